Source: an optimization exercise on an open RTL-to-GDS flow (aim: a short achievable clock period and few clock cycles). Production flows keep margins and buffers that such runs may drop.
The RTL was checked by simulation tests, not by an equivalence proof against the original design.
Order is by start time. A run may have started before the one above it ended, and the first run may already hold edits.
Not every run is shown, and edits may drop behaviour that the tests do not exercise.
Power and IR drop assume default switching activity.

File: flow/config.mk
export PLATFORM = sky130hd
export DESIGN_NAME = kgp_risc_multicycle_core
export DESIGN_NICKNAME = kgp_risc_multicycle_core
export VERILOG_FILES = /design/flow/design.v
export SDC_FILE = /design/flow/constraint.sdc
export NUM_CORES = 4
export LEC_CHECK = 0
export CAP_MARGIN = 20
export CORE_MARGIN = 2
export CORE_UTILIZATION = 40
export SLEW_MARGIN = 20
File: flow/run.sh
#!/bin/bash
# synth_recipe.tcl (not shown) runs the flow's synth.tcl, then flattens the netlist and writes it again
# the make line also repeats each setting of config.mk as NAME=value (left out here)
make -C /OpenROAD-flow-scripts/flow DESIGN_CONFIG=/design/flow/config.mk WORK_HOME=/design/flow/orfs CLKGATE_MAP_FILE= SYNTH_SCRIPT=/design/flow/synth_recipe.tcl finish
File: flow/constraint.sdc
create_clock -name core_clock -period 6.0 [get_ports {i_clk}]
set_input_delay 1.2000 -clock core_clock [delete_from_list [all_inputs] [get_ports {i_clk}]]
set_output_delay 1.2000 -clock core_clock [all_outputs]
set_load 0.01 [all_outputs]
File: flow/design.v
module kgp_risc_multicycle_core #(
   parameter int          ADDR_W   = 10,
   parameter logic [31:0] RESET_PC = 32'h0
) (
   input  logic              i_clk,
   input  logic              i_rst,
   output logic              o_mem_req,
   output logic              o_mem_we,
   output logic [ADDR_W-1:0] o_mem_addr,
   output logic [31:0]       o_mem_wdata,
   input  logic [31:0]       i_mem_rdata,
   input  logic              i_mem_ack,
   input  logic              i_halt_req,
   output logic              o_halted,
   output logic              o_retire,
   output logic              o_illegal,
   output logic [31:0]       o_pc_out
);
   typedef enum logic [2:0] {S_FETCH, S_DECODE, S_EXEC, S_MEM, S_WB, S_HALT} state_t;
   state_t              r_state;
   logic [31:0]         r_pc, r_ir, r_a, r_b, r_res;
   logic                r_c;
   logic [31:0]         r_rf [32];
   logic                r_mem_req, r_mem_we, r_halted, r_retire, r_illegal;
   logic [ADDR_W-1:0]   r_mem_addr;
   logic [31:0]         r_mem_wdata;
   logic [5:0]  w_op, w_funct;
   logic [4:0]  w_rs, w_rt, w_shamt, w_dst;
   logic [31:0] w_sext, w_pc4, w_jaddr, w_baddr, w_ea, w_alu, w_target, w_npc;
   logic        w_cout, w_illegal, w_is_mem, w_is_sw, w_is_ctrl, w_wr_c, w_done;
   logic        w_unused;
   assign w_op     = r_ir[31:26];
   assign w_rs     = r_ir[25:21];
   assign w_rt     = r_ir[20:16];
   assign w_shamt  = r_ir[15:11];
   assign w_funct  = r_ir[10:5];
   assign w_sext   = {{16{r_ir[15]}}, r_ir[15:0]};
   assign w_pc4    = r_pc + 32'd4;
   assign w_jaddr  = {w_pc4[31:28], r_ir[25:0], 2'b00};
   assign w_baddr  = w_pc4 + {w_sext[29:0], 2'b00};
   assign w_ea     = r_a + w_sext;
   assign w_unused = ^{w_ea[31:ADDR_W+2], w_ea[1:0]};
   assign w_illegal = ((w_op == 6'd0) && (w_funct > 6'd6)) || (w_op > 6'd12);
   assign w_is_mem  = (w_op == 6'd3) || (w_op == 6'd4);
   assign w_is_sw   = (w_op == 6'd4);
   assign w_is_ctrl = (w_op >= 6'd5) || w_illegal;
   assign w_wr_c    = ((w_op == 6'd0) && (w_funct == 6'd0)) || (w_op == 6'd1);
   assign w_dst     = (w_op == 6'd3) ? w_rt : w_rs;
   always_comb begin
      w_alu  = '0;
      w_cout = 1'b0;
      case (w_op)
         6'd0: begin
            case (w_funct)
               6'd0:    {w_cout, w_alu} = {1'b0, r_a} + {1'b0, r_b};
               6'd1:    w_alu = -r_b;
               6'd2:    w_alu = r_a & r_b;
               6'd3:    w_alu = r_a ^ r_b;
               6'd4:    w_alu = r_a << w_shamt;
               6'd5:    w_alu = r_a >> w_shamt;
               6'd6:    w_alu = $signed(r_a) >>> w_shamt;
               default: ;
            endcase
         end
         6'd1:    {w_cout, w_alu} = {1'b0, r_a} + {1'b0, w_sext};
         6'd2:    w_alu = -w_sext;
         default: ;
      endcase
   end
   always_comb begin
      w_target = w_pc4;
      case (w_op)
         6'd5, 6'd6: w_target = w_jaddr;
         6'd7:       w_target = r_a;
         6'd8:       if (r_a == 32'd0) w_target = w_baddr;
         6'd9:       if (r_a != 32'd0) w_target = w_baddr;
         6'd10:      if (r_a[31])      w_target = w_baddr;
         6'd11:      if (r_c)          w_target = w_baddr;
         6'd12:      if (!r_c)         w_target = w_baddr;
         default:    ;
      endcase
   end
   assign w_done = ((r_state == S_EXEC) && w_is_ctrl) ||
                   ((r_state == S_MEM) && i_mem_ack && w_is_sw) ||
                   (r_state == S_WB);
   assign w_npc  = (r_state == S_EXEC) ? w_target : w_pc4;
   always_ff @(posedge i_clk or posedge i_rst) begin
      if (i_rst) begin
         r_state     <= S_FETCH;
         r_pc        <= RESET_PC;
         r_ir        <= '0;
         r_a         <= '0;
         r_b         <= '0;
         r_res       <= '0;
         r_c         <= 1'b0;
         for (int i = 0; i < 32; i++) r_rf[i] <= '0;
         r_mem_req   <= 1'b0;
         r_mem_we    <= 1'b0;
         r_mem_addr  <= '0;
         r_mem_wdata <= '0;
         r_halted    <= 1'b0;
         r_retire    <= 1'b0;
         r_illegal   <= 1'b0;
      end else begin
         r_retire  <= 1'b0;
         r_illegal <= 1'b0;
         case (r_state)
            S_FETCH: begin
               if (!r_mem_req) begin
                  r_mem_req  <= 1'b1;
                  r_mem_we   <= 1'b0;
                  r_mem_addr <= r_pc[ADDR_W+1:2];
               end else if (i_mem_ack) begin
                  r_mem_req <= 1'b0;
                  r_ir      <= i_mem_rdata;
                  r_state   <= S_DECODE;
               end
            end
            S_DECODE: begin
               r_a     <= r_rf[w_rs];
               r_b     <= r_rf[w_rt];
               r_state <= S_EXEC;
            end
            S_EXEC: begin
               r_res     <= w_alu;
               r_illegal <= w_illegal;
               if (w_wr_c) r_c <= w_cout;
               if (w_op == 6'd6) r_rf[31] <= w_pc4;
               if (w_is_mem) begin
                  r_mem_req   <= 1'b1;
                  r_mem_we    <= w_is_sw;
                  r_mem_addr  <= w_ea[ADDR_W+1:2];
                  r_mem_wdata <= r_b;
                  r_state     <= S_MEM;
               end else if (!w_is_ctrl) begin
                  r_state <= S_WB;
               end
            end
            S_MEM: begin
               if (i_mem_ack) begin
                  r_mem_req <= 1'b0;
                  r_res     <= i_mem_rdata;
                  if (!w_is_sw) r_state <= S_WB;
               end
            end
            S_WB: r_rf[w_dst] <= r_res;
            S_HALT: begin
               if (!i_halt_req) begin
                  r_halted   <= 1'b0;
                  r_mem_req  <= 1'b1;
                  r_mem_we   <= 1'b0;
                  r_mem_addr <= r_pc[ADDR_W+1:2];
                  r_state    <= S_FETCH;
               end
            end
            default: r_state <= S_FETCH;
         endcase
         if (w_done) begin
            r_pc     <= w_npc;
            r_retire <= 1'b1;
            if (i_halt_req) begin
               r_state   <= S_HALT;
               r_halted  <= 1'b1;
               r_mem_req <= 1'b0;
            end else begin
               r_state    <= S_FETCH;
               r_mem_req  <= 1'b1;
               r_mem_we   <= 1'b0;
               r_mem_addr <= w_npc[ADDR_W+1:2];
            end
         end
      end
   end
   assign o_mem_req   = r_mem_req;
   assign o_mem_we    = r_mem_we;
   assign o_mem_addr  = r_mem_addr;
   assign o_mem_wdata = r_mem_wdata;
   assign o_halted    = r_halted;
   assign o_retire    = r_retire;
   assign o_illegal   = r_illegal;
   assign o_pc_out    = r_pc;
endmodule
==> impl_metrics.csv, run 1 <==
group,metric,value,unit
global_route,grt_max_degree,130,
detailed_routing,ant_nets,0,
sta,rsz0062_at_grt,"no",
global_route,grt_pass1_vias,63388,
yosys,ys_dominant_reg_cell,"dfrtp_1",
setup_path,crit_slowest_cell,"xnor2_1",
placed_design,place_congestion,1.04,
clock_network,cts_tree,"done",
layout,fin_area,80600,um^2
layout,fin_nets,6659,
sta,relSlewSlack,0.0650,
setup_path,worstPathRequired,6.74,ns
setup_path,arrival,5.71,ns
power,max-vdd-ir-drop,311,uV
placed_design,io_buffers,114,
setup_path,crit_chain,"nand4_1 -> nor3_1 -> nand4_1 -> xnor2_1 -> ha_1 -> and3_1 -> and3_1 -> nand4_1 -> a31o_2 -> a31o_2 -> mux2i_1 -> a2111oi_0 -> mux2_2 -> a31oi_1",
detailed_routing,wl_per_cell,41.4,um
sta,final.min_clock_period,4.97,ns
detailed_routing,drt_iter0_drc,12461,
setup_path,start_kind,"flip-flop",
global_route,antenna_found_initial,26,
floorplan,start_util,0.402,
setup_path,slowest_delay,0.84,ns
floorplan,rows,154,
setup_path,path_common_cell,"nand4_1",
layout,area_growth_syn_to_layout,14.1,%
yosys,yosys.cell_count.top_type,"dfrtp_1",
flow_run,maxCapViolations,0,
detailed_routing,wirelength,372,mm
clock_network,post_cts_resized,0,
setup_path,crit_family,"simple AND/OR/NAND/NOR gates",
yosys,ys_seq_area_frac,0.437,
clock_network,clock_latency,0.84,ns
setup_path,path_max_fanout,8,
setup_path,endpoint_kind,"flip-flop",
power,p_leak,0.0356,uW
global_route,grt.total_usage,0.401,
layout,drive_gt1_frac,0.274,
sta,slew_viol_final,0,
clock_network,htreeDepth,4,
clock_network,cts_hold_buf,0,
layout,utilization,0.458,
hold_path,hold_class,"flip-flop to flip-flop",
yosys,synth_top_cell_area_share,0.437,
sta,finalSetupViolCount,0,
placed_design,post-place-ws,1.12,ns
sta,fin_crit_sh,0.829,
outcome,status,"finished clean",
detailed_routing,drc,0,
clock_network,cts-buffers-inserted,140,
placed_design,placed_cell_area,75700,um^2
detailed_routing,avgViaCountPerCell,7.46,
sta,hold_violations,0,
yosys,synth_common_cells,"1,235 x dfrtp_1, 1,048 x mux2_2, 423 x nand2_1",
floorplan,fp.dieW,424,um
yosys,synthesis.nets,6720,
sta,worst_pin_slew,1.40,ns
placed_design,place_inst,8717,
clock_network,cts_setup_buffers,0,
setup_path,critPathKind,"flip-flop to flip-flop",
floorplan,io-pin-count,115,
sta,tns,0,ns
clock_network,path_clk_slew,0.07,ns
sta,fin_worst_skew,0.0441,ns
yosys,synth_area,70700,um^2
clock_network,cts_max_path_buffers,3,
sta,setup_ws,1.03,ns
clock_network,clock_sinks,1235,
power,powerDensity,508,nW/um^2
yosys,synth_warnings,2,
placed_design,hpwlAfterDp,238,mm
yosys,ys_ff_latch,1235,
yosys,yosys.area.top_type,"dfrtp_1",
yosys,synth_cell_types,99,
yosys,postSynthCellCount,6580,
detailed_routing,vias,66975,
layout,fin_cells,8976,
floorplan,die-area,180000,um^2
global_route,grt_pass1_wl,510,mm
global_route,grt_overflow,0,
yosys,synth_area_leaders,"dfrtp_1 44%, mux2_2 17%, a221oi_1 4.3%, a22o_1 3.9%, a22oi_1 3.8%",
yosys,ys_async_sr_fraction,1.00,
setup_path,critPathBufInv,0,
clock_network,cts-root-buf,"clkbuf_16",
yosys,synth_edf_count,0,
yosys,syn_avg_cell_area,10.7,um^2
floorplan,die_h,424,um
detailed_routing,firstDrtPassIters,10,
floorplan,core,176000,um^2
sta,fmax,0.201,GHz
-- cell families after synthesis --
group | after synthesis | synth area share
DFF | 1235 | 0.437
xor gates and xnor gates | 137 | 0.0170
muxes | 1184 | 0.195
AOI/OAI and AO/OA | 1968 | 0.206
and+or+nand+nor | 1290 | 0.0869
adders and majority gates | 104 | 0.0187
buffers and inverters | 662 | 0.0389
-- sequential cells by signal, indices dropped and copies added, names as in the netlist --
signal and flops:
r_rf 1024, r_pc 32, r_res 32, r_state 3, r_mem_we 1, r_mem_wdata 32
r_a 32, r_halted 1, r_illegal 1, r_ir 32, r_retire 1, r_c 1
r_b 32, r_mem_req 1, r_mem_addr 10
-- stage by stage --
step / hold slack, ns / total power, uW
after floorplan: 0.472 / 22900
after global placement: 0.466 / 30500
after detailed placement: 0.462 / 30700
after CTS: 0.477 / 39700
after global routing: 0.496 / 41800
final: 0.474 / 41000
-- layout make-up --
class	count	area (um^2)
flip-flops and latches	1235	30900
clock inverters	55	667
inverters	44	169
diodes	7	17.5
well taps	2340	2930
fillers	16222	95300
repair buffers	415	3940
multi-input cells	4683	37900
clock buffers	197	4110
-- worst min-delay path, stage by stage, from the launching register on --
cell and delay (ns):
dfrtp_1 0.34, nand2_1 0.05, nand2_1 0.05
-- layer usage --
layer / share of wire / global-route usage / wire length (um) / up-vias
met3: 0.16 / 0.192 / 57600 / 1981
li1: - / - / - / 25392
met2: 0.40 / 0.562 / 150000 / 6216
met1: 0.35 / 0.480 / 130000 / 33344
met4: 0.089 / 0.284 / 33300 / 42
met5: 0.0020 / 0.00556 / 761 / -
-- report_power, final --
part           leakage [uW]  total, uW  internal (uW)  switching, uW
clock               0.00237       9120           5350           3770
sequential           0.0168      14100          10700           3410
combinational        0.0164      17800           6050          11700
total                0.0356      41000          22100          18900
-- worst paths after layout --
path | startpoint | endpoint | slack (ns) | depth (start not counted)
worst min-delay path | r_mem_wdata[6] | r_mem_wdata[6] | 0.47 | 2
worst max register to register | r_pc[5] | r_pc[31] | 1.03 | 14
worst max-delay path | r_pc[5] | r_pc[31] | 1.03 | 14
worst min register to register | r_mem_wdata[6] | r_mem_wdata[6] | 0.47 | 2
max in group asynchronous | i_rst | r_rf[5][18] | 3.48 | 4
min in group asynchronous | i_rst | r_rf[30][15] | 0.90 | 2
-- layout by cell type (no fill, tap or decap), types with 21 or more instances in the layout --
cell             Yosys  final
a21oi_1            256    255
clkbuf_8             4     29
nand2b_1            21     21
clkbuf_16            0    145
a21o_1              45     45
xnor2_1             82     82
buf_12               0     43
a221oi_1           350    350
a31oi_1             35     35
a22oi_1            360    360
clkbuf_1           421     23
mux2i_1             87     87
mux2_2            1048   1048
clkdlybuf4s50_1      0    114
clkinv_2             0     30
nor2_1             335    252
nor4_1              24     21
nor3_1              60     60
o211ai_1            31     31
mux4_2              49     49
nand3_1            120    120
xor2_1              55     55
ha_1               101    101
inv_1               42     41
o22ai_1             29     29
nor2_4               2     84
nand2_1            423    406
nand4_1            158    158
dfrtp_1           1235   1225
and3_1              28     28
buf_4                7    258
o21ai_0            249    249
a222oi_1            28     28
a22o_1             315    315
a211oi_1            43     43
o32ai_1             66     50
Testbench counts, summed over its fixed seeds: cycles 106,528.
==> run 2, diff against run 1 <==
==> flow/design.v (replaced) <==
module kgp_risc_multicycle_core #(
   parameter int          ADDR_W   = 10,
   parameter logic [31:0] RESET_PC = 32'h0
) (
   input  logic              i_clk,
   input  logic              i_rst,
   output logic              o_mem_req,
   output logic              o_mem_we,
   output logic [ADDR_W-1:0] o_mem_addr,
   output logic [31:0]       o_mem_wdata,
   input  logic [31:0]       i_mem_rdata,
   input  logic              i_mem_ack,
   input  logic              i_halt_req,
   output logic              o_halted,
   output logic              o_retire,
   output logic              o_illegal,
   output logic [31:0]       o_pc_out
);
   localparam int AW = ADDR_W;
   typedef enum logic [1:0] {S_RUN, S_DRAIN, S_HALT} state_t;
   state_t            r_st;
   logic              r_halted, r_retire, r_illegal;
   logic [31:0]       r_pc_out;
   logic              r_c;
   logic [31:0]       r_rf [32];
   logic              r_req, r_we, r_mdata, r_mld;
   logic [AW-1:0]     r_addr;
   logic [31:0]       r_wdata;
   logic [4:0]        r_mrt;
   logic [AW-1:0]     r_fnext;     
   logic              r_fdisc;     
   logic              r_irv, r_skv;
   logic [31:0]       r_ir, r_sk;
   logic [31:0]       r_dpc;       
   logic              e_v;
   logic [31:0]       e_a, e_b, e_pc4, e_tgt;
   logic [4:0]        e_rs, e_rt, e_dst, e_sh;
   logic [AW+1:0]     e_off;
   logic              e_bfix, e_wr, e_wc, e_ld, e_st, e_ill, e_pred;
   logic              e_j, e_br, e_bz, e_bnz, e_bltz, e_bcy, e_bncy;
   logic              e_sadd, e_sneg, e_sand, e_sxor, e_sshl, e_sshr, e_ssra, e_spb, e_spc;
   logic [32:0] e_sum;
   logic [31:0] e_res, e_npc;
   logic        e_az, e_taken, e_misp, e_mem;
   assign e_sum = {1'b0, e_a} + {1'b0, e_b};
   logic [31:0] e_sra;
   assign e_sra = $signed(e_a) >>> e_sh;
   always_comb begin
      e_res = '0;
      if (e_sadd) e_res = e_res | e_sum[31:0];
      if (e_sneg) e_res = e_res | (-e_b);
      if (e_sand) e_res = e_res | (e_a & e_b);
      if (e_sxor) e_res = e_res | (e_a ^ e_b);
      if (e_sshl) e_res = e_res | (e_a << e_sh);
      if (e_sshr) e_res = e_res | (e_a >> e_sh);
      if (e_ssra) e_res = e_res | e_sra;
      if (e_spb)  e_res = e_res | e_b;
      if (e_spc)  e_res = e_res | e_pc4;
   end
   assign e_az    = (e_a == 32'd0);
   assign e_taken = (e_bz & e_az) | (e_bnz & ~e_az) | (e_bltz & e_a[31]) |
                    (e_bcy & r_c) | (e_bncy & ~r_c);
   assign e_npc   = e_br ? e_a : (e_j | e_taken) ? e_tgt : e_pc4;
   assign e_misp  = e_br | ((e_bz | e_bnz | e_bltz | e_bcy | e_bncy) & (e_taken != e_pred));
   assign e_mem   = e_ld | e_st;
   logic [AW+1:0] e_ea;
   assign e_ea = e_a[AW+1:0] + e_off;
   logic port_free, e_fire, stop, flush, issue_d, m_done, m_ldone;
   assign port_free = ~r_req | i_mem_ack;
   assign e_fire    = e_v & ~r_mdata & (~e_mem | port_free);
   assign stop      = e_fire & i_halt_req;
   assign flush     = e_fire & (e_misp | i_halt_req);
   assign issue_d   = e_fire & e_mem;
   assign m_done    = r_mdata & i_mem_ack;
   assign m_ldone   = m_done & r_mld;
   logic [5:0]  d_op, d_fn;
   logic [4:0]  d_rs, d_rt, d_dst;
   logic [31:0] d_sext, d_pc4, d_jaddr, d_baddr, d_tgt, d_npc, d_ra, d_rb, d_a, d_b, d_bi;
   logic        d_j, d_cb, d_pred, d_r, d_ill, d_adv, byp_a, byp_b, d_bfix;
   assign d_op    = r_ir[31:26];
   assign d_rs    = r_ir[25:21];
   assign d_rt    = r_ir[20:16];
   assign d_fn    = r_ir[10:5];
   assign d_sext  = {{16{r_ir[15]}}, r_ir[15:0]};
   assign d_j     = (d_op == 6'd5) || (d_op == 6'd6);
   assign d_cb    = (d_op >= 6'd8) && (d_op <= 6'd12);
   assign d_pred  = d_j | (d_cb & r_ir[15]);
   assign d_pc4   = r_dpc + 32'd4;
   assign d_jaddr = {d_pc4[31:28], r_ir[25:0], 2'b00};
   assign d_baddr = d_pc4 + {d_sext[29:0], 2'b00};
   assign d_tgt   = d_j ? d_jaddr : d_baddr;
   assign d_npc   = d_pred ? d_tgt : d_pc4;
   assign d_r     = (d_op == 6'd0) && (d_fn <= 6'd6);
   assign d_ill   = ((d_op == 6'd0) && (d_fn > 6'd6)) || (d_op > 6'd12);
   assign d_dst   = (d_op == 6'd6) ? 5'd31 : d_rs;
   assign d_bfix  = (d_op == 6'd0) || (d_op == 6'd4);
   assign d_ra  = r_rf[d_rs];
   assign d_rb  = r_rf[d_rt];
   assign byp_a = e_v & e_wr & (e_dst == d_rs);
   assign byp_b = e_v & e_wr & (e_dst == d_rt) & d_bfix;
   assign d_bi  = (d_op == 6'd1) ? d_sext : (d_op == 6'd2) ? -d_sext : d_rb;
   assign d_a   = byp_a ? e_res : d_ra;
   assign d_b   = byp_b ? e_res : d_bi;
   assign d_adv = r_irv & ~r_mdata & (~e_v | e_fire);
   logic [5:0]    f_op;
   logic          f_j, f_bt, fetch_done, fetch_in, can_fetch, issue_f;
   logic [AW-1:0] f_seq, f_pred, f_addr;
   logic [31:0]   f_sext;
   logic [1:0]    occ;
   assign f_op   = i_mem_rdata[31:26];
   assign f_sext = {{16{i_mem_rdata[15]}}, i_mem_rdata[15:0]};
   assign f_j    = (f_op == 6'd5) || (f_op == 6'd6);
   assign f_bt   = (f_op >= 6'd8) && (f_op <= 6'd12) && i_mem_rdata[15];
   assign f_seq  = r_addr + 1'b1;
   assign f_pred = f_j  ? i_mem_rdata[AW-1:0] :
                   f_bt ? f_seq + f_sext[AW-1:0] : f_seq;
   assign fetch_done = r_req & ~r_mdata & i_mem_ack;
   assign fetch_in   = fetch_done & ~r_fdisc & ~flush;
   assign f_addr     = flush ? e_npc[AW+1:2] : fetch_in ? f_pred : r_fnext;
   assign occ        = flush ? 2'd0 :
                       2'(r_irv) + 2'(r_skv) + 2'(fetch_in) - 2'(d_adv);
   assign can_fetch  = ((r_st == S_RUN) & ~stop) | ((r_st == S_HALT) & ~i_halt_req);
   assign issue_f    = can_fetch & port_free & ~issue_d & (occ < 2'd2);
   always_ff @(posedge i_clk or posedge i_rst) begin
      if (i_rst) begin
         r_st      <= S_RUN;
         r_halted  <= 1'b0;
         r_retire  <= 1'b0;
         r_illegal <= 1'b0;
         r_pc_out  <= '0;
         r_c       <= 1'b0;
         for (int i = 0; i < 32; i++) r_rf[i] <= '0;
         r_req     <= 1'b0;
         r_we      <= 1'b0;
         r_mdata   <= 1'b0;
         r_mld     <= 1'b0;
         r_addr    <= '0;
         r_wdata   <= '0;
         r_mrt     <= '0;
         r_fnext   <= RESET_PC[AW+1:2];
         r_fdisc   <= 1'b0;
         r_irv     <= 1'b0;
         r_skv     <= 1'b0;
         r_ir      <= '0;
         r_sk      <= '0;
         r_dpc     <= RESET_PC;
         e_v       <= 1'b0;
         e_a       <= '0;
         e_b       <= '0;
         e_pc4     <= '0;
         e_tgt     <= '0;
         e_rs      <= '0;
         e_rt      <= '0;
         e_dst     <= '0;
         e_sh      <= '0;
         e_off     <= '0;
         e_bfix    <= 1'b0;
         e_wr      <= 1'b0;
         e_wc      <= 1'b0;
         e_ld      <= 1'b0;
         e_st      <= 1'b0;
         e_ill     <= 1'b0;
         e_pred    <= 1'b0;
         e_j       <= 1'b0;
         e_br      <= 1'b0;
         e_bz      <= 1'b0;
         e_bnz     <= 1'b0;
         e_bltz    <= 1'b0;
         e_bcy     <= 1'b0;
         e_bncy    <= 1'b0;
         e_sadd    <= 1'b0;
         e_sneg    <= 1'b0;
         e_sand    <= 1'b0;
         e_sxor    <= 1'b0;
         e_sshl    <= 1'b0;
         e_sshr    <= 1'b0;
         e_ssra    <= 1'b0;
         e_spb     <= 1'b0;
         e_spc     <= 1'b0;
      end else begin
         r_retire  <= e_fire;
         r_illegal <= e_fire & e_ill;
         if (e_fire) r_pc_out <= e_npc;
         if (e_fire & e_wc) r_c <= e_sum[32];
         if (e_fire & e_wr) r_rf[e_dst] <= e_res;
         if (m_ldone) r_rf[r_mrt] <= i_mem_rdata;
         if (issue_d) begin
            r_req   <= 1'b1;
            r_we    <= e_st;
            r_addr  <= e_ea[AW+1:2];
            r_wdata <= e_b;
            r_mdata <= 1'b1;
            r_mld   <= e_ld;
            r_mrt   <= e_rt;
         end else if (issue_f) begin
            r_req   <= 1'b1;
            r_we    <= 1'b0;
            r_addr  <= f_addr;
            r_mdata <= 1'b0;
         end else if (i_mem_ack) begin
            r_req   <= 1'b0;
            r_mdata <= 1'b0;
         end
         if (!issue_f) r_fnext <= f_addr;
         if (flush & r_req & ~r_mdata & ~i_mem_ack) r_fdisc <= 1'b1;
         else if (fetch_done) r_fdisc <= 1'b0;
         if (flush) begin
            r_irv <= 1'b0;
            r_skv <= 1'b0;
         end else if (d_adv) begin
            if (r_skv) begin
               r_ir <= r_sk;
               if (fetch_in) r_sk <= i_mem_rdata;
               else r_skv <= 1'b0;
            end else begin
               r_irv <= fetch_in;
               r_ir  <= i_mem_rdata;
            end
         end else if (!r_irv) begin
            r_irv <= fetch_in;
            r_ir  <= i_mem_rdata;
         end else if (fetch_in) begin
            r_skv <= 1'b1;
            r_sk  <= i_mem_rdata;
         end
         if (flush) r_dpc <= e_npc;
         else if (d_adv) r_dpc <= d_npc;
         if (flush) e_v <= 1'b0;
         else if (d_adv) e_v <= 1'b1;
         else if (e_fire) e_v <= 1'b0;
         if (d_adv) begin
            e_a    <= d_a;
            e_b    <= d_b;
            e_pc4  <= d_pc4;
            e_tgt  <= d_tgt;
            e_rs   <= d_rs;
            e_rt   <= d_rt;
            e_dst  <= d_dst;
            e_sh   <= r_ir[15:11];
            e_off  <= d_sext[AW+1:0];
            e_bfix <= d_bfix;
            e_wr   <= d_r | (d_op == 6'd1) | (d_op == 6'd2) | (d_op == 6'd6);
            e_wc   <= ((d_op == 6'd0) && (d_fn == 6'd0)) || (d_op == 6'd1);
            e_ld   <= (d_op == 6'd3);
            e_st   <= (d_op == 6'd4);
            e_ill  <= d_ill;
            e_pred <= d_pred;
            e_j    <= d_j;
            e_br   <= (d_op == 6'd7);
            e_bz   <= (d_op == 6'd8);
            e_bnz  <= (d_op == 6'd9);
            e_bltz <= (d_op == 6'd10);
            e_bcy  <= (d_op == 6'd11);
            e_bncy <= (d_op == 6'd12);
            e_sadd <= ((d_op == 6'd0) && (d_fn == 6'd0)) || (d_op == 6'd1);
            e_sneg <= (d_op == 6'd0) && (d_fn == 6'd1);
            e_sand <= (d_op == 6'd0) && (d_fn == 6'd2);
            e_sxor <= (d_op == 6'd0) && (d_fn == 6'd3);
            e_sshl <= (d_op == 6'd0) && (d_fn == 6'd4);
            e_sshr <= (d_op == 6'd0) && (d_fn == 6'd5);
            e_ssra <= (d_op == 6'd0) && (d_fn == 6'd6);
            e_spb  <= (d_op == 6'd2);
            e_spc  <= (d_op == 6'd6);
         end else if (m_ldone & e_v) begin
            if (e_rs == r_mrt) e_a <= i_mem_rdata;
            if (e_bfix && (e_rt == r_mrt)) e_b <= i_mem_rdata;
         end
         case (r_st)
            S_RUN: begin
               if (stop) begin
                  if (e_mem | (r_req & ~i_mem_ack)) r_st <= S_DRAIN;
                  else begin
                     r_st     <= S_HALT;
                     r_halted <= 1'b1;
                  end
               end
            end
            S_DRAIN: begin
               if (port_free) begin
                  if (i_halt_req) begin
                     r_st     <= S_HALT;
                     r_halted <= 1'b1;
                  end else r_st <= S_RUN;
               end
            end
            S_HALT: begin
               if (!i_halt_req) begin
                  r_st     <= S_RUN;
                  r_halted <= 1'b0;
               end
            end
            default: r_st <= S_RUN;
         endcase
      end
   end
   assign o_mem_req   = r_req;
   assign o_mem_we    = r_we;
   assign o_mem_addr  = r_addr;
   assign o_mem_wdata = r_wdata;
   assign o_halted    = r_halted;
   assign o_retire    = r_retire;
   assign o_illegal   = r_illegal;
   assign o_pc_out    = r_pc_out;
endmodule
==> impl_metrics.csv, run 2 <==
group,metric,value,unit
flow_run,maxCapViolations,0,
global_route,grt_pass1_vias,96924,
detailed_routing,ant_nets,0,
power,powerDensity,495,nW/um^2
global_route,grt.total_usage,0.605,
clock_network,cts-buffers-inserted,169,
placed_design,place_congestion,1.12,
yosys,synth_warnings,2,
clock_network,htreeDepth,4,
layout,top_register,"r_rf",
detailed_routing,vias,110309,
setup_path,path_common_cell,"nand4_1",
global_route,grt_pass1_wl,910,mm
sta,fin_worst_skew,0.0485,ns
clock_network,post_cts_resized,0,
layout,fillers,20974,
setup_path,start_kind,"flip-flop",
yosys,synth_area_leaders,"dfrtp_1 40%, nand2_1 8.2%, a22oi_1 7.6%, o21ai_0 6.0%, nand3_1 4.6%",
yosys,ys_seq_area_frac,0.402,
setup_path,path_max_fanout,31,
yosys,synth_cell_types,102,
sta,final.min_clock_period,5.41,ns
setup_path,worstPathRequired,6.79,ns
yosys,synth_common_cells,"1,915 x nand2_1, 1,404 x dfrtp_1, 1,052 x o21ai_0",
global_route,grt_overflow,0,
clock_network,cts_setup_buffers,0,
clock_network,cts-root-buf,"clkbuf_16",
setup_path,r2r_cells,12,
hold_path,hold_class,"flip-flop to flip-flop",
setup_path,arrival,6.19,ns
detailed_routing,wl_per_cell,49.9,um
placed_design,place_inst,13362,
detailed_routing,drc,0,
layout,fin_nets,10812,
clock_network,cts_tree,"done",
layout,multi_input_area,49100,um^2
placed_design,io_buffers,114,
floorplan,die-area,222000,um^2
yosys,postSynthCellCount,10884,
yosys,ys_ff_latch,1404,
clock_network,cts_hold_buf,0,
yosys,ys_async_sr_fraction,1.00,
floorplan,start_util,0.403,
layout,area_growth_syn_to_layout,15.7,%
outcome,status,"finished clean",
sta,rsz0062_at_grt,"no",
power,p_leak,0.0438,uW
global_route,grt_max_degree,151,
layout,fin_cells,13870,
clock_network,clock_sinks,1404,
sta,fin_crit_sh,0.901,
yosys,synthesis.nets,11010,
layout,largest_reg_flops,1024,
layout,final_common_cell,"nand2_1",
clock_network,path_clk_slew,0.06,ns
clock_network,clock_latency,0.92,ns
yosys,syn_avg_cell_area,8.03,um^2
yosys,yosys.cell_count.top_type,"nand2_1",
sta,finalSetupViolCount,0,
global_route,antenna_found_initial,139,
layout,drive_gt1_frac,0.128,
setup_path,crit_family,"simple AND/OR/NAND/NOR gates",
sta,fmax,0.185,GHz
setup_path,critPathKind,"flip-flop to flip-flop",
yosys,synth_edf_count,0,
setup_path,slowest_delay,0.79,ns
setup_path,crit_chain,"ha_1 -> nand4_1 -> nor3_1 -> o311ai_0 -> o21ai_1 -> a21oi_1 -> buf_4 -> nand4_1 -> nand4_1 -> buf_12 -> nand2_1 -> nand3_1",
floorplan,io-pin-count,115,
layout,seqCellArea,35100,um^2
sta,relSlewSlack,0.0684,
layout,utilization,0.466,
power,finalPower,50100,uW
setup_path,endpoint_kind,"flip-flop",
floorplan,core,217000,um^2
sta,slew_viol_final,0,
setup_path,critPathBufInv,2,
floorplan,fp.dieW,472,um
sta,hold_violations,0,
placed_design,hpwlAfterDp,456,mm
hold_path,worstHoldPathCells,2,
yosys,synth_top_cell_area_share,0.402,
layout,layout_common_cells,"1,865 x nand2_1, 1,399 x dfrtp_1, 1,051 x o21ai_0, 887 x a22oi_1, 788 x nand3_1",
yosys,synth_area,87400,um^2
sta,tns,0,ns
clock_network,cts_max_path_buffers,3,
setup_path,critical_path_depth,12,
power,max-vdd-ir-drop,343,uV
floorplan,die_h,472,um
detailed_routing,firstDrtPassIters,14,
sta,worst_pin_slew,1.39,ns
detailed_routing,avgViaCountPerCell,7.95,
floorplan,rows,171,
yosys,yosys.area.top_type,"dfrtp_1",
detailed_routing,wirelength,692,mm
setup_path,crit_slowest_cell,"nand4_1",
detailed_routing,drt_iter0_drc,22671,
yosys,ys_dominant_reg_cell,"dfrtp_1",
==> run 2: cell types whose count changed in the layout (fill, tap and decap cells not counted), sizes merged, moves of 212 or more <==
cell,previous run,this run
and3,28,240
a221oi,350,78
buf,301,666
a22oi,360,887
a22o,315,60
o21ai,256,1065
nand2,424,1915
a21oi,256,587
mux2,1048,101
nor2,341,736
nand3,120,805
==> run 2: final timing paths <==
check	startpoint	endpoint	slack (ns)
min in group asynchronous	i_rst	r_wdata[18]	0.96
worst max-delay path	e_a[11]	r_rf[9][27]	0.59
worst min-delay path	r_fnext[9]	r_fnext[9]	0.46
worst min register to register	r_fnext[9]	r_fnext[9]	0.46
worst max register to register	e_a[11]	r_rf[9][27]	0.59
max in group asynchronous	i_rst	r_rf[12][31]	3.38
==> run 2: routing by layer <==
layer	vias up	GRT usage	wire length [um]
met3	4607	0.378	116000
met2	13046	0.773	260000
met1	53105	0.664	228000
met4	64	0.581	85800
li1	39487	-	-
met5	-	0.0744	2060
==> run 2: through the flow <==
| step | setup WS, ns | cell area [um^2] | hold slack [ns] |
|---|---|---|---|
| 6_report | 0.594 | 101000 | 0.461 |
| 5_1_grt | 0.468 | 101000 | 0.479 |
| 4_1_cts | 0.771 | 100000 | 0.462 |
| 3_5_place_dp | 0.787 | 94900 | 0.449 |
| 3_3_place_gp | 0.284 | 94700 | 0.448 |
| 2_1_floorplan | -14.63 | 87400 | 0.430 |
==> run 2: area by class of cell <==
class,instances,area share
antenna,200,0.00495
clock buffer,242,0.0484
clock inverter,59,0.00718
inverter,66,0.00254
multi-input combinational,8282,0.485
sequential,1404,0.348
tap,2854,0.0353
timing repair buffer,763,0.0689
==> run 2: power by group <==
part	internal [uW]	switching, uW
combinational	7040	15900
clock	6090	4800
sequential	11900	4360
total	25000	25000
==> run 2: worst register-to-register path: stages (launching register included) <==
cell      delay (ns)
dfrtp_1         0.73
ha_1            0.79
nand4_1         0.26
nor3_1          0.51
o311ai_0        0.53
o21ai_1         0.49
a21oi_1         0.14
buf_4           0.17
nand4_1         0.09
nand4_1         0.79
buf_12          0.52
nand2_1         0.18
nand3_1         0.10
==> run 2: cell families (layout without fill, tap and decap cells) <==
kind of cell / after synthesis / in the layout / synth area share
multiplexers: 328 / 328 / 0.0467
other: 0 / 200 / 0
XOR/XNOR: 129 / 129 / 0.0129
AND/OR/NAND/NOR: 4300 / 4300 / 0.219
flip-flops: 1404 / 1404 / 0.402
adder cells (fa/ha/maj): 90 / 90 / 0.0131
buffers and inverters: 1198 / 1130 / 0.0537
AO/OA/AOI/OAI: 3435 / 3435 / 0.252
Testbench counts for the RTL of run 2, summed over its fixed seeds: cycles 39,047.
==> run 3, diff against run 2 <==
==> flow/design.v (replaced) <==
module kgp_risc_multicycle_core #(
   parameter int          ADDR_W   = 10,
   parameter logic [31:0] RESET_PC = 32'h0
) (
   input  logic              i_clk,
   input  logic              i_rst,
   output logic              o_mem_req,
   output logic              o_mem_we,
   output logic [ADDR_W-1:0] o_mem_addr,
   output logic [31:0]       o_mem_wdata,
   input  logic [31:0]       i_mem_rdata,
   input  logic              i_mem_ack,
   input  logic              i_halt_req,
   output logic              o_halted,
   output logic              o_retire,
   output logic              o_illegal,
   output logic [31:0]       o_pc_out
);
   localparam int AW = ADDR_W;
   typedef enum logic [1:0] {S_RUN, S_DRAIN, S_HALT} state_t;
   state_t            r_st;
   logic              r_halted, r_retire, r_illegal;
   logic [31:0]       r_pc_out;
   logic              r_c;
   logic [31:0]       r_rf [32];    
   logic [31:0]       r_rfv;        
   logic [31:0]       r_rfz;        
   logic              r_req, r_we;
   logic [AW-1:0]     r_addr;
   logic [AW-1:0]     r_faddr;     
   logic [31:0]       r_wdata;
   logic              r_mv, r_mis, r_mld, r_mwe;
   logic [4:0]        r_mrt;
   logic [AW-1:0]     r_maddr;
   logic [31:0]       r_mwdata;
   logic [31:0]       r_ras, r_ras4;
   logic              r_r31ok;      
   logic [AW-1:0]     r_fras;
   logic [31:0]       r_h [8];
   logic [7:0]        r_run;
   logic [AW-1:0]     r_lastf;
   logic              r_lb;                
   logic [AW-1:0]     r_lbp, r_lbt, r_lbb;  
   logic [AW-1:0]     r_fnext;     
   logic              r_fdisc;     
   logic              r_irv, r_skv;
   logic [31:0]       r_ir, r_sk;
   logic [16:0]       r_ir1, r_sk1;   
   logic              r_irp, r_skp;   
   logic [31:0]       r_irsa, r_irsb, r_sksa, r_sksb;   
   logic [31:0]       r_dpc4;      
   logic              e_v;
   logic [31:0]       e_a, e_b, e_pnpc, e_alt, e_pnpc4, e_alt4;
   logic [4:0]        e_rs, e_rt, e_dst, e_sh;
   logic [AW+1:0]     e_off;
   logic              e_bfix, e_wr, e_wc, e_ld, e_st, e_ill, e_pred;
   logic              e_cb, e_br, e_rok, e_bz, e_bnz, e_bltz, e_bcy, e_bncy;
   logic              e_az;         
   logic              e_sadd, e_sand, e_sxor, e_sshl, e_sshr, e_ssra, e_spb;
   logic              e_cin;       
   logic              r_wbv;
   logic [4:0]        r_wbd;
   logic [31:0]       r_wbq;
   logic [32:0] e_sum;
   logic [31:0] e_res, e_npc;
   logic        e_taken, e_misp, e_mem;
   logic [33:0] e_sumx;
   assign e_sumx = {1'b0, e_a, e_cin} + {1'b0, e_b, e_cin};
   assign e_sum  = e_sumx[33:1];
   logic [31:0] e_sra, e_shl, e_shr;
   assign e_sra = $signed(e_a) >>> e_sh;
   assign e_shl = e_a << e_sh;
   assign e_shr = e_a >> e_sh;
   logic e_zsum, e_zf;
   assign e_zsum = ((e_a ^ e_b) == {e_a[30:0] | e_b[30:0], e_cin});
   assign e_zf   = (e_sadd & e_zsum) | (e_sand & ~|(e_a & e_b)) | (e_sxor & (e_a == e_b)) |
                   (e_sshl & ~|e_shl) | (e_sshr & ~|e_shr) | (e_ssra & ~|e_sra) | (e_spb & ~|e_b);
   always_comb begin
      e_res = '0;
      if (e_sadd) e_res = e_res | e_sum[31:0];
      if (e_sand) e_res = e_res | (e_a & e_b);
      if (e_sxor) e_res = e_res | (e_a ^ e_b);
      if (e_sshl) e_res = e_res | e_shl;
      if (e_sshr) e_res = e_res | e_shr;
      if (e_ssra) e_res = e_res | e_sra;
      if (e_spb)  e_res = e_res | e_b;
   end
   assign e_taken = (e_bz & e_az) | (e_bnz & ~e_az) | (e_bltz & e_a[31]) |
                    (e_bcy & r_c) | (e_bncy & ~r_c);
   assign e_misp  = (e_br & ~e_rok) | (e_cb & (e_taken != e_pred));
   assign e_npc   = e_br ? e_a : (e_cb & (e_taken != e_pred)) ? e_alt : e_pnpc;
   logic [31:0] e_a4, e_npc4;
   assign e_a4    = e_a + 32'd4;
   assign e_npc4  = e_br ? e_a4 : (e_cb & (e_taken != e_pred)) ? e_alt4 : e_pnpc4;
   assign e_mem   = e_ld | e_st;
   logic [AW+1:0] e_ea;
   assign e_ea = e_a[AW+1:0] + e_off;
   logic port_free, e_fire, stop, flush, issue_e, issue_m, m_wait, m_done, m_ldone, r_mdata;
   assign port_free = ~r_req | i_mem_ack;
   logic r_hz;      
   assign e_fire    = e_v & (~r_mv | (~e_mem & ~r_hz));
   assign stop      = e_fire & i_halt_req;
   assign flush     = e_fire & (e_misp | i_halt_req);
   assign m_wait    = r_mv & ~r_mis;                
   assign issue_e   = e_fire & e_mem & port_free;   
   assign issue_m   = m_wait & port_free;
   assign r_mdata   = r_mv & r_mis;
   assign m_done    = r_mdata & i_mem_ack;
   assign m_ldone   = m_done & r_mld;
   function automatic [31:0] add20(input [31:0] p, input [19:0] off);
      reg [20:0] lo;
      reg [11:0] hi;
      begin
         lo = {1'b0, p[19:0]} + {1'b0, off};
         hi = p[31:20];
         if (lo[20] & ~off[19]) hi = p[31:20] + 12'd1;
         else if (~lo[20] & off[19]) hi = p[31:20] - 12'd1;
         add20 = {hi, lo[19:0]};
      end
   endfunction
   logic [5:0]  d_op, d_fn;
   logic [4:0]  d_rs, d_rt, d_dst;
   logic [31:0] d_sext, d_pc4, d_jaddr, d_baddr, d_tgt, d_npc, d_ra, d_rb, d_a, d_b, d_bi;
   logic [31:0] d_pc8, d_jaddr4, d_baddr4, d_tgt4, d_npc4;
   logic        d_j, d_cb, d_ret, d_pred, d_r, d_ill, d_adv, byp_a, byp_b, d_bfix;
   assign d_op    = r_ir[31:26];
   assign d_rs    = r_ir[25:21];
   assign d_rt    = r_ir[20:16];
   assign d_fn    = r_ir[10:5];
   assign d_sext  = {{16{r_ir[15]}}, r_ir[15:0]};
   assign d_j     = (d_op == 6'd5) || (d_op == 6'd6);
   assign d_cb    = (d_op >= 6'd8) && (d_op <= 6'd12);
   assign d_ret   = (d_op == 6'd7) && (d_rs == 5'd31);
   assign d_pred  = r_irp;
   assign d_pc4   = r_dpc4;
   assign d_jaddr = {d_pc4[31:28], r_ir[25:0], 2'b00};
   assign d_baddr = add20(d_pc4, {d_sext[17:0], 2'b00});
   assign d_tgt   = d_j ? d_jaddr : d_ret ? r_ras : d_baddr;
   assign d_npc   = d_pred ? d_tgt : d_pc4;
   assign d_pc8    = d_pc4 + 32'd4;
   assign d_jaddr4 = d_jaddr + 32'd4;
   assign d_baddr4 = add20(d_pc4, {r_ir1[16], r_ir1, 2'b00});
   assign d_tgt4   = d_j ? d_jaddr4 : d_ret ? r_ras4 : d_baddr4;
   assign d_npc4   = d_pred ? d_tgt4 : d_pc8;
   assign d_r     = (d_op == 6'd0) && (d_fn <= 6'd6);
   assign d_ill   = ((d_op == 6'd0) && (d_fn > 6'd6)) || (d_op > 6'd12);
   assign d_dst   = (d_op == 6'd6) ? 5'd31 : d_rs;
   assign d_bfix  = (d_op == 6'd0) || (d_op == 6'd4);
   logic r_wba, r_wbb, r_bypa, r_bypb;
   logic d_wba, d_wbb;
   assign d_wba = r_wba;
   assign d_wbb = r_wbb;
   logic [31:0] d_rfa, d_rfb;
   always_comb begin
      d_rfa = '0;
      d_rfb = '0;
      for (int i = 0; i < 32; i++) begin
         d_rfa = d_rfa | ({32{r_irsa[i] & r_rfv[i]}} & r_rf[i]);
         d_rfb = d_rfb | ({32{r_irsb[i] & r_rfv[i]}} & r_rf[i]);
      end
   end
   assign d_ra = d_wba ? r_wbq : d_rfa;
   assign d_rb = d_wbb ? r_wbq : d_rfb;
   assign byp_a = r_bypa;
   assign byp_b = r_bypb;
   assign d_bi  = (d_op == 6'd1) ? d_sext : (d_op == 6'd2) ? -d_sext : (d_op == 6'd6) ? d_pc4 : d_rb;
   logic d_comp;
   assign d_comp = (d_op == 6'd0) && (d_fn == 6'd1);
   logic byp_la, byp_lb;
   assign byp_la = m_ldone & (r_mrt == d_rs);
   assign byp_lb = m_ldone & (r_mrt == d_rt) & d_bfix;
   assign d_a   = d_comp ? 32'd0 : byp_a ? e_res : byp_la ? i_mem_rdata : d_ra;
   logic d_az, d_w31;
   assign d_az  = byp_a ? e_zf : byp_la ? ~|i_mem_rdata :
                  d_wba ? ~|r_wbq : |(r_irsa & r_rfz);
   assign d_w31 = ((d_r | (d_op == 6'd1) | (d_op == 6'd2)) & (d_rs == 5'd31)) | (d_op == 6'd6) |
                  ((d_op == 6'd3) & (d_rt == 5'd31));
   assign d_b   = {32{d_comp}} ^ (byp_b ? e_res : byp_lb ? i_mem_rdata : d_bi);
   assign d_adv = r_irv & (~e_v | e_fire);
   logic [31:0] dn_word;
   logic [5:0]  dn_op;
   logic        dn_bfix, en_wr;
   logic [4:0]  en_dst;
   assign dn_word = (d_adv | ~r_irv) ? (r_skv ? r_sk : q_word) : r_ir;
   assign dn_op   = dn_word[31:26];
   assign dn_bfix = (dn_op == 6'd0) || (dn_op == 6'd4);
   assign en_wr   = ~flush & (d_adv ? d_wr : (e_v & ~e_fire & e_wr));
   assign en_dst  = d_adv ? d_dst : e_dst;
   logic       d_wr, hz_ld, hz_bfix, hz_wr;
   logic [4:0] hz_mrt, hz_rs, hz_rt, hz_dst;
   assign d_wr    = d_r | (d_op == 6'd1) | (d_op == 6'd2) | (d_op == 6'd6);
   assign hz_ld   = (e_fire & e_ld) | (r_mv & r_mld & ~m_done);
   assign hz_mrt  = (e_fire & e_ld) ? e_rt : r_mrt;
   assign hz_rs   = d_adv ? d_rs : e_rs;
   assign hz_rt   = d_adv ? d_rt : e_rt;
   assign hz_dst  = d_adv ? d_dst : e_dst;
   assign hz_bfix = d_adv ? d_bfix : e_bfix;
   assign hz_wr   = d_adv ? d_wr : e_wr;
   logic [5:0]    f_op;
   logic          f_j, f_ret, f_bt, fetch_done, fetch_in, can_fetch, issue_f;
   logic [AW-1:0] f_seq, f_pred, f_addr;
   logic [31:0]   f_sext;
   logic          f_room, f_take;
   assign f_op   = i_mem_rdata[31:26];
   assign f_sext = {{16{i_mem_rdata[15]}}, i_mem_rdata[15:0]};
   assign f_j    = (f_op == 6'd5) || (f_op == 6'd6);
   assign f_bt   = 1'b0;
   assign f_seq  = r_faddr + 1'b1;
   logic [AW:0]   f_bsum;
   logic [AW-1:0] f_btgt;
   assign f_bsum = {r_faddr, 1'b1} + {i_mem_rdata[AW-1:0], 1'b1};   
   assign f_btgt = f_bsum[AW:1];
   logic [16:0] f_i1;
   assign f_i1   = {i_mem_rdata[15], i_mem_rdata[15:0]} + 17'd1;
   assign f_ret  = (f_op == 6'd7) && (i_mem_rdata[25:21] == 5'd31);
   assign f_pred = f_j  ? i_mem_rdata[AW-1:0] :
                   f_ret ? r_fras : f_seq;
   assign fetch_done = r_req & ~r_mdata & i_mem_ack;
   assign fetch_in   = fetch_done & ~r_fdisc & ~flush;
   logic [AW-1:0] f_early, p_early, p_addr;
   assign f_early    = flush ? (e_misp ? (e_br ? e_a[AW+1:2] : e_alt[AW+1:2]) : e_pnpc[AW+1:2]) :
                       r_fnext;
   assign f_addr     = fetch_in ? f_pred : f_early;
   assign p_early    = issue_e ? e_ea[AW+1:2] : issue_m ? r_maddr : f_early;
   assign p_addr     = (fetch_in & ~issue_e & ~issue_m) ? f_pred : p_early;
   assign f_take     = fetch_done & ~r_fdisc;
   assign f_room     = r_skv ? (d_adv & ~f_take) : r_irv ? (d_adv | ~f_take) : 1'b1;
   assign can_fetch  = ((r_st == S_RUN) & ~stop) | ((r_st == S_HALT) & ~i_halt_req);
   logic          f_seqin, lb_enter, lb_in, q_in;
   logic [31:0]   lb_word, q_word;
   logic          q_ptk;
   logic [16:0]   q_i1;
   assign f_seqin  = (r_faddr == r_lastf + 1'b1);
   logic [7:0]    run_ge;          
   assign run_ge   = {r_run[6:0], 1'b1};
   assign lb_enter = f_take & (f_op >= 6'd8) & (f_op <= 6'd12) & (&i_mem_rdata[15:3]) &
                     f_seqin & run_ge[~i_mem_rdata[2:0]];
   assign lb_in    = r_lb & (~r_skv | d_adv);
   assign lb_word  = r_h[r_lbp[2:0]];
   assign q_in     = f_take | lb_in;
   assign q_word   = r_lb ? lb_word : i_mem_rdata;
   assign q_i1     = r_lb ? ({lb_word[15], lb_word[15:0]} + 17'd1) : f_i1;
   assign q_ptk    = r_lb ? (r_lbp == r_lbb) : (f_j | f_ret | lb_enter);
   logic [31:0]   q_sa, q_sb;
   assign q_sa     = 32'd1 << q_word[25:21];
   assign q_sb     = 32'd1 << q_word[20:16];
   assign issue_f    = can_fetch & port_free & ~(e_fire & e_mem) & ~m_wait &
                       (flush | (f_room & ~r_lb & ~lb_enter));
   always_ff @(posedge i_clk or posedge i_rst) begin
      if (i_rst) begin
         r_st      <= S_RUN;
         r_halted  <= 1'b0;
         r_retire  <= 1'b0;
         r_illegal <= 1'b0;
         r_pc_out  <= '0;
         r_c       <= 1'b0;
         r_rfv     <= '0;
         r_rfz     <= '1;
         r_r31ok   <= 1'b1;
         e_az      <= 1'b1;
         r_req     <= 1'b0;
         r_we      <= 1'b0;
         r_addr    <= '0;
         r_faddr   <= '0;
         r_wdata   <= '0;
         r_mv      <= 1'b0;
         r_mis     <= 1'b0;
         r_mld     <= 1'b0;
         r_mwe     <= 1'b0;
         r_mrt     <= '0;
         r_maddr   <= '0;
         r_mwdata  <= '0;
         r_fnext   <= RESET_PC[AW+1:2];
         r_ras     <= '0;
         r_ras4    <= '0;
         r_fras    <= '0;
         r_fdisc   <= 1'b0;
         r_run     <= '0;
         r_lastf   <= '0;
         r_lb      <= 1'b0;
         r_lbp     <= '0;
         r_lbt     <= '0;
         r_lbb     <= '0;
         r_irv     <= 1'b0;
         r_skv     <= 1'b0;
         r_ir      <= '0;
         r_sk      <= '0;
         r_ir1     <= '0;
         r_irp     <= 1'b0;
         r_irsa    <= 32'd1;
         r_irsb    <= 32'd1;
         r_sksa    <= 32'd1;
         r_sksb    <= 32'd1;
         r_skp     <= 1'b0;
         r_sk1     <= '0;
         r_dpc4    <= RESET_PC + 32'd4;
         e_v       <= 1'b0;
         r_hz      <= 1'b0;
         r_wba     <= 1'b0;
         r_wbb     <= 1'b0;
         r_bypa    <= 1'b0;
         r_bypb    <= 1'b0;
         e_a       <= '0;
         e_b       <= '0;
         e_pnpc    <= '0;
         e_alt     <= '0;
         e_pnpc4   <= '0;
         e_alt4    <= '0;
         e_rs      <= '0;
         e_rt      <= '0;
         e_dst     <= '0;
         e_sh      <= '0;
         e_off     <= '0;
         e_bfix    <= 1'b0;
         e_wr      <= 1'b0;
         e_wc      <= 1'b0;
         e_ld      <= 1'b0;
         e_st      <= 1'b0;
         e_ill     <= 1'b0;
         e_pred    <= 1'b0;
         e_cb      <= 1'b0;
         e_rok     <= 1'b0;
         e_br      <= 1'b0;
         e_bz      <= 1'b0;
         e_bnz     <= 1'b0;
         e_bltz    <= 1'b0;
         e_bcy     <= 1'b0;
         e_bncy    <= 1'b0;
         e_sadd    <= 1'b0;
         e_cin     <= 1'b0;
         r_wbv     <= 1'b0;
         r_wbd     <= '0;
         r_wbq     <= '0;
         e_sand    <= 1'b0;
         e_sxor    <= 1'b0;
         e_sshl    <= 1'b0;
         e_sshr    <= 1'b0;
         e_ssra    <= 1'b0;
         e_spb     <= 1'b0;
      end else begin
         r_retire  <= e_fire;
         r_illegal <= e_fire & e_ill;
         if (e_fire) r_pc_out <= e_npc;
         if (e_fire & e_wc) r_c <= e_sum[32];
         r_wbv <= e_fire & e_wr;
         if (e_fire & e_wr) begin
            r_wbd <= e_dst;
            r_wbq <= e_res;
         end
         if (r_wbv) begin
            r_rfv[r_wbd] <= 1'b1;
            r_rfz[r_wbd] <= ~|r_wbq;
         end
         if (m_ldone) begin
            r_rfv[r_mrt] <= 1'b1;
            r_rfz[r_mrt] <= ~|i_mem_rdata;
         end
         if (e_fire & e_mem) begin
            r_mv     <= 1'b1;
            r_mis    <= port_free;
            r_mld    <= e_ld;
            r_mwe    <= e_st;
            r_mrt    <= e_rt;
            r_maddr  <= e_ea[AW+1:2];
            r_mwdata <= e_b;
         end else if (issue_m) r_mis <= 1'b1;
         else if (m_done) begin
            r_mv  <= 1'b0;
            r_mis <= 1'b0;
         end
         if (issue_e | issue_m | issue_f) begin
            r_req  <= 1'b1;
            r_addr <= p_addr;
            if (issue_f) r_faddr <= p_addr;
         end else if (i_mem_ack) r_req <= 1'b0;
         if (issue_e) begin
            r_we    <= e_st;
            r_wdata <= e_b;
         end else if (issue_m) begin
            r_we    <= r_mwe;
            r_wdata <= r_mwdata;
         end else if (issue_f) r_we <= 1'b0;
         if (d_adv & (d_op == 6'd6)) begin
            r_ras  <= d_pc4;
            r_ras4 <= d_pc8;
         end
         if (flush) r_fras <= (d_adv & (d_op == 6'd6)) ? d_pc4[AW+1:2] : r_ras[AW+1:2];
         if (flush) r_r31ok <= r_r31ok & ~(d_adv & (d_op == 6'd6));
         else if (d_adv & d_w31) r_r31ok <= (d_op == 6'd6);
         else if (fetch_in & (f_op == 6'd6)) r_fras <= f_seq;
         if (!issue_f) r_fnext <= f_addr;
         if (flush & r_req & ~r_mdata & ~i_mem_ack) r_fdisc <= 1'b1;
         else if (fetch_done) r_fdisc <= 1'b0;
         if (flush) begin
            r_irv <= 1'b0;
            r_skv <= 1'b0;
         end else if (d_adv) begin
            r_irv <= r_skv | q_in;
            r_skv <= r_skv & q_in;
         end else begin
            r_irv <= r_irv | q_in;
            r_skv <= r_skv | (r_irv & q_in);
         end
         if (d_adv | ~r_irv) begin
            r_ir  <= r_skv ? r_sk : q_word;
            r_ir1 <= r_skv ? r_sk1 : q_i1;
            r_irp <= r_skv ? r_skp : q_ptk;
            r_irsa <= r_skv ? r_sksa : q_sa;
            r_irsb <= r_skv ? r_sksb : q_sb;
         end
         if (d_adv | ~r_skv) begin
            r_sk  <= q_word;
            r_sk1 <= q_i1;
            r_skp <= q_ptk;
            r_sksa <= q_sa;
            r_sksb <= q_sb;
         end
         if (flush) r_run <= '0;
         else if (f_take) begin
            r_lastf <= r_faddr;
            if (r_run[0] & f_seqin) r_run <= {r_run[6:0], 1'b1};
            else r_run <= 8'd1;
         end
         if (flush) r_lb <= 1'b0;
         else if (lb_enter) begin
            r_lb  <= 1'b1;
            r_lbp <= f_btgt;
            r_lbt <= f_btgt;
            r_lbb <= r_faddr;
         end else if (lb_in) r_lbp <= (r_lbp == r_lbb) ? r_lbt : r_lbp + 1'b1;
         if (flush) r_dpc4 <= e_misp ? (e_br ? e_a4 : e_alt4) : e_pnpc4;
         else if (d_adv) r_dpc4 <= d_npc4;
         r_hz <= hz_ld & ((hz_rs == hz_mrt) | (hz_bfix & (hz_rt == hz_mrt)) | (hz_wr & (hz_dst == hz_mrt)));
         r_wba  <= e_fire & e_wr & (e_dst == dn_word[25:21]);
         r_wbb  <= e_fire & e_wr & (e_dst == dn_word[20:16]);
         r_bypa <= en_wr & (en_dst == dn_word[25:21]);
         r_bypb <= en_wr & (en_dst == dn_word[20:16]) & dn_bfix;
         if (flush) e_v <= 1'b0;
         else if (d_adv) e_v <= 1'b1;
         else if (e_fire) e_v <= 1'b0;
         if (d_adv) begin
            e_a    <= d_a;
            e_b    <= d_b;
            e_pnpc <= d_npc;
            e_alt  <= d_pred ? d_pc4 : d_tgt;
            e_pnpc4 <= d_npc4;
            e_alt4  <= d_pred ? d_pc8 : d_tgt4;
            e_rs   <= d_rs;
            e_rt   <= d_rt;
            e_dst  <= d_dst;
            e_sh   <= r_ir[15:11];
            e_off  <= d_sext[AW+1:0];
            e_bfix <= d_bfix;
            e_wr   <= d_wr;
            e_wc   <= ((d_op == 6'd0) && (d_fn == 6'd0)) || (d_op == 6'd1);
            e_ld   <= (d_op == 6'd3);
            e_st   <= (d_op == 6'd4);
            e_ill  <= d_ill;
            e_pred <= d_pred;
            e_cb   <= d_cb;
            e_rok  <= d_ret & r_r31ok;
            e_az   <= d_az;
            e_br   <= (d_op == 6'd7);
            e_bz   <= (d_op == 6'd8);
            e_bnz  <= (d_op == 6'd9);
            e_bltz <= (d_op == 6'd10);
            e_bcy  <= (d_op == 6'd11);
            e_bncy <= (d_op == 6'd12);
            e_sadd <= ((d_op == 6'd0) && (d_fn <= 6'd1)) || (d_op == 6'd1);
            e_cin  <= d_comp;
            e_sand <= (d_op == 6'd0) && (d_fn == 6'd2);
            e_sxor <= (d_op == 6'd0) && (d_fn == 6'd3);
            e_sshl <= (d_op == 6'd0) && (d_fn == 6'd4);
            e_sshr <= (d_op == 6'd0) && (d_fn == 6'd5);
            e_ssra <= (d_op == 6'd0) && (d_fn == 6'd6);
            e_spb  <= (d_op == 6'd2) || (d_op == 6'd6);
         end else if (m_ldone & e_v) begin
            if ((e_rs == r_mrt) && !e_cin) begin
               e_a  <= i_mem_rdata;
               e_az <= ~|i_mem_rdata;
            end
            if (e_bfix && (e_rt == r_mrt)) e_b <= {32{e_cin}} ^ i_mem_rdata;
         end
         case (r_st)
            S_RUN: begin
               if (stop) begin
                  if (e_mem | r_mv | (r_req & ~i_mem_ack)) r_st <= S_DRAIN;
                  else begin
                     r_st     <= S_HALT;
                     r_halted <= 1'b1;
                  end
               end
            end
            S_DRAIN: begin
               if (port_free & ~m_wait) begin
                  if (i_halt_req) begin
                     r_st     <= S_HALT;
                     r_halted <= 1'b1;
                  end else r_st <= S_RUN;
               end
            end
            S_HALT: begin
               if (!i_halt_req) begin
                  r_st     <= S_RUN;
                  r_halted <= 1'b0;
               end
            end
            default: r_st <= S_RUN;
         endcase
      end
   end
   always_ff @(posedge i_clk) begin
      if (f_take) r_h[r_faddr[2:0]] <= i_mem_rdata;
   end
   always_ff @(posedge i_clk) begin
      if (r_wbv) r_rf[r_wbd] <= r_wbq;
      if (m_ldone) r_rf[r_mrt] <= i_mem_rdata;
   end
   assign o_mem_req   = r_req;
   assign o_mem_we    = r_we;
   assign o_mem_addr  = r_addr;
   assign o_mem_wdata = r_wdata;
   assign o_halted    = r_halted;
   assign o_retire    = r_retire;
   assign o_illegal   = r_illegal;
   assign o_pc_out    = r_pc_out;
endmodule
--- a/flow/config.mk
+++ b/flow/config.mk
@@ -5,7 +5,9 @@
 export SDC_FILE = /design/flow/constraint.sdc
 export NUM_CORES = 4
 export LEC_CHECK = 0
+export ABC_CLOCK_PERIOD_IN_PS = 2500
 export CAP_MARGIN = 20
 export CORE_MARGIN = 2
-export CORE_UTILIZATION = 40
+export CORE_UTILIZATION = 25
+export SETUP_SLACK_MARGIN = 3.5
 export SLEW_MARGIN = 20
==> impl_metrics.csv, run 3 <==
group,metric,value,unit
outcome,status,"finished clean",
layout,area_growth_syn_to_layout,35.4,%
global_route,grt_max_degree,139,
sta,final.min_clock_period,3.69,ns
yosys,synthSimpleGateAreaFrac,0.109,
setup_path,path_max_fanout,18,
floorplan,die_h,706,um
layout,drive_gt1_frac,0.416,
yosys,postSynthCellCount,11577,
sta,fin_worst_skew,0.0949,ns
yosys,synthesis.nets,11754,
placed_design,post-place-ws,0.800,ns
layout,largest_reg_flops,1024,
clock_network,cts_max_path_buffers,4,
global_route,antenna_found_initial,61,
detailed_routing,firstDrtPassIters,15,
global_route,grt_pass1_wl,948,mm
floorplan,die-area,499000,um^2
yosys,yosys.cell_count.top_type,"edfxtp_1",
setup_path,worstPathRequired,6.85,ns
yosys,synth_comb_area_leader,"compound AO/OA/AOI/OAI gates",
sta,fin_crit_sh,0.616,
clock_network,htreeDepth,4,
yosys,synth_top_cell_area_share,0.312,
floorplan,io-pin-count,115,
sta,slew_viol_final,0,
sta,relSlewSlack,0.0395,
power,seq_power_share,0.305,
layout,fin_nets,12741,
global_route,grt.total_usage,0.269,
yosys,synth_cell_types,97,
power,p_int,40900,uW
placed_design,io_buffers,114,
clock_network,cts_tree,"done",
floorplan,start_util,0.251,
placed_design,place_inst,17571,
power,clockPowerShare,0.223,
setup_path,arrival,4.54,ns
sta,rsz0062_at_grt,"yes",
layout,layout_common_cells,"1,280 x edfxtp_1, 1,063 x mux2_2, 1,033 x nand2_1, 1,014 x buf_4, 714 x dfrtp_1",
detailed_routing,ant_nets,0,
yosys,synth_mux_area_frac,0.143,
detailed_routing,vias,123853,
yosys,synth_compound_area_frac,0.173,
flow_run,maxCapViolations,0,
yosys,ys_ff_latch,2168,
floorplan,rows,257,
yosys,ys_dominant_reg_cell,"edfxtp_1",
yosys,yosys.area.top_type,"edfxtp_1",
yosys,ys_async_sr_fraction,0.410,
power,powerDensity,416,nW/um^2
layout,fin_cells,19269,
yosys,ys_seq_area_frac,0.492,
global_route,grt_pass1_vias,110323,
power,p_leak,0.0635,uW
sta,setup_ws,2.31,ns
layout,multi_input_area,68200,um^2
detailed_routing,drt_iter0_drc,26377,
detailed_routing,wirelength,731,mm
detailed_routing,avgViaCountPerCell,6.43,
placed_design,place_congestion,1.05,
detailed_routing,drc,0,
yosys,synth_warnings,1,
floorplan,core,491000,um^2
sta,finalSetupViolCount,0,
sta,fmax,0.271,GHz
clock_network,cts-buffers-inserted,233,
clock_network,cts-root-buf,"clkbuf_16",
clock_network,clock_sinks,2168,
global_route,grt_overflow,0,
clock_network,path_clk_slew,0.06,ns
yosys,synth_edf_count,1280,
power,comb_power_share,0.473,
yosys,synth_fa_ha_area_frac,0.0145,
yosys,synth_area_leaders,"edfxtp_1 31%, dfrtp_1 17%, mux2_2 10%, nand2_1 3.6%, clkbuf_1 3.1%",
yosys,synth_area,123000,um^2
clock_network,cts_hold_buf,0,
layout,seqCellArea,60900,um^2
layout,final_common_cell,"edfxtp_1",
power,power_switching,28500,uW
setup_path,start_kind,"flip-flop",
sta,hold_violations,0,
setup_path,endpoint_kind,"flip-flop",
hold_path,hold_class,"flip-flop to flip-flop",
yosys,synthXorXnorAreaFrac,0.0245,
yosys,syn_avg_cell_area,10.7,um^2
power,max-vdd-ir-drop,261,uV
detailed_routing,wl_per_cell,37.9,um
placed_design,hpwlAfterDp,441,mm
floorplan,fp.dieW,706,um
sta,tns,0,ns
layout,utilization,0.340,
power,switching_share,0.410,
layout,top_register,"r_rf",
setup_path,critPathKind,"flip-flop to flip-flop",
yosys,synth_common_cells,"1,280 x edfxtp_1, 1,187 x nand2_1, 1,103 x mux2_2",
clock_network,clock_latency,1.00,ns
sta,worst_pin_slew,1.44,ns
layout,fillers,48169,
-- run 3: cell types whose count changed after synthesis, sizes merged, moves of 146 or more --
| cell | delta |
|---|---|
| o21ai | -318 |
| a22oi | -457 |
| a221oi | +217 |
| mux2 | +1003 |
| edfxtp | +1280 |
| and3 | -184 |
| o211ai | -146 |
| a22o | +207 |
| nand2 | -728 |
| nand3 | -499 |
| dfrtp | -555 |
-- run 3: area by class of cell --
class,instances,share of cell area
Multi-Input combinational cell,8069,0.408
Sequential cell,2168,0.365
Timing Repair Buffer,1907,0.126
Tap cell,6475,0.0485
Clock buffer,285,0.0377
Clock inverter,136,0.00899
Inverter,184,0.00463
Antenna cell,44,0.000659
Timing Repair inverter,1,0.0000450
-- run 3: worst paths after layout --
check                          from     endpoint  slack [ns]  cells after the start
max in group asynchronous     i_rst     r_lbp[0]        3.72                      3
hold / removal             r_sk[13]     r_sk[13]        0.47                      2
min in group asynchronous     i_rst  r_pc_out[4]        0.80                      2
hold reg to reg            r_sk[13]     r_sk[13]        0.47                      2
setup reg to reg           r_rfv[5]      e_b[20]        2.31                      9
setup / recovery           r_rfv[5]      e_b[20]        2.31                      9
-- run 3: stage by stage --
step	total power (uW)	cell area, um^2	hold WS (ns)
CTS	64200	157000	0.470
global placement	43000	133000	0.453
floorplan	33700	124000	0.430
finish	69400	167000	0.467
detailed placement	43000	134000	0.456
global route	70800	167000	0.492
-- run 3: repair_timing --
action,4_1_cts,5_1_grt
endpoints found under the hold margin,0,0
endpoints found under the setup margin,3177,1183
setup buffers,735,401
pin swaps,545,649
gates cloned,61,33
gates resized for setup,2579,1294
-- run 3: worst max-delay path, cell delays in order, from the launching register on --
cell      delay, ns
dfrtp_2        0.47
and2_4         0.35
buf_8          0.30
a222oi_1       1.24
a221o_1        0.49
a21oi_1        0.11
a211oi_1       0.27
a21oi_2        0.06
xor2_1         0.17
a21oi_1        0.13
-- run 3: cells by family after synthesis --
kind of cell             count (synthesis)
adder cells (fa/ha/maj)                141
XOR/XNOR                               345
AND/OR/NAND/NOR                       2959
flip-flops                            2168
multiplexers                          1465
AO/OA/AOI/OAI                         3137
buffers and inverters                 1362
-- run 3: power groups by stage --
stage | sequential [uW] | clock (uW) | combinational (uW)
floorplan | 19800 | 0 | 13900
global placement | 21100 | 0 | 21900
detailed placement | 21100 | 0 | 21900
CTS | 20900 | 15400 | 27900
global route | 21200 | 15900 | 33700
finish | 21100 | 15500 | 32800
-- run 3: per-layer routing --
metal | routed length (um) | GRT usage | vias up
met5 | 3000 | 0.0236 | -
met4 | 71700 | 0.188 | 72
met3 | 124000 | 0.135 | 4003
met1 | 251000 | 0.326 | 61099
li1 | - | - | 45950
met2 | 281000 | 0.367 | 12729
Testbench counts for the RTL of run 3, summed over its fixed seeds: cycles 36,477.
==> run 4, diff against run 3 <==
--- a/flow/design.v
+++ b/flow/design.v
@@ -67,22 +67,22 @@
    logic [33:0] e_sumx;
    assign e_sumx = {1'b0, e_a, e_cin} + {1'b0, e_b, e_cin};
    assign e_sum  = e_sumx[33:1];
-   logic [31:0] e_sra, e_shl, e_shr;
-   assign e_sra = $signed(e_a) >>> e_sh;
-   assign e_shl = e_a << e_sh;
-   assign e_shr = e_a >> e_sh;
+   logic [31:0] e_shl, e_shr;
+   logic [32:0] e_shrx;
+   assign e_shl  = e_a << e_sh;
+   assign e_shrx = $signed({e_ssra & e_a[31], e_a}) >>> e_sh;    
+   assign e_shr  = e_shrx[31:0];
    logic e_zsum, e_zf;
    assign e_zsum = ((e_a ^ e_b) == {e_a[30:0] | e_b[30:0], e_cin});
    assign e_zf   = (e_sadd & e_zsum) | (e_sand & ~|(e_a & e_b)) | (e_sxor & (e_a == e_b)) |
-                   (e_sshl & ~|e_shl) | (e_sshr & ~|e_shr) | (e_ssra & ~|e_sra) | (e_spb & ~|e_b);
+                   (e_sshl & ~|e_shl) | ((e_sshr | e_ssra) & ~|e_shr) | (e_spb & ~|e_b);
    always_comb begin
       e_res = '0;
       if (e_sadd) e_res = e_res | e_sum[31:0];
       if (e_sand) e_res = e_res | (e_a & e_b);
       if (e_sxor) e_res = e_res | (e_a ^ e_b);
       if (e_sshl) e_res = e_res | e_shl;
-      if (e_sshr) e_res = e_res | e_shr;
-      if (e_ssra) e_res = e_res | e_sra;
+      if (e_sshr | e_ssra) e_res = e_res | e_shr;
       if (e_spb)  e_res = e_res | e_b;
    end
    assign e_taken = (e_bz & e_az) | (e_bnz & ~e_az) | (e_bltz & e_a[31]) |
@@ -107,17 +107,6 @@
    assign r_mdata   = r_mv & r_mis;
    assign m_done    = r_mdata & i_mem_ack;
    assign m_ldone   = m_done & r_mld;
-   function automatic [31:0] add20(input [31:0] p, input [19:0] off);
-      reg [20:0] lo;
-      reg [11:0] hi;
-      begin
-         lo = {1'b0, p[19:0]} + {1'b0, off};
-         hi = p[31:20];
-         if (lo[20] & ~off[19]) hi = p[31:20] + 12'd1;
-         else if (~lo[20] & off[19]) hi = p[31:20] - 12'd1;
-         add20 = {hi, lo[19:0]};
-      end
-   endfunction
    logic [5:0]  d_op, d_fn;
    logic [4:0]  d_rs, d_rt, d_dst;
    logic [31:0] d_sext, d_pc4, d_jaddr, d_baddr, d_tgt, d_npc, d_ra, d_rb, d_a, d_b, d_bi;
@@ -134,12 +123,12 @@
    assign d_pred  = r_irp;
    assign d_pc4   = r_dpc4;
    assign d_jaddr = {d_pc4[31:28], r_ir[25:0], 2'b00};
-   assign d_baddr = add20(d_pc4, {d_sext[17:0], 2'b00});
+   assign d_baddr = d_pc4 + {d_sext[29:0], 2'b00};
    assign d_tgt   = d_j ? d_jaddr : d_ret ? r_ras : d_baddr;
    assign d_npc   = d_pred ? d_tgt : d_pc4;
    assign d_pc8    = d_pc4 + 32'd4;
    assign d_jaddr4 = d_jaddr + 32'd4;
-   assign d_baddr4 = add20(d_pc4, {r_ir1[16], r_ir1, 2'b00});
+   assign d_baddr4 = d_pc4 + {{13{r_ir1[16]}}, r_ir1, 2'b00};
    assign d_tgt4   = d_j ? d_jaddr4 : d_ret ? r_ras4 : d_baddr4;
    assign d_npc4   = d_pred ? d_tgt4 : d_pc8;
    assign d_r     = (d_op == 6'd0) && (d_fn <= 6'd6);
==> impl_metrics.csv, run 4 <==
group,metric,value,unit
outcome,status,"finished clean",
yosys,synth_common_cells,"1,326 x nand2_1, 1,280 x edfxtp_1, 1,056 x mux2_2",
layout,largest_reg_flops,1024,
yosys,synth_warnings,1,
placed_design,post-place-ws,0.934,ns
clock_network,cts_max_path_buffers,4,
yosys,postSynthCellCount,11857,
layout,seqCellArea,61000,um^2
sta,fin_worst_skew,0.137,ns
hold_path,worstHoldPathCells,2,
sta,fin_crit_sh,0.614,
detailed_routing,drc,0,
yosys,ys_async_sr_fraction,0.410,
placed_design,place_congestion,1.05,
sta,relSlewSlack,0.180,
yosys,synth_top_cell_area_share,0.309,
power,finalPower,68300,uW
sta,finalSetupViolCount,0,
sta,rsz0062_at_grt,"yes",
power,p_leak,0.0646,uW
setup_path,path_common_cell,"buf_4",
setup_path,timing.reg2reg.setup_slack,2.32,ns
global_route,grt_pass1_vias,114094,
sta,tns,0,ns
setup_path,worstReg2RegEnd,"e_b[28]",
layout,multi_input_area,69200,um^2
power,max-vdd-ir-drop,309,uV
yosys,ys_ff_latch,2168,
global_route,grt_pass1_wl,987,mm
placed_design,io_buffers,114,
sta,setup_ws,2.32,ns
sta,worst_pin_slew,1.23,ns
setup_path,critPathBufInv,3,
yosys,synthesis.nets,12054,
clock_network,path_clk_slew,0.06,ns
floorplan,io-pin-count,115,
placed_design,hpwlAfterDp,457,mm
setup_path,crit_family,"compound AO/OA/AOI/OAI gates",
global_route,grt_max_degree,143,
sta,slew_viol_final,0,
floorplan,fp.dieW,709,um
setup_path,crit_slowest_cell,"a222oi_1",
yosys,ys_seq_area_frac,0.489,
layout,drive_gt1_frac,0.399,
floorplan,die-area,503000,um^2
clock_network,cts-buffers-inserted,234,
yosys,synth_area_leaders,"edfxtp_1 31%, dfrtp_1 17%, mux2_2 9.6%, nand2_1 4.0%, a22oi_1 3.3%",
setup_path,path_max_fanout,9,
yosys,yosys.area.top_type,"edfxtp_1",
sta,final.min_clock_period,3.68,ns
floorplan,die_h,709,um
layout,top_register,"r_rf",
clock_network,clock_latency,1.04,ns
clock_network,cts-root-buf,"clkbuf_16",
detailed_routing,ant_nets,0,
sta,hold_violations,0,
flow_run,maxCapViolations,0,
floorplan,core,494000,um^2
detailed_routing,wirelength,754,mm
hold_path,worstHoldEndpoint,"r_sk1[1]",
global_route,grt_overflow,0,
layout,fillers,48593,
setup_path,start_kind,"flip-flop",
yosys,synth_edf_count,1280,
yosys,ys_dominant_reg_cell,"edfxtp_1",
detailed_routing,drt_iter0_drc,27309,
layout,fin_nets,13030,
floorplan,rows,258,
layout,layout_common_cells,"1,280 x edfxtp_1, 1,192 x nand2_1, 1,025 x mux2_2, 991 x buf_4, 704 x dfrtp_1",
floorplan,start_util,0.251,
detailed_routing,vias,127113,
detailed_routing,avgViaCountPerCell,6.43,
setup_path,r2r_cells,12,
setup_path,slowest_delay,0.85,ns
layout,area_growth_syn_to_layout,35.4,%
detailed_routing,wl_per_cell,38.2,um
power,powerDensity,406,nW/um^2
global_route,antenna_found_initial,93,
setup_path,endpoint_kind,"flip-flop",
setup_path,crit_chain,"buf_4 -> and2_4 -> buf_4 -> buf_6 -> a222oi_1 -> nand3_2 -> o211ai_1 -> a21o_1 -> a22oi_1 -> a31oi_1 -> xnor2_1 -> o21ai_0",
hold_path,min_from,"r_sk1[1]",
yosys,synth_area,124000,um^2
setup_path,critPathKind,"flip-flop to flip-flop",
detailed_routing,firstDrtPassIters,17,
layout,fin_area,168000,um^2
setup_path,r2r_start,"r_rfv[26]",
layout,final_common_cell,"edfxtp_1",
setup_path,arrival,4.48,ns
yosys,synth_cell_types,95,
sta,fmax,0.271,GHz
clock_network,htreeDepth,4,
placed_design,placed_cell_area,135000,um^2
sta,whs,0.469,ns
hold_path,hold_class,"flip-flop to flip-flop",
yosys,yosys.cell_count.top_type,"nand2_1",
global_route,grt.total_usage,0.280,
clock_network,cts_tree,"done",
yosys,syn_avg_cell_area,10.5,um^2
clock_network,clock_sinks,2168,
setup_path,critical_path_depth,12,
setup_path,worstPathRequired,6.80,ns
-- run 4: power by group --
| part | switching (uW) | total (uW) | internal [uW] | leakage (uW) |
|---|---|---|---|---|
| Sequential | 2400 | 20800 | 18400 | 0.0231 |
| Clock | 6880 | 15500 | 8650 | 0.00382 |
| Combinational | 18800 | 32100 | 13300 | 0.0377 |
-- run 4: worst register-to-register path: stages (launching register included) --
cell and delay, ns:
dfrtp_1 0.36, buf_4 0.20, and2_4 0.24, buf_4 0.16, buf_6 0.17, a222oi_1 0.88, nand3_2 0.48, o211ai_1 0.36
a21o_1 0.17, a22oi_1 0.06, a31oi_1 0.21, xnor2_1 0.14, o21ai_0 0.10
-- run 4: how the worst max path moves through the flow --
stage                          from           end  slack (ns)
final                     r_rfv[26]       e_b[28]        2.32
after global routing         e_a[6]       e_b[29]        2.30
after CTS                    e_a[6]       e_b[29]        2.54
after detailed placement  i_mem_ack   r_rf[20][5]        0.93
after global placement    i_mem_ack  r_rf[25][19]        0.99
after floorplan               i_rst        e_a[0]       -7.38
-- run 4: cell families after synthesis --
kind of cell / Yosys count / share of synthesized area
muxes: 1393 / 0.136
buffers and inverters: 1361 / 0.0421
adders and majority gates: 161 / 0.0165
xor gates and xnor gates: 343 / 0.0242
and+or+nand+nor: 3194 / 0.118
DFF: 2168 / 0.489
AOI/OAI and AO/OA: 3237 / 0.175
-- run 4: repair_timing --
item / 4_1_cts / 5_1_grt
setup endpoints to repair: 3199 / 1351
gates resized for setup: 2986 / 886
pin swaps: 745 / 521
hold buffers: 0 / 0
setup buffers: 879 / 259
gates cloned: 53 / 26
-- run 4: area by class of cell --
type,count,area share
antenna,104,0.00155
multi-input combinational,8355,0.411
timing repair buffer,1894,0.125
clock buffer,293,0.0377
inverter,180,0.00451
clock inverter,133,0.00872
sequential,2168,0.362
tap,6630,0.0493
-- run 4: through the flow --
step / util / cells
after floorplan: - / 11857
after global placement: 0.272 / 17987
after detailed placement: 0.273 / 18007
after CTS: 0.327 / 19365
after global routing: 0.340 / 19698
final: 0.340 / 19757
-- run 4: routing by layer --
metal | GRT usage | routed length, um
met5 | 0.0466 | 3450
met1 | 0.330 | 257000
met4 | 0.198 | 76200
met2 | 0.380 | 288000
met3 | 0.151 | 129000
Testbench counts for the RTL of run 4, summed over its fixed seeds: cycles 36,477.
==> run 5, diff against run 4 <==
--- a/flow/config.mk
+++ b/flow/config.mk
@@ -8,6 +8,6 @@
 export ABC_CLOCK_PERIOD_IN_PS = 2500
 export CAP_MARGIN = 20
 export CORE_MARGIN = 2
-export CORE_UTILIZATION = 25
+export CORE_UTILIZATION = 40
 export SETUP_SLACK_MARGIN = 3.5
 export SLEW_MARGIN = 20
==> impl_metrics.csv, run 5 <==
group,metric,value,unit
power,finalPower,71100,uW
detailed_routing,wl_met1,273,mm
layout,drive_gt1_frac,0.427,
sta,hold_violations,0,
floorplan,core,309000,um^2
power,max-vdd-ir-drop,319,uV
yosys,ys_async_sr_fraction,0.410,
floorplan,rows,204,
sta,fin_worst_skew,0.0874,ns
yosys,synth_top_cell_area_share,0.309,
detailed_routing,avgViaCountPerCell,7.45,
layout,layout_common_cells,"1,280 x edfxtp_1, 1,163 x nand2_1, 1,139 x buf_4, 1,027 x mux2_2, 703 x dfrtp_1",
clock_network,cts_hold_buf,0,
setup_path,critPathLaunch,"r_rfv[24]",
setup_path,r2r_start,"r_rfv[24]",
yosys,synth_common_cells,"1,326 x nand2_1, 1,280 x edfxtp_1, 1,056 x mux2_2",
layout,largest_reg_flops,1024,
global_route,grt_max_degree,161,
setup_path,worstPathRequired,6.82,ns
yosys,yosys.cell_count.top_type,"nand2_1",
outcome,status,"finished clean",
detailed_routing,dr_wl_met3,130,mm
sta,slew_viol_final,0,
yosys,yosys.area.top_type,"edfxtp_1",
clock_network,path_clk_slew,0.06,ns
hold_path,worstHoldPathCells,2,
flow_run,maxCapViolations,0,
detailed_routing,firstDrtPassIters,14,
placed_design,post-place-ws,1.00,ns
detailed_routing,wl_per_cell,47.0,um
sta,whs,0.474,ns
power,p_int,42000,uW
setup_path,r2r_cells,12,
layout,area_growth_syn_to_layout,37.7,%
yosys,syn_avg_cell_area,10.5,um^2
yosys,ys_ff_latch,2168,
yosys,ys_seq_area_frac,0.489,
layout,final_common_cell,"edfxtp_1",
yosys,synth_cell_types,95,
sta,fin_crit_sh,0.584,
sta,worst_pin_slew,1.41,ns
global_route,antenna_found_initial,100,
placed_design,hpwlAfterDp,485,mm
detailed_routing,wirelength,826,mm
sta,final.min_clock_period,3.50,ns
clock_network,clock_sinks,2168,
power,seq_power_share,0.293,
sta,finalSetupViolCount,0,
layout,fin_cells,17574,
power,p_leak,0.0673,uW
global_route,grt_pass1_wl,1060,mm
power,comb_power_share,0.470,
layout,fin_nets,13343,
hold_path,hold_class,"flip-flop to flip-flop",
global_route,grt.total_usage,0.494,
detailed_routing,drc,0,
setup_path,arrival,4.33,ns
global_route,grt_overflow,0,
sta,setup_ws,2.50,ns
power,clockPowerShare,0.237,
layout,fillers,25859,
placed_design,io_buffers,114,
clock_network,cts-root-buf,"clkbuf_16",
hold_path,min_from,"r_sk[13]",
floorplan,die-area,315000,um^2
layout,top_register,"r_rf",
sta,fmax,0.285,GHz
clock_network,cts_tree,"done",
setup_path,timing.reg2reg.setup_slack,2.50,ns
yosys,synth_edf_count,1280,
clock_network,clock_latency,0.98,ns
power,power_switching,29100,uW
power,switching_share,0.409,
detailed_routing,top_layer_used,"met5",
yosys,synthesis.nets,12054,
clock_network,cts-buffers-inserted,267,
floorplan,die_h,561,um
setup_path,critPathKind,"flip-flop to flip-flop",
global_route,grt_pass1_vias,118110,
clock_network,cts_max_path_buffers,4,
clock_network,htreeDepth,5,
setup_path,endpoint_kind,"flip-flop",
detailed_routing,route.met2.wl,325,mm
yosys,ys_dominant_reg_cell,"edfxtp_1",
setup_path,worstReg2RegEnd,"e_b[16]",
floorplan,io-pin-count,115,
yosys,synth_area,124000,um^2
sta,rsz0062_at_grt,"yes",
setup_path,start_kind,"flip-flop",
detailed_routing,ant_nets,0,
floorplan,start_util,0.402,
yosys,synth_warnings,1,
setup_path,path_max_fanout,6,
yosys,postSynthCellCount,11857,
hold_path,worstHoldEndpoint,"r_sk[13]",
sta,relSlewSlack,0.0570,
detailed_routing,vias,130899,
detailed_routing,drt_iter0_drc,26133,
floorplan,fp.dieW,561,um
placed_design,place_inst,15546,
power,powerDensity,416,nW/um^2
yosys,synth_area_leaders,"edfxtp_1 31%, dfrtp_1 17%, mux2_2 9.6%, nand2_1 4.0%, a22oi_1 3.3%",
placed_design,place_congestion,1.08,
## run 5: final cells by class
| class | count | area [um^2] | share of cell area |
|---|---|---|---|
| multi-input combinational | 8349 | 70600 | 0.412 |
| timing repair inverter | 1 | 5.00 | 0.0000293 |
| clock inverter | 134 | 1390 | 0.00813 |
| sequential | 2168 | 61000 | 0.357 |
| antenna | 101 | 253 | 0.00148 |
| clock buffer | 342 | 7320 | 0.0428 |
| timing repair buffer | 2179 | 24600 | 0.144 |
| inverter | 180 | 774 | 0.00453 |
| tap | 4120 | 5150 | 0.0301 |
## run 5: power by group through the flow
stage                     Combinational [uW]  Sequential (uW)  Clock [uW]
final                                  33400            20800       16900
after CTS                              28700            20700       16700
after global routing                   34300            20900       17300
after global placement                 21500            21000           0
after floorplan                        13800            19700           0
after detailed placement               21700            21000           0
## run 5: worst max-delay path by stage
stage	to	slack (ns)	cells past startpoint
5_1_grt	e_b[17]	2.62	13
3_3_place_gp	e_a[8]	0.55	6
6_report	e_b[16]	2.50	12
3_5_place_dp	r_rf[0][8]	1.00	7
4_1_cts	e_b[30]	2.72	14
2_1_floorplan	e_a[0]	-7.38	1
## run 5: cells by family (layout without fill, tap and decap cells)
family                     count (synthesis)  after routing  share of synthesized area
buffers and inverters                   1361           2836                     0.0421
muxes                                   1393           1393                      0.136
other                                      0            101                          0
xor gates and xnor gates                 343            343                     0.0242
AOI/OAI and AO/OA                       3237           3239                      0.175
DFF                                     2168           2168                      0.489
adders and majority gates                161            161                     0.0165
and+or+nand+nor                         3194           3213                      0.118
## run 5: what timing repair did
action / in CTS / in global routing
gates resized for setup: 2969 / 1275
gates cloned: 70 / 29
setup buffers: 931 / 420
pin swaps: 707 / 664
setup endpoints to repair: 3191 / 1693
## run 5: through the flow
stage / setup TNS (ns) / utilization / area (um^2)
2_1_floorplan: -6417.51 / - / 124000
3_3_place_gp: 0 / 0.427 / 132000
3_5_place_dp: 0 / 0.429 / 132000
4_1_cts: 0 / 0.521 / 161000
5_1_grt: 0 / 0.553 / 171000
6_report: 0 / 0.554 / 171000
## run 5: critical path: stages (launching register included)
cell and delay [ns]:
dfrtp_1 0.38, buf_8 0.14, and2_4 0.28, buf_4 0.19
a2111oi_2 0.44, nand3_1 0.19, nor4_4 0.72, a221o_1 0.35
a21oi_1 0.10, a211o_1 0.31, o21ai_4 0.08, xnor2_2 0.14
a21oi_1 0.10
## run 5: per-layer routing
metal,global-route usage,vias to the layer above
li1,-,47706
met2,0.683,13454
met4,0.421,78
met3,0.231,4759
met1,0.573,64902
met5,0.0372,-

==> afterwards: timing with drivers on the ports <==
In the flow no input, the clock included, has a driving cell. The finished layouts below were timed again as built, in two steps. Step 1 assumes that a clkbuf_16 drives the clock port and a buf_2 every other input. Step 2 adds t to the input delays and takes it off the output delays; t is the mean of the earliest and latest rising clock arrival at the registers after step 1. Input paths then give back, and output paths get back, about the clock's delay inside the block. Slacks: ideal / step 1 / step 2; pairs: ideal / step 1.
run | t (ns) | setup slack, ns | pins driven straight from the clock port
run 1 | 0.903 | 1.028 / 1.028 / 1.028 | 1
run 2 | 1.000 | 0.594 / 0.594 / 0.390 | 1
run 3 | 1.075 | 2.305 / 2.305 / 2.003 | 1
run 4 | 1.099 | 2.315 / 2.315 / 1.730 | 1
run 5 | 1.047 | 2.497 / 2.497 / 1.762 | 1
After both steps every run listed still meets setup and hold. The setup slack of run 5, which loses most, moves by 0.000 ns with the drivers and by -0.735 ns with both steps.
